Context: an optimization exercise on an open-source flow, tuned for small area. The choices shown serve that exercise and are no tape-out recipe. The RTL was checked by simulation tests, not by an equivalence proof against the original design. The runs stand in the order in which they began. Some may have run side by side, so a run need not build on the results above it, and the first need not be the original design. The series may have gaps, and a smaller design here may also do less where the tests do not look. No activity file was given, so power comes from the tool's default toggle rates.

$ cat flow/config.mk
export PLATFORM = sky130hd
export DESIGN_NAME = multi_period_meter
export DESIGN_NICKNAME = multi_period_meter
export VERILOG_FILES = /design/flow/design.v
export SDC_FILE = /design/flow/constraint.sdc
export NUM_CORES = 4
export LEC_CHECK = 0
export CAP_MARGIN = 20
export CORE_MARGIN = 2
export CORE_UTILIZATION = 40
export SLEW_MARGIN = 20
$ cat flow/constraint.sdc
create_clock -name core_clock -period 5.0 [get_ports {ClkIn}]
set_input_delay 1.0000 -clock core_clock [delete_from_list [all_inputs] [get_ports {ClkIn}]]
set_output_delay 1.0000 -clock core_clock [all_outputs]
set_load 0.01 [all_outputs]
$ cat flow/design.v
package period_meter_pkg;
    typedef enum logic [1:0] {
        StIdle  = 2'd0,
        StArmed = 2'd1,
        StRun   = 2'd2,
        StStall = 2'd3
    } ch_state_e;
    localparam int unsigned CNT_W_DEF = 16;
    localparam logic [CNT_W_DEF-1:0] CNT_MAX = {CNT_W_DEF{1'b1}};
endpackage
module period_meter_ch #(
    parameter int unsigned CNT_W = period_meter_pkg::CNT_W_DEF
) (
    input  logic             clk_i,
    input  logic             rst_i,
    input  logic             sig_i,
    output logic [CNT_W-1:0] period_o,
    output logic [CNT_W-1:0] high_o,
    output logic             valid_o,
    output logic             ovf_o
);
    localparam logic [CNT_W-1:0] CntMax = '1;
    localparam logic [CNT_W-1:0] CntStallAt = {CntMax[CNT_W-1:1], 1'b0};
    logic             s1_q, s1_d;
    logic             s2_q, s2_d;
    logic             s3_q, s3_d;
    period_meter_pkg::ch_state_e state_q, state_d;
    logic [CNT_W-1:0] pcnt_q, pcnt_d;
    logic [CNT_W-1:0] hcnt_q, hcnt_d;
    logic [CNT_W-1:0] period_q, period_d;
    logic [CNT_W-1:0] high_q, high_d;
    logic             valid_q, valid_d;
    logic             ovf_q, ovf_d;
    logic             rise;
    logic [CNT_W-1:0] pcnt_inc;
    logic [CNT_W-1:0] hcnt_inc;
    assign rise     = s2_q & ~s3_q;
    assign pcnt_inc = (pcnt_q == CntMax) ? CntMax : pcnt_q + 1'b1;
    assign hcnt_inc = (hcnt_q == CntMax) ? CntMax : hcnt_q + 1'b1;
    always_comb begin
        s1_d     = sig_i;
        s2_d     = s1_q;
        s3_d     = s2_q;
        state_d  = state_q;
        period_d = period_q;
        high_d   = high_q;
        valid_d  = valid_q;
        ovf_d    = ovf_q;
        pcnt_d = rise ? '0 : pcnt_inc;
        if (rise) begin
            hcnt_d = {{(CNT_W-1){1'b0}}, 1'b1};
        end else if (s2_q) begin
            hcnt_d = hcnt_inc;
        end else begin
            hcnt_d = hcnt_q;
        end
        unique case (state_q)
            period_meter_pkg::StIdle: begin
                state_d = period_meter_pkg::StArmed;
            end
            period_meter_pkg::StArmed: begin
                if (rise) begin
                    state_d = period_meter_pkg::StRun;
                end
            end
            period_meter_pkg::StRun: begin
                if (rise) begin
                    period_d = pcnt_inc;
                    high_d   = hcnt_q;
                    valid_d  = 1'b1;
                    ovf_d    = 1'b0;
                end else if (pcnt_d == CntStallAt) begin
                    state_d = period_meter_pkg::StStall;
                    valid_d = 1'b0;
                    ovf_d   = 1'b1;
                end
            end
            period_meter_pkg::StStall: begin
                if (rise) begin
                    state_d  = period_meter_pkg::StRun;
                    period_d = pcnt_inc;
                    high_d   = hcnt_q;
                    valid_d  = 1'b1;
                    ovf_d    = 1'b0;
                end
            end
            default: begin
                state_d = period_meter_pkg::StIdle;
            end
        endcase
    end
    always_ff @(posedge clk_i) begin
        if (rst_i) begin
            s1_q     <= 1'b0;
            s2_q     <= 1'b0;
            s3_q     <= 1'b0;
            state_q  <= period_meter_pkg::StIdle;
            pcnt_q   <= '0;
            hcnt_q   <= '0;
            period_q <= '0;
            high_q   <= '0;
            valid_q  <= 1'b0;
            ovf_q    <= 1'b0;
        end else begin
            s1_q     <= s1_d;
            s2_q     <= s2_d;
            s3_q     <= s3_d;
            state_q  <= state_d;
            pcnt_q   <= pcnt_d;
            hcnt_q   <= hcnt_d;
            period_q <= period_d;
            high_q   <= high_d;
            valid_q  <= valid_d;
            ovf_q    <= ovf_d;
        end
    end
    assign period_o = period_q;
    assign high_o   = high_q;
    assign valid_o  = valid_q;
    assign ovf_o    = ovf_q;
endmodule
module multi_period_meter #(
    parameter int unsigned NB_CH = 24,
    parameter int unsigned CNT_W = period_meter_pkg::CNT_W_DEF,
    parameter int unsigned CH_W  = (NB_CH > 1) ? $clog2(NB_CH) : 1
) (
    input  logic             ClkIn,
    input  logic             Reset,
    input  logic [NB_CH-1:0] SigIn,
    input  logic             RdReq,
    input  logic [CH_W-1:0]  RdChan,
    output logic             RdAck,
    output logic [CNT_W-1:0] RdPeriod,
    output logic [CNT_W-1:0] RdHigh,
    output logic             RdValid,
    output logic             RdOvf
);
    logic [CNT_W-1:0] ch_period [NB_CH];
    logic [CNT_W-1:0] ch_high   [NB_CH];
    logic [NB_CH-1:0] ch_valid;
    logic [NB_CH-1:0] ch_ovf;
    for (genvar g = 0; g < NB_CH; g++) begin : gen_ch
        period_meter_ch #(
            .CNT_W (CNT_W)
        ) u_ch (
            .clk_i    (ClkIn),
            .rst_i    (Reset),
            .sig_i    (SigIn[g]),
            .period_o (ch_period[g]),
            .high_o   (ch_high[g]),
            .valid_o  (ch_valid[g]),
            .ovf_o    (ch_ovf[g])
        );
    end
    logic [CNT_W-1:0] sel_period;
    logic [CNT_W-1:0] sel_high;
    logic             sel_valid;
    logic             sel_ovf;
    logic             rd_ack_q, rd_ack_d;
    logic [CNT_W-1:0] rd_period_q, rd_period_d;
    logic [CNT_W-1:0] rd_high_q, rd_high_d;
    logic             rd_valid_q, rd_valid_d;
    logic             rd_ovf_q, rd_ovf_d;
    always_comb begin
        sel_period = '0;
        sel_high   = '0;
        sel_valid  = 1'b0;
        sel_ovf    = 1'b0;
        for (int i = 0; i < NB_CH; i++) begin
            if (RdChan == CH_W'(i)) begin
                sel_period = ch_period[i];
                sel_high   = ch_high[i];
                sel_valid  = ch_valid[i];
                sel_ovf    = ch_ovf[i];
            end
        end
    end
    always_comb begin
        rd_ack_d    = RdReq;
        rd_period_d = rd_period_q;
        rd_high_d   = rd_high_q;
        rd_valid_d  = rd_valid_q;
        rd_ovf_d    = rd_ovf_q;
        if (RdReq) begin
            rd_period_d = sel_period;
            rd_high_d   = sel_high;
            rd_valid_d  = sel_valid;
            rd_ovf_d    = sel_ovf;
        end
    end
    always_ff @(posedge ClkIn) begin
        if (Reset) begin
            rd_ack_q    <= 1'b0;
            rd_period_q <= '0;
            rd_high_q   <= '0;
            rd_valid_q  <= 1'b0;
            rd_ovf_q    <= 1'b0;
        end else begin
            rd_ack_q    <= rd_ack_d;
            rd_period_q <= rd_period_d;
            rd_high_q   <= rd_high_d;
            rd_valid_q  <= rd_valid_d;
            rd_ovf_q    <= rd_ovf_d;
        end
    end
    assign RdAck    = rd_ack_q;
    assign RdPeriod = rd_period_q;
    assign RdHigh   = rd_high_q;
    assign RdValid  = rd_valid_q;
    assign RdOvf    = rd_ovf_q;
endmodule
$ cat flow/run.sh
#!/bin/bash
# synth_recipe.tcl (not shown) runs the flow's synth.tcl, then flattens the netlist and writes it again
# the make line also repeats each setting of config.mk as NAME=value (left out here)
make -C /OpenROAD-flow-scripts/flow DESIGN_CONFIG=/design/flow/config.mk WORK_HOME=/design/flow/orfs CLKGATE_MAP_FILE= SYNTH_SCRIPT=/design/flow/synth_recipe.tcl finish
==> results.json, run 1 <==
{
  "setup_tns_ns": 0,
  "synth-async-reset-ratio": 0,
  "initial_core_util": 0.402,
  "worstMarginPinSlew_ns": 1.11,
  "fillers": 18600,
  "numClockSinks": 1739,
  "whs_path_depth": 1,
  "synth-main-ff-cell": "dfxtp_1",
  "vdd_drop_max_v": 0.000359,
  "crit_type": "register to register",
  "rows": 160,
  "status": "finished clean",
  "area_growth_syn_to_layout_pct": 11.9,
  "drive_above_1_share": 0.0641,
  "routed_wl_um": 283000,
  "synthCells": 9380,
  "cap_viol_max_count": 0,
  "synth_area_leader_cell": "dfxtp_1",
  "cp-start-kind": "register",
  "cts_setup_buffers": 0,
  "h-tree-depth": 4,
  "combPwrFrac": 0.043,
  "die_w_um": 441,
  "ys_seq_elements": 1739,
  "switching_share": 0.238,
  "drt_iter0_drc": 7783,
  "post_cts_resized": 0,
  "clock_path_buffers": 3,
  "grt_pass1_vias": 62600,
  "rsz0062_at_grt": "false",
  "place_congestion": 1.04,
  "reg2reg_depth": 8,
  "netSwitchingPower_uw": 7080,
  "finalSetupViolCount": 0,
  "yosys_warnings": 4,
  "syn-cell-area_um2": 76400,
  "synth-edff-count": 0,
  "endpoint_kind": "register",
  "grt_max_degree": 170,
  "ant_nets": 0,
  "vias": 69600,
  "route.detailed.drc": 0,
  "clock-root-buffer": "clkbuf_16",
  "fin_crit_sh": 0.786,
  "reg2reg_slack_ns": 1.07,
  "cts_tree": "done",
  "fmax_mhz": 254,
  "p_leak_uw": 0.0285,
  "die_h_um": 441,
  "hold_ws_ns": 0.433,
  "die-area_um2": 194000,
  "synth_cell_types": 88,
  "synth_area_per_cell_um2": 8.14,
  "clk_pin_slew_ns": 0.06,
  "post-route-min-period_ns": 3.93,
  "cts_buffers": 187,
  "dr.pass1.iters": 6,
  "finalClockSkew_ns": 0.0356,
  "cp.required_ns": 5.79,
  "antenna_found_initial": 18,
  "globalRouteOverflowTotal": 0,
  "core_um2": 190000,
  "hold_buffers": 0,
  "r2r-end": "gen_ch[19].u_ch.ovf_q",
  "crit_fanout": 15,
  "viasPerCell": 5.87,
  "grt_pass1_wl_um": 417000,
  "min_to": "gen_ch[12].u_ch.s2_q",
  "portBuffers": 66,
  "synth_most_common_cell": "dfxtp_1",
  "synth_area_leaders": "dfxtp_1 (46%), a21oi_1 (7.0%), nor2_1 (6.6%)",
  "track_usage": 0.283,
  "p_int_uw": 22700,
  "pwr-share-seq": 0.477,
  "hp-class": "register to register",
  "worstHoldStart": "gen_ch[12].u_ch.s1_q",
  "relSlewSlack": 0.259,
  "wl_per_cell_um": 23.9,
  "clock_latency_ns": 0.85,
  "pwr-share-clk": 0.480,
  "hpwl_um": 214000,
  "power_density_nw_per_um2": 349,
  "synth_top_area_share": 0.456,
  "r2r_start": "gen_ch[19].u_ch.pcnt_q[0]",
  "slew_violations": 0,
  "pin_count": 67,
  "cp_data_arrival_time_ns": 4.72,
  "yosysSeqAreaShare": 0.456,
  "fin_nets": 9271,
  "synth_nets": 9460,
  "hold_viol_final": 0,
  "synth_commonest_cells": "dfxtp_1 (1739), nor2_1 (1350), nand2_1 (1313), a21oi_1 (1066), clkbuf_1 (486)"
}
worst max-delay path, stage by stage (launching register included):
cell and delay, ns:
dfxtp_1 0.48, ha_1 0.29, nand3_1 0.25, nor4_1 0.81, nand2_1 0.62, a221oi_1 0.41
nand4b_1 0.17, nor4_1 0.59, a22o_1 0.26
routing by layer:
layer  GRT usage  up-vias  wire (µm)
li1            -    32800          -
met1       0.430    33900     135000
met2       0.393     2573     114000
met3      0.0537      400      24300
met4      0.0988        2       9930
met5           0        -         13
metrics by stage:
stage | utilization | total power (µW) | std cells | worst slack (ns) | cell area (µm²)
3_3_place_gp | 0.416 | 15800 | 11500 | 0.437 | 79000
3_5_place_dp | 0.416 | 15800 | 11500 | 0.419 | 79000
5_1_grt | 0.450 | 30700 | 11900 | 0.771 | 85500
4_1_cts | 0.450 | 30000 | 11900 | 1.22 | 85400
6_report | 0.450 | 29800 | 11900 | 1.07 | 85500
2_1_floorplan | - | 15200 | 9380 | 1.98 | 76400
kinds of logic after synthesis:
kind of cell             count (synthesis)  share of synthesized area
AND/OR/NAND/NOR                       4123                      0.246
AO/OA/AOI/OAI                         2193                      0.178
flip-flops                            1739                      0.456
buffers and inverters                  664                     0.0331
XOR/XNOR                               431                     0.0494
multiplexers                           182                     0.0296
adder cells (fa/ha/maj)                 48                    0.00787
registers in the layout, summed over array words and instances, names as in the netlist, 48 cells and up:
register	cells
gen_ch.u_ch.hcnt_q	384
gen_ch.u_ch.high_q	384
gen_ch.u_ch.pcnt_q	384
gen_ch.u_ch.period_q	384
gen_ch.u_ch.state_q	48
power groups by stage:
stage / Clock (µW) / Sequential [µW] / Combinational (µW)
floorplan: 0 / 14400 / 807
global placement: 0 / 14500 / 1260
detailed placement: 0 / 14500 / 1260
CTS: 14500 / 14200 / 1270
global route: 15100 / 14200 / 1380
finish: 14300 / 14200 / 1290
cell type report:
class	count	area (µm²)	share of cell area
clock inverter	81	963	0.0113
tap	2511	3140	0.0368
clock buffer	264	5410	0.0633
timing repair buffer	192	1700	0.0199
multi-input combinational	6977	39100	0.457
inverter	94	354	0.00414
sequential	1739	34800	0.407
antenna	12	30.0	0.000351
cell usage in the layout (no fill, tap or decap), types with 46 or more instances in the layout:
| cell type | count |
|---|---|
| dfxtp_1 | 1739 |
| nor2_1 | 1349 |
| nand2_1 | 1312 |
| a21oi_1 | 1064 |
| nand3_1 | 358 |
| xor2_1 | 233 |
| a211oi_1 | 226 |
| o21ai_0 | 222 |
| nor3_1 | 207 |
| xnor2_1 | 198 |
| clkbuf_16 | 188 |
| nand4_1 | 180 |
| and3_1 | 129 |
| mux2i_1 | 128 |
| nor2b_1 | 127 |
| buf_4 | 118 |
| o22ai_1 | 106 |
| inv_1 | 91 |
| a311oi_1 | 90 |
| and2_1 | 81 |
| nor4_1 | 76 |
| clkdlybuf4s50_1 | 62 |
| nand2b_1 | 59 |
| a31oi_1 | 58 |
| or2_2 | 48 |
| a22oi_1 | 48 |
| ha_1 | 48 |
| a22o_1 | 46 |
worst max-delay path by stage:
stage / start / to / slack [ns]
floorplan: RdChan[0] / rd_period_q[7] / 1.98
global placement: RdChan[4] / rd_high_q[5] / 0.44
detailed placement: RdChan[4] / rd_high_q[6] / 0.42
CTS: gen_ch[19].u_ch.pcnt_q[0] / gen_ch[19].u_ch.ovf_q / 1.22
global route: gen_ch[19].u_ch.pcnt_q[0] / gen_ch[19].u_ch.ovf_q / 0.77
finish: gen_ch[19].u_ch.pcnt_q[0] / gen_ch[19].u_ch.ovf_q / 1.07
==> run 2: changes to the inputs <==
==> flow/design.v (replaced) <==
package period_meter_pkg;
    localparam int unsigned CNT_W_DEF = 16;
    localparam logic [CNT_W_DEF-1:0] CNT_MAX = {CNT_W_DEF{1'b1}};
endpackage
module period_meter_ch #(
    parameter int unsigned CNT_W = period_meter_pkg::CNT_W_DEF
) (
    input  logic             clk_i,
    input  logic             rst_i,
    input  logic             blk_i,
    input  logic             sig_i,
    output logic [CNT_W-1:0] per_o,
    output logic [CNT_W-1:0] high_o,
    output logic             lat_o,
    output logic             stall_o
);
    logic             s1_q, s2_q, s3_q;
    logic             run_q, stall_q, lat_q;
    logic [CNT_W-1:0] cnt_q, cnt_d;
    logic [CNT_W-1:0] hcap_q;
    logic [CNT_W-1:0] per_q, high_q;
    logic             rise;
    logic             inc;
    assign rise  = s2_q & ~s3_q;
    assign inc   = ~stall_q;
    assign cnt_d = rise ? CNT_W'(2) : cnt_q + CNT_W'(inc);
    always_ff @(posedge clk_i) begin
        s1_q <= sig_i & ~rst_i;
        s2_q <= s1_q;
        s3_q <= s2_q;
    end
    always_ff @(posedge clk_i) begin
        cnt_q <= cnt_d;
        if (s2_q) hcap_q <= cnt_d;
        if (rise && run_q) begin
            per_q  <= cnt_q;
            high_q <= hcap_q;
        end
    end
    always_ff @(posedge clk_i) begin
        if (rst_i) begin
            run_q   <= 1'b0;
            stall_q <= 1'b0;
            lat_q   <= 1'b0;
        end else begin
            run_q   <= run_q | (rise & ~blk_i);
            stall_q <= ~rise & (stall_q | (run_q & (&cnt_q)));
            lat_q   <= lat_q | (rise & run_q);
        end
    end
    assign per_o   = per_q;
    assign high_o  = high_q;
    assign lat_o   = lat_q;
    assign stall_o = stall_q;
endmodule
module multi_period_meter #(
    parameter int unsigned NB_CH = 24,
    parameter int unsigned CNT_W = period_meter_pkg::CNT_W_DEF,
    parameter int unsigned CH_W  = (NB_CH > 1) ? $clog2(NB_CH) : 1
) (
    input  logic             ClkIn,
    input  logic             Reset,
    input  logic [NB_CH-1:0] SigIn,
    input  logic             RdReq,
    input  logic [CH_W-1:0]  RdChan,
    output logic             RdAck,
    output logic [CNT_W-1:0] RdPeriod,
    output logic [CNT_W-1:0] RdHigh,
    output logic             RdValid,
    output logic             RdOvf
);
    logic [CNT_W-1:0] ch_per  [NB_CH];
    logic [CNT_W-1:0] ch_high [NB_CH];
    logic [NB_CH-1:0] ch_lat;
    logic [NB_CH-1:0] ch_stall;
    logic blk_q;
    always_ff @(posedge ClkIn) blk_q <= Reset;
    for (genvar g = 0; g < NB_CH; g++) begin : gen_ch
        period_meter_ch #(
            .CNT_W (CNT_W)
        ) u_ch (
            .clk_i    (ClkIn),
            .rst_i    (Reset),
            .blk_i    (blk_q),
            .sig_i    (SigIn[g]),
            .per_o    (ch_per[g]),
            .high_o   (ch_high[g]),
            .lat_o    (ch_lat[g]),
            .stall_o  (ch_stall[g])
        );
    end
    logic [CNT_W-1:0] sel_per;
    logic [CNT_W-1:0] sel_high;
    logic             sel_lat;
    logic             sel_stall;
    always_comb begin
        sel_per   = '0;
        sel_high  = '0;
        sel_lat   = 1'b0;
        sel_stall = 1'b0;
        for (int i = 0; i < NB_CH; i++) begin
            if (RdChan == CH_W'(i)) begin
                sel_per   = sel_per   | ch_per[i];
                sel_high  = sel_high  | ch_high[i];
                sel_lat   = sel_lat   | ch_lat[i];
                sel_stall = sel_stall | ch_stall[i];
            end
        end
    end
    logic             rd_ack_q;
    logic [CNT_W-1:0] rd_period_q;
    logic [CNT_W-1:0] rd_high_q;
    logic             rd_valid_q;
    logic             rd_ovf_q;
    always_ff @(posedge ClkIn) begin
        if (Reset) begin
            rd_ack_q    <= 1'b0;
            rd_period_q <= '0;
            rd_high_q   <= '0;
            rd_valid_q  <= 1'b0;
            rd_ovf_q    <= 1'b0;
        end else begin
            rd_ack_q <= RdReq;
            if (RdReq) begin
                rd_period_q <= sel_lat ? sel_per  - 1'b1 : '0;
                rd_high_q   <= sel_lat ? sel_high - 1'b1 : '0;
                rd_valid_q  <= sel_lat & ~sel_stall;
                rd_ovf_q    <= sel_stall;
            end
        end
    end
    assign RdAck    = rd_ack_q;
    assign RdPeriod = rd_period_q;
    assign RdHigh   = rd_high_q;
    assign RdValid  = rd_valid_q;
    assign RdOvf    = rd_ovf_q;
endmodule
==> run 2 against run 1 <==
Still clean. Synthesized area fell by 18%. Routed wire length fell by 12%. Final area fell by 15%. Clock power fell by 9.8%. Sequential cell count fell by 23. First-iteration DRC count fell by 29%. Combinational power rose by about 60%. Hold slack got worse by 0.11 ns. Synthesized cell count fell by 53%. Critical path type is now input pin to register. Critical endpoint is now rd_high_q[5].
==> results.json, run 2 <==
{
  "status": "finished clean",
  "routed_wl_um": 249000,
  "yosys.area_share.simple": 0.123,
  "cts_setup_buffers": 0,
  "grt_pass1_vias": 37200,
  "synth_most_common_cell": "edfxtp_1",
  "wl_met2_um": 108000,
  "cp.required_ns": 5.70,
  "h-tree-depth": 4,
  "synth_area_per_cell_um2": 14.1,
  "path_cells": "buf_4 -> buf_12 -> mux2i_1 -> o22ai_1 -> a2111oi_0 -> buf_4 -> and4_1 -> nand3b_1 -> buf_4 -> nor3_1 -> buf_4 -> nand3_1 -> xnor2_1 -> o21ai_0",
  "maxUsedRoutingLayer": "met5",
  "synth_top_area_share": 0.554,
  "clk_pin_slew_ns": 0.06,
  "finalClockSkew_ns": 0.0567,
  "synth-async-reset-ratio": 0,
  "vdd_drop_max_v": 0.000348,
  "clock_latency_ns": 0.83,
  "setup_tns_ns": 0,
  "wl_per_cell_um": 35.5,
  "cp.depth": 14,
  "relSlewSlack": 0.160,
  "synth_xor_area_frac": 0.0427,
  "min_to": "gen_ch[12].u_ch.s2_q",
  "viasPerCell": 5.68,
  "vias": 39900,
  "hold_viol_final": 0,
  "reg2reg_depth": 12,
  "crit_type": "input pin to register",
  "pwr-share-clk": 0.405,
  "wl_met3_um": 19000,
  "synth_nets": 4511,
  "cap_viol_max_count": 0,
  "place_congestion": 1.09,
  "track_usage": 0.310,
  "rows": 145,
  "cts_tree": "done",
  "synth-edff-count": 1152,
  "power_uw": 31900,
  "p_leak_uw": 0.0259,
  "antenna_found_initial": 23,
  "synth_cell_types": 83,
  "cpLargestDelayFamily": "compound AO/OA/AOI/OAI gates",
  "yosysSeqAreaShare": 0.734,
  "switching_share": 0.244,
  "synth_area_leader_cell": "edfxtp_1",
  "grt_max_degree": 50,
  "crit_path_max_incr_delay_ns": 0.84,
  "die-area_um2": 159000,
  "slew_violations": 0,
  "cp_data_arrival_time_ns": 5.12,
  "pin_count": 67,
  "layout_common_cells": "edfxtp_1 (1152), dfxtp_1 (564), nor2_1 (449)",
  "cts_buffers": 172,
  "whs_path_depth": 0,
  "wl_met1_um": 107000,
  "synthAdderAreaFrac": 0.0100,
  "synth_comb_area_leader": "simple AND/OR/NAND/NOR gates",
  "globalRouteOverflowTotal": 0,
  "endpoint_kind": "register",
  "die_h_um": 399,
  "clock_path_buffers": 3,
  "p_int_uw": 24200,
  "combPwrFrac": 0.065,
  "layout_commonest_cell": "edfxtp_1",
  "setup_slack_ns": 0.575,
  "place_ws_ns": -0.264,
  "fin_util": 0.469,
  "area_growth_syn_to_layout_pct": 16.9,
  "die_w_um": 399,
  "synthMuxAreaShare": 0.0141,
  "r2r_start": "gen_ch[4].u_ch.high_q[0]",
  "multi_input_area_um2": 15700,
  "slowest_stage": "a2111oi_0",
  "portBuffers": 66,
  "worstMarginPinSlew_ns": 1.25,
  "core_um2": 156000,
  "hold_buffers": 0,
  "fin_crit_sh": 0.885,
  "synth_commonest_cells": "edfxtp_1 (1152), dfxtp_1 (564), nor2_1 (458), nand2_1 (269), xor2_1 (243)",
  "critPathMostFrequentCell": "buf_4",
  "post_cts_resized": 0,
  "path_buf_inv": 5,
  "ant_nets": 0,
  "fin_nets": 4879,
  "ff_latch_area_um2": 45900,
  "r2r-end": "rd_high_q[5]",
  "finalSetupViolCount": 0,
  "cp-start-kind": "input pin",
  "grt_pass1_wl_um": 327000,
  "post-route-min-period_ns": 4.43,
  "power_density_nw_per_um2": 437,
  "synthCells": 4429,
  "hp-class": "register to register",
  "netSwitchingPower_uw": 7780,
  "synth-main-ff-cell": "edfxtp_1",
  "clock-root-buffer": "clkbuf_16",
  "fillers": 13700,
  "route.detailed.drc": 0,
  "crit_fanout": 31,
  "syn-cell-area_um2": 62500,
  "drive_above_1_share": 0.136,
  "drt_iter0_drc": 5492,
  "hpwl_um": 195000,
  "numClockSinks": 1716,
  "worstHoldStart": "gen_ch[12].u_ch.s1_q",
  "reg2reg_slack_ns": 1.12,
  "pwr-share-seq": 0.530,
  "dr.pass1.iters": 8,
  "yosys_warnings": 4,
  "synth_compound_area_frac": 0.0598,
  "rsz0062_at_grt": "false",
  "fmax_mhz": 226,
  "initial_core_util": 0.401,
  "synth_area_leaders": "edfxtp_1 (55%), dfxtp_1 (18%), xor2_1 (3.4%)",
  "ys_seq_elements": 1716
}
[run 2: changes by cell type after synthesis, moves of 90 or more]
cell,change
dfxtp_1,-1175
xnor2_1,-136
nor3_1,-127
nor2_1,-892
a211oi_1,-222
a22oi_1,+152
o21ai_0,-145
a311oi_1,-90
nand2_1,-1044
edfxtp_1,+1152
clkbuf_1,-383
a21oi_1,-957
nand3_1,-191
[run 2: worst register-to-register path, stage by stage (launching register included)]
cell,delay (ns)
edfxtp_1,0.40
mux2i_1,0.46
o22ai_1,0.33
a2111oi_0,0.84
buf_4,0.22
and4_1,0.28
nand3b_1,0.15
buf_4,0.16
nor3_1,0.20
buf_4,0.16
nand3_1,0.09
xnor2_1,0.37
o21ai_0,0.13
[run 2: power by group through the flow]
| stage | clock (µW) | combinational [µW] | sequential (µW) |
|---|---|---|---|
| 4_1_cts | 13100 | 2040 | 16900 |
| 5_1_grt | 13700 | 2240 | 17000 |
| 6_report | 12900 | 2060 | 16900 |
| 2_1_floorplan | 0 | 1300 | 16900 |
| 3_3_place_gp | 0 | 1990 | 17200 |
| 3_5_place_dp | 0 | 2020 | 17200 |
[run 2: per-stage QoR]
| step | hold slack, ns | cells | instance area [µm²] |
|---|---|---|---|
| finish | 0.318 | 7012 | 73100 |
| global route | 0.330 | 7006 | 73000 |
| detailed placement | 0.312 | 6681 | 67300 |
| CTS | 0.327 | 7006 | 73000 |
| global placement | 0.310 | 6680 | 67300 |
| floorplan | 0.310 | 4429 | 62500 |
[run 2: cell type report]
| cell class | count | share of cell area |
|---|---|---|
| inverter | 37 | 0.00192 |
| multi-input combinational | 2503 | 0.215 |
| antenna | 6 | 0.000206 |
| clock inverter | 99 | 0.0145 |
| tap | 2058 | 0.0352 |
| sequential | 1716 | 0.628 |
| clock buffer | 226 | 0.0642 |
| timing repair buffer | 367 | 0.0411 |
[run 2: worst max path at each step]
stage	startpoint	endpoint
floorplan	RdChan[2]	rd_period_q[15]
global placement	RdChan[1]	rd_high_q[5]
detailed placement	RdChan[1]	rd_high_q[5]
CTS	RdChan[1]	rd_high_q[5]
global route	RdChan[1]	rd_high_q[5]
finish	RdChan[1]	rd_high_q[5]
[run 2: kinds of logic after synthesis]
| family | Yosys count |
|---|---|
| AOI/OAI and AO/OA | 539 |
| muxes | 85 |
| buffers and inverters | 210 |
| DFF | 1716 |
| adders and majority gates | 50 |
| and+or+nand+nor | 1524 |
| xor gates and xnor gates | 305 |
[run 2: routing by layer]
| metal | GRT usage | up-vias |
|---|---|---|
| met3 | 0.0500 | 391 |
| met5 | 0 | - |
| met2 | 0.458 | 1993 |
| met4 | 0.166 | 10 |
| li1 | - | 17200 |
| met1 | 0.437 | 20300 |
==> run 3: changes to the inputs <==
--- a/flow/config.mk
+++ b/flow/config.mk
@@ -7,5 +7,7 @@
 export LEC_CHECK = 0
 export CAP_MARGIN = 20
 export CORE_MARGIN = 2
-export CORE_UTILIZATION = 40
+export CORE_UTILIZATION = 60
+export CTS_BUF_LIST = sky130_fd_sc_hd__clkbuf_4 sky130_fd_sc_hd__clkbuf_8
+export CTS_CLUSTER_SIZE = 30
 export SLEW_MARGIN = 20
==> run 3 against run 2 <==
Critical path depth is 3 lower. First-iteration DRC count is 31% higher. Utilization is 22 points higher. Sequential power hardly changed. Final area is 2.0% lower. Setup slack better by 0.31 ns. Sequential share of layout area is 1.3 points higher. Clock skew is 0.020 ns higher. Global-route usage is 15 points higher. Critical endpoint is now rd_high_q[13]. Largest power group unchanged.
==> results.json, run 3 <==
{
  "status": "finished clean",
  "h-tree-depth": 5,
  "ys_seq_elements": 1716,
  "synth-edff-count": 1152,
  "crit_fanout": 28,
  "rsz0062_at_grt": "false",
  "synth_comb_area_leader": "simple AND/OR/NAND/NOR gates",
  "synthMuxAreaShare": 0.0141,
  "dr.pass1.iters": 7,
  "place_area_um2": 66000,
  "portBuffers": 66,
  "hold_viol_final": 0,
  "final_area_um2": 71600,
  "hold_buffers": 0,
  "synth_area_leader_cell": "edfxtp_1",
  "synth_commonest_cells": "edfxtp_1 (1152), dfxtp_1 (564), nor2_1 (458), nand2_1 (269), xor2_1 (243)",
  "numClockSinks": 1716,
  "core_um2": 103000,
  "route.detailed.drc": 0,
  "cp_data_arrival_time_ns": 4.98,
  "grt_pass1_vias": 39900,
  "clock_path_buffers": 4,
  "crit_type": "input pin to register",
  "synth_compound_area_frac": 0.0598,
  "grt_pass1_wl_um": 326000,
  "fin_nets": 4918,
  "grt_max_degree": 67,
  "syn-cell-area_um2": 62500,
  "fin_crit_sh": 0.823,
  "p_leak_uw": 0.0258,
  "ff_latch_area_um2": 45900,
  "synth-async-reset-ratio": 0,
  "synth-main-ff-cell": "edfxtp_1",
  "yosysSeqAreaShare": 0.734,
  "finalSetupViolCount": 0,
  "fillers": 6703,
  "fmax_mhz": 243,
  "die_w_um": 327,
  "clk_pin_slew_ns": 0.06,
  "cts_setup_buffers": 0,
  "worstMarginPinSlew_ns": 1.23,
  "synthAdderAreaFrac": 0.0100,
  "globalRouteOverflowTotal": 0,
  "synth_area_leaders": "edfxtp_1 (55%), dfxtp_1 (18%), xor2_1 (3.4%)",
  "multi_input_area_um2": 15700,
  "die-area_um2": 107000,
  "place_ws_ns": 0.157,
  "setup_slack_ns": 0.887,
  "hp-class": "register to register",
  "synth_area_per_cell_um2": 14.1,
  "rows": 118,
  "clock_latency_ns": 0.98,
  "post_cts_resized": 0,
  "synth_most_common_cell": "edfxtp_1",
  "power_density_nw_per_um2": 437,
  "whs_path_depth": 0,
  "hpwl_um": 186000,
  "track_usage": 0.456,
  "clock-root-buffer": "clkbuf_8",
  "endpoint_kind": "register",
  "ant_nets": 0,
  "drive_above_1_share": 0.160,
  "cap_viol_max_count": 0,
  "relSlewSlack": 0.180,
  "cp.required_ns": 5.86,
  "drt_iter0_drc": 7209,
  "yosys_warnings": 4,
  "setup_tns_ns": 0,
  "routed_wl_um": 243000,
  "reg2reg_depth": 9,
  "area_growth_syn_to_layout_pct": 14.6,
  "post-route-min-period_ns": 4.11,
  "cp-start-kind": "input pin",
  "synth_nets": 4511,
  "layout_common_cells": "edfxtp_1 (1152), dfxtp_1 (564), nor2_1 (447)",
  "synth_cell_types": 83,
  "synthCells": 4429,
  "synth_top_area_share": 0.554,
  "finalClockSkew_ns": 0.0771,
  "layout_commonest_cell": "edfxtp_1",
  "place_congestion": 1.10,
  "vias": 42300,
  "cts_tree": "done",
  "wl_per_cell_um": 37.8,
  "slew_violations": 0,
  "cts_buffers": 275,
  "synth_xor_area_frac": 0.0427,
  "pin_count": 67,
  "viasPerCell": 6.57,
  "vdd_drop_max_v": 0.000395,
  "yosys.area_share.simple": 0.123,
  "die_h_um": 327,
  "antenna_found_initial": 32,
  "initial_core_util": 0.605
}
## run 3: path summary, 6_finish.rpt
check                                               start                    to  slack [ns]
worst max-delay path                            RdChan[0]         rd_high_q[13]        0.89
worst min-delay path                 gen_ch[23].u_ch.s1_q  gen_ch[23].u_ch.s2_q        0.31
worst max register to register  gen_ch[12].u_ch.high_q[9]         rd_high_q[13]        1.37
worst min register to register       gen_ch[23].u_ch.s1_q  gen_ch[23].u_ch.s2_q        0.31
## run 3: final cells by class
| cell class | instances | area share |
|---|---|---|
| diodes | 17 | 0.000594 |
| well taps | 1380 | 0.0241 |
| clock inverters | 70 | 0.00723 |
| inverters | 37 | 0.00196 |
| flip-flops and latches | 1716 | 0.641 |
| multi-input cells | 2503 | 0.219 |
| clock buffers | 409 | 0.0704 |
| repair buffers | 303 | 0.0358 |
## run 3: cells by family (layout without fill, tap and decap cells)
group | after synthesis | after routing
muxes | 85 | 85
DFF | 1716 | 1716
other | 0 | 17
AOI/OAI and AO/OA | 539 | 539
xor gates and xnor gates | 305 | 305
buffers and inverters | 210 | 819
adders and majority gates | 50 | 50
and+or+nand+nor | 1524 | 1524
## run 3: worst max-delay path, stage by stage
cell and delay, ns:
buf_4 0.21, buf_4 0.49, mux2i_1 0.57, o22ai_1 0.22
nor3_1 0.61, nand3_1 0.16, a2111o_1 0.47, or4b_4 0.61
nor3_2 0.20, xnor2_1 0.14, a32o_1 0.28
## run 3: per-layer routing
| metal | GRT usage | vias up | part of all wire |
|---|---|---|---|
| met1 | 0.592 | 20800 | 0.36 |
| met4 | 0.348 | 18 | 0.090 |
| met2 | 0.648 | 3359 | 0.43 |
| met3 | 0.138 | 767 | 0.12 |
| met5 | 0 | - | 0.00048 |
| li1 | - | 17300 | - |
## run 3: power breakdown
| group | total, µW | leakage [µW] | switching [µW] | internal [µW] |
|---|---|---|---|---|
| registers | 17000 | 0.0157 | 876 | 16100 |
| clock network | 12200 | 0.00295 | 5470 | 6760 |
| logic | 2070 | 0.00718 | 1270 | 791 |
| total | 31300 | 0.0258 | 7620 | 23600 |
## run 3: through the flow
step | utilization | instances | power [µW] | hold WS [ns]
2_1_floorplan | - | 4429 | 18200 | 0.310
6_report | 0.693 | 6435 | 31300 | 0.309
3_5_place_dp | 0.639 | 5938 | 19200 | 0.312
3_3_place_gp | 0.638 | 5936 | 19100 | 0.310
5_1_grt | 0.693 | 6422 | 32100 | 0.313
4_1_cts | 0.692 | 6417 | 31200 | 0.311
==> run 4: changes to the inputs <==
--- a/flow/design.v
+++ b/flow/design.v
@@ -23,7 +23,7 @@
     logic             inc;
     assign rise  = s2_q & ~s3_q;
     assign inc   = ~stall_q;
-    assign cnt_d = rise ? CNT_W'(2) : cnt_q + CNT_W'(inc);
+    assign cnt_d = rise ? CNT_W'(1) : cnt_q + CNT_W'(inc);
     always_ff @(posedge clk_i) begin
         s1_q <= sig_i & ~rst_i;
         s2_q <= s1_q;
@@ -44,7 +44,7 @@
             lat_q   <= 1'b0;
         end else begin
             run_q   <= run_q | (rise & ~blk_i);
-            stall_q <= ~rise & (stall_q | (run_q & (&cnt_q)));
+            stall_q <= ~rise & (stall_q | (run_q & (cnt_q == {{(CNT_W-1){1'b1}}, 1'b0})));
             lat_q   <= lat_q | (rise & run_q);
         end
     end
@@ -122,8 +122,8 @@
         end else begin
             rd_ack_q <= RdReq;
             if (RdReq) begin
-                rd_period_q <= sel_lat ? sel_per  - 1'b1 : '0;
-                rd_high_q   <= sel_lat ? sel_high - 1'b1 : '0;
+                rd_period_q <= sel_lat ? sel_per  : '0;
+                rd_high_q   <= sel_lat ? sel_high : '0;
                 rd_valid_q  <= sel_lat & ~sel_stall;
                 rd_ovf_q    <= sel_stall;
             end
==> flow/flow/run.sh (new file) <==
#!/bin/bash
# Standard layout, with two changes: CTS without dummy loads, and the port
# buffers are the smallest buffer. Each tool's output goes to its own log here.
set -o pipefail
cp standard.sh standard.sh.txt 2>/dev/null
export CTS_ARGS="-sink_clustering_enable -repair_clock_nets -buf_list sky130_fd_sc_hd__clkbuf_8 -sink_clustering_size 12 -sink_clustering_max_diameter 60 -dont_use_dummy_load"
export BUFFER_PORTS_ARGS="-buffer_cell sky130_fd_sc_hd__buf_1"
bash standard.sh > standard.log 2>&1
==> flow/standard.sh (new file) <==
#!/bin/bash
# synth_recipe.tcl (not shown) runs the flow's synth.tcl, then flattens the netlist and writes it again
# the make line also repeats each setting of config.mk as NAME=value (left out here)
make -C /OpenROAD-flow-scripts/flow DESIGN_CONFIG=/design/flow/config.mk WORK_HOME=/design/flow/orfs CLKGATE_MAP_FILE= SYNTH_SCRIPT=/design/flow/synth_recipe.tcl "${@:-finish}"
--- a/flow/config.mk
+++ b/flow/config.mk
@@ -7,7 +7,9 @@
 export LEC_CHECK = 0
 export CAP_MARGIN = 20
 export CORE_MARGIN = 2
-export CORE_UTILIZATION = 60
-export CTS_BUF_LIST = sky130_fd_sc_hd__clkbuf_4 sky130_fd_sc_hd__clkbuf_8
-export CTS_CLUSTER_SIZE = 30
+export CORE_UTILIZATION = 50
+export CTS_BUF_LIST = sky130_fd_sc_hd__clkbuf_8
+export CTS_CLUSTER_DIAMETER = 60
+export CTS_CLUSTER_SIZE = 12
+export GPL_TIMING_DRIVEN = 0
 export SLEW_MARGIN = 20
removed: flow/run.sh
==> run 4 against run 3 <==
Non-clock buffer count fell by 50. Routed wire length fell by 24%. Clock-buffer cell count is 245 lower. Synthesized cell count decreased by 4.9%. Power is 18% lower. Setup slack gained 0.12 ns. Clock power fell by about 40%. Sequential power about the same. Sequential cell count stayed put. Highest routed layer unchanged. Die area up 17%. Register-to-register slack gained 0.89 ns. Still clean.
==> results.json, run 4 <==
{
  "crit_type": "input pin to register",
  "hp-class": "input pin to register",
  "synth-edff-count": 1152,
  "routed_wl_um": 184000,
  "r2r-end": "gen_ch[20].u_ch.high_q[11]",
  "vdd_drop_max_v": 0.000242,
  "vias": 36700,
  "ant_nets": 0,
  "status": "finished clean",
  "setup_tns_ns": 0,
  "slew_violations": 0,
  "syn-cell-area_um2": 60900,
  "cp_data_arrival_time_ns": 4.72,
  "fin_crit_sh": 0.799,
  "grt_pass1_vias": 34200,
  "cp.required_ns": 5.72,
  "globalRouteOverflowTotal": 0,
  "finalSetupViolCount": 0,
  "synth_cell_types": 62,
  "p_leak_uw": 0.0226,
  "wl_per_cell_um": 30.2,
  "whs_path_depth": 2,
  "synth_nets": 4290,
  "route.detailed.drc": 0,
  "min_to": "gen_ch[3].u_ch.s1_q",
  "clk_pin_slew_ns": 0.08,
  "clock_path_buffers": 3,
  "clock-root-buffer": "clkbuf_8",
  "fmax_mhz": 250,
  "power_density_nw_per_um2": 386,
  "die-area_um2": 125000,
  "hold_ws_ns": 0.310,
  "ys_seq_elements": 1716,
  "worstMarginPinSlew_ns": 1.18,
  "synth_area_per_cell_um2": 14.5,
  "cp-start-kind": "input pin",
  "post-route-min-period_ns": 4.00,
  "fin_nets": 4548,
  "reg2reg_depth": 4,
  "hold_viol_final": 0,
  "rsz0062_at_grt": "false",
  "place_congestion": 1.03,
  "antenna_found_initial": 20,
  "synthCells": 4210,
  "drt_iter0_drc": 4905,
  "reg2reg_slack_ns": 2.26,
  "place_area_um2": 63900,
  "relSlewSlack": 0.212,
  "synth_top_area_share": 0.568,
  "dr.pass1.iters": 8,
  "power_uw": 25600,
  "synth_commonest_cells": "edfxtp_1 (1152), dfxtp_1 (564), nor2_1 (441), a22oi_1 (291), nand2_1 (236)",
  "viasPerCell": 6.03,
  "hold_buffers": 0,
  "synth-main-ff-cell": "edfxtp_1",
  "drive_above_1_share": 0.0721,
  "cap_viol_max_count": 0,
  "hpwl_um": 139000,
  "core_um2": 121000,
  "yosysSeqAreaShare": 0.753,
  "grt_max_degree": 34,
  "cts_buffers": 164,
  "area_growth_syn_to_layout_pct": 8.59,
  "track_usage": 0.293,
  "synth_most_common_cell": "edfxtp_1",
  "layout_common_cells": "edfxtp_1 (1152), dfxtp_1 (563), nor2_1 (439)",
  "post_cts_resized": 0,
  "layout_commonest_cell": "edfxtp_1",
  "rows": 128,
  "final_area_um2": 66100,
  "clock_latency_ns": 0.86,
  "die_h_um": 353,
  "endpoint_kind": "register",
  "yosys_warnings": 4,
  "synth_area_leader_cell": "edfxtp_1",
  "grt_pass1_wl_um": 256000,
  "crit_fanout": 10,
  "r2r_start": "gen_ch[20].u_ch.s2_q",
  "synth_area_leaders": "edfxtp_1 (57%), dfxtp_1 (19%), a22oi_1 (3.6%)",
  "pin_count": 67,
  "cts_tree": "done",
  "synth-async-reset-ratio": 0,
  "h-tree-depth": 4,
  "portBuffers": 66,
  "numClockSinks": 1716,
  "die_w_um": 353,
  "cts_setup_buffers": 0,
  "finalClockSkew_ns": 0.0719,
  "initial_core_util": 0.502,
  "fin_util": 0.545,
  "worstHoldStart": "SigIn[3]"
}
-- run 4: changes by cell type in the layout (fill, tap and decap cells not counted), sizes merged, moves of 23 or more --
cell / delta
clkbuf: -148
a22oi: +91
buf: -87
and3: -65
clkdlybuf4s50: -60
clkinv: -52
mux2i: -44
nor3: -36
nand2: -33
xor2: -30
a22o: -26
nor2: -23
-- run 4: kinds of logic after synthesis --
group	count (synthesis)	synth area share
compound gates	577	0.0666
xor+xnor	275	0.0395
fa+ha+maj	48	0.00986
buf+inv	201	0.0138
flops	1716	0.753
mux	38	0.00653
simple gates	1355	0.110
-- run 4: metal layers --
layer,up-vias,part of all wire,track usage
li1,16100,-,-
met1,18600,0.43,0.430
met2,1703,0.44,0.435
met3,281,0.090,0.0561
met4,12,0.041,0.113
met5,-,0.00038,0
-- run 4: power by group --
group	total, µW	switching (µW)	internal, µW
clock	7300	4390	2920
sequential	16700	729	16000
combinational	1570	988	578
total	25600	6100	19400
-- run 4: critical path, stage by stage --
cell	delay [ns]
buf_1	0.27
buf_4	0.27
buf_4	0.24
buf_4	0.25
buf_2	0.36
mux2i_1	0.38
nor2_1	0.08
a21oi_1	0.29
nand4_1	0.53
nor4_1	0.88
o32ai_1	0.14
-- run 4: area by class of cell --
cell class	count	area [µm²]
clock buffer	164	2260
sequential	1716	45900
inverter	40	150
buffer	161	701
multi-input combinational	2293	14200
fill	10200	55300
tap	1625	2030
timing repair buffer	92	888
antenna	2	5.00
-- run 4: worst max path at each step --
| stage | cells past startpoint | end | from | slack [ns] |
|---|---|---|---|---|
| after global routing | 11 | rd_period_q[7] | RdChan[0] | 1.03 |
| after detailed placement | 11 | rd_period_q[7] | RdChan[0] | 0.37 |
| after CTS | 11 | rd_period_q[7] | RdChan[0] | 1.31 |
| after floorplan | 10 | rd_period_q[11] | RdChan[0] | 2.35 |
| final | 11 | rd_period_q[7] | RdChan[0] | 1.00 |
| after global placement | 11 | rd_period_q[7] | RdChan[0] | 0.37 |
-- run 4: per-stage QoR --
step | std cells | setup WS, ns
after floorplan | 4210 | 2.35
after global placement | 5901 | 0.368
after detailed placement | 5927 | 0.372
after CTS | 6091 | 1.31
after global routing | 6092 | 1.03
final | 6093 | 1.00
==> run 5: changes to the inputs <==
==> flow/run.sh (new file) <==
#!/bin/bash
# synth_recipe.tcl (not shown) runs the flow's synth.tcl, then flattens the netlist and writes it again
# the make line also repeats each setting of config.mk as NAME=value (left out here)
make -C /OpenROAD-flow-scripts/flow DESIGN_CONFIG=/design/flow/config.mk WORK_HOME=/design/flow/orfs CLKGATE_MAP_FILE= SYNTH_SCRIPT=/design/flow/synth_recipe.tcl finish
removed: flow/flow/run.sh
removed: flow/standard.sh
==> run 5 against run 4 <==
Still clean. Synthesized cell count unchanged. Maximum frequency is 6.2% lower. Sequential cell count unchanged. Clock skew fell by 0.022 ns. Sequential power about the same. First-iteration DRC count increased by 3.6%. Final area rose by 1.6%. Final cell count grew 2.2%. Non-clock buffer count stayed put.
==> results.json, run 5 <==
{
  "worstMarginPinSlew_ns": 1.19,
  "vias": 36900,
  "hold_buffers": 0,
  "synth_cell_types": 62,
  "synthCells": 4210,
  "synth-edff-count": 1152,
  "r2r-end": "gen_ch[20].u_ch.hcap_q[3]",
  "wl_per_cell_um": 29.8,
  "h-tree-depth": 4,
  "slowest_stage": "nor4_1",
  "hpwl_um": 139000,
  "syn-cell-area_um2": 60900,
  "post_cts_resized": 0,
  "cp.required_ns": 5.78,
  "cpLargestDelayFamily": "buffers and inverters",
  "path_cells": "clkdlybuf4s50_1 -> buf_4 -> buf_4 -> buf_4 -> buf_2 -> mux2i_1 -> nor2_1 -> a21oi_1 -> nand4_1 -> nor4_1 -> o32ai_1",
  "routed_wl_um": 185000,
  "synth_area_leader_cell": "edfxtp_1",
  "critPathMostFrequentCell": "buf_4",
  "cts_setup_buffers": 0,
  "slew_violations": 0,
  "rsz0062_at_grt": "false",
  "crit_fanout": 10,
  "synth_area_per_cell_um2": 14.5,
  "cp-startpoint": "RdChan[0]",
  "area_growth_syn_to_layout_pct": 10.3,
  "synth_most_common_cell": "edfxtp_1",
  "clock_latency_ns": 0.93,
  "post-route-min-period_ns": 4.26,
  "core_um2": 121000,
  "pwr-share-seq": 0.636,
  "crit_path_max_incr_delay_ns": 0.90,
  "dr.pass1.iters": 7,
  "hold_viol_final": 0,
  "place_congestion": 1.05,
  "cp.depth": 11,
  "die_h_um": 353,
  "yosysSeqAreaShare": 0.753,
  "power_density_nw_per_um2": 390,
  "ant_nets": 0,
  "pin_count": 67,
  "synth_area_leaders": "edfxtp_1 (57%), dfxtp_1 (19%), a22oi_1 (3.6%)",
  "fillers": 10200,
  "synth-async-reset-ratio": 0,
  "grt_pass1_wl_um": 259000,
  "synth_commonest_cells": "edfxtp_1 (1152), dfxtp_1 (564), nor2_1 (441), a22oi_1 (291), nand2_1 (236)",
  "netSwitchingPower_uw": 6450,
  "globalRouteOverflowTotal": 0,
  "reg2reg_slack_ns": 2.24,
  "clock-root-buffer": "clkbuf_8",
  "synth_nets": 4290,
  "rows": 128,
  "drt_iter0_drc": 5084,
  "reg2reg_depth": 4,
  "portBuffers": 66,
  "crit_type": "input pin to register",
  "status": "finished clean",
  "pwr-share-clk": 0.302,
  "synth_top_area_share": 0.568,
  "relSlewSlack": 0.206,
  "finalClockSkew_ns": 0.0497,
  "route.detailed.drc": 0,
  "fmax_mhz": 235,
  "clk_pin_slew_ns": 0.08,
  "fin_nets": 4547,
  "viasPerCell": 5.92,
  "grt_max_degree": 34,
  "layout_common_cells": "edfxtp_1 (1152), dfxtp_1 (564), nor2_1 (439)",
  "drive_above_1_share": 0.0744,
  "yosys_warnings": 4,
  "cap_viol_max_count": 0,
  "r2r_start": "gen_ch[20].u_ch.s2_q",
  "setup_tns_ns": 0,
  "initial_core_util": 0.502,
  "finalSetupViolCount": 0,
  "track_usage": 0.297,
  "die-area_um2": 125000,
  "crit_end": "rd_period_q[7]",
  "numClockSinks": 1716,
  "path_buf_inv": 5,
  "fin_crit_sh": 0.852,
  "hp-class": "register to register",
  "cts_buffers": 163,
  "synth-main-ff-cell": "edfxtp_1",
  "cp_data_arrival_time_ns": 5.04,
  "cp-start-kind": "input pin",
  "power_uw": 26200,
  "layout_commonest_cell": "edfxtp_1",
  "antenna_found_initial": 11,
  "cts_tree": "done",
  "grt_pass1_vias": 34800,
  "p_leak_uw": 0.0235,
  "die_w_um": 353,
  "p_int_uw": 19800,
  "switching_share": 0.246,
  "ys_seq_elements": 1716,
  "clock_path_buffers": 3,
  "vdd_drop_max_v": 0.000266,
  "endpoint_kind": "register",
  "combPwrFrac": 0.061
}
[run 5: cell counts after synthesis]
Identical to the previous run, type by type.
[run 5: cell families (layout without fill, tap and decap cells)]
group / count (synthesis) / count (layout) / synth area share
xor gates and xnor gates: 275 / 275 / 0.0395
muxes: 38 / 38 / 0.00653
buffers and inverters: 201 / 590 / 0.0138
other: 0 / 5 / 0
and+or+nand+nor: 1355 / 1355 / 0.110
AOI/OAI and AO/OA: 577 / 577 / 0.0666
DFF: 1716 / 1716 / 0.753
adders and majority gates: 48 / 48 / 0.00986
[run 5: power by group through the flow]
stage                     clock network, µW  registers (µW)  logic, µW
after floorplan                           0           16700       1010
after global placement                    0           17000       1530
after detailed placement                  0           17000       1570
after CTS                              8090           16700       1580
after global routing                   8630           16800       1750
final                                  7930           16700       1610
[run 5: routing by layer]
layer / vias up / GRT usage / wire length (µm)
met5: - / 0 / 21
met1: 18700 / 0.436 / 80200
met4: 4 / 0.128 / 8820
li1: 16300 / - / -
met2: 1627 / 0.431 / 80000
met3: 294 / 0.0586 / 16500
[run 5: per-stage QoR]
stage           util  std cells  worst slack [ns]  hold WS [ns]  area [µm²]
2_1_floorplan      -       4210              2.35         0.310       60900
3_3_place_gp   0.524       5901            0.0203         0.309       63600
3_5_place_dp   0.529       5926            0.0134         0.312       64300
4_1_cts        0.553       6223              1.04         0.318       67200
5_1_grt        0.553       6225             0.766         0.322       67200
6_report       0.553       6229             0.738         0.319       67200
[run 5: worst min-delay path by stage]
stage                         startpoint                   end  cells past startpoint
finish              gen_ch[10].u_ch.s1_q  gen_ch[10].u_ch.s2_q                      0
detailed placement  gen_ch[11].u_ch.s1_q  gen_ch[11].u_ch.s2_q                      0
floorplan            gen_ch[0].u_ch.s1_q   gen_ch[0].u_ch.s2_q                      0
CTS                 gen_ch[10].u_ch.s1_q  gen_ch[10].u_ch.s2_q                      0
global route        gen_ch[10].u_ch.s1_q  gen_ch[10].u_ch.s2_q                      0
global placement     gen_ch[0].u_ch.s1_q   gen_ch[0].u_ch.s2_q                      0
[run 5: layout make-up]
| cell class | instances | area, µm² | area share |
|---|---|---|---|
| antenna | 5 | 12.5 | 0.000186 |
| buffer | 161 | 702 | 0.0104 |
| clock buffer | 169 | 2330 | 0.0346 |
| clock inverter | 128 | 571 | 0.00849 |
| inverter | 40 | 150 | 0.00223 |
| multi-input combinational | 2293 | 14200 | 0.212 |
| sequential | 1716 | 45900 | 0.683 |
| tap | 1625 | 2030 | 0.0303 |
| timing repair buffer | 92 | 1290 | 0.0192 |
==> run 6: changes to the inputs <==
--- a/flow/design.v
+++ b/flow/design.v
@@ -32,10 +32,8 @@
     always_ff @(posedge clk_i) begin
         cnt_q <= cnt_d;
         if (s2_q) hcap_q <= cnt_d;
-        if (rise && run_q) begin
-            per_q  <= cnt_q;
-            high_q <= hcap_q;
-        end
+        if (rise) per_q <= cnt_q;
+        if (rise) high_q <= hcap_q;
     end
     always_ff @(posedge clk_i) begin
         if (rst_i) begin
==> flow/flow/run.sh (new file) <==
#!/bin/bash
# The standard layout (standard.sh), with two changes made through the
# environment that ORFS reads:
#   - CTS without dummy loads (same clustering and buffer as config.mk);
#   - the port buffers are the smallest buffer, sky130_fd_sc_hd__buf_1.
# standard.sh's full output (synthesis through the final report) is in
# standard.log here; ORFS's per-step logs are under orfs/logs/.
set -o pipefail
export CTS_ARGS="-sink_clustering_enable -repair_clock_nets -buf_list sky130_fd_sc_hd__clkbuf_8 -sink_clustering_size 16 -sink_clustering_max_diameter 70 -dont_use_dummy_load"
export BUFFER_PORTS_ARGS="-buffer_cell sky130_fd_sc_hd__buf_1"
bash standard.sh > standard.log 2>&1
==> flow/standard.sh (new file) <==
#!/bin/bash
# synth_recipe.tcl (not shown) runs the flow's synth.tcl, then flattens the netlist and writes it again
# the make line also repeats each setting of config.mk as NAME=value (left out here)
make -C /OpenROAD-flow-scripts/flow DESIGN_CONFIG=/design/flow/config.mk WORK_HOME=/design/flow/orfs CLKGATE_MAP_FILE= SYNTH_SCRIPT=/design/flow/synth_recipe.tcl "${@:-finish}"
--- a/flow/config.mk
+++ b/flow/config.mk
@@ -9,7 +9,7 @@
 export CORE_MARGIN = 2
 export CORE_UTILIZATION = 50
 export CTS_BUF_LIST = sky130_fd_sc_hd__clkbuf_8
-export CTS_CLUSTER_DIAMETER = 60
-export CTS_CLUSTER_SIZE = 12
+export CTS_CLUSTER_DIAMETER = 70
+export CTS_CLUSTER_SIZE = 16
 export GPL_TIMING_DRIVEN = 0
 export SLEW_MARGIN = 20
removed: flow/run.sh
==> run 6 against run 5 <==
Register-to-register slack lost 0.21 ns. Clock skew grew 0.054 ns. Sequential share of layout area rose by 1.9 points. Die area is 0.51% lower. Synthesized area decreased by 0.52%. Maximum frequency is 1.6% lower. Clock power fell by 17%. Largest power group unchanged.
==> results.json, run 6 <==
{
  "status": "finished clean",
  "post_cts_resized": 0,
  "die-area_um2": 124000,
  "synth_cell_types": 65,
  "maxUsedRoutingLayer": "met5",
  "synthMuxAreaShare": 0.00225,
  "ys_seq_elements": 1716,
  "pwr-share-clk": 0.259,
  "place_area_um2": 63600,
  "wl_met3_um": 20400,
  "dr.pass1.iters": 8,
  "p_int_uw": 19200,
  "slowest_stage": "nor3b_2",
  "route.detailed.drc": 0,
  "synth-edff-count": 1152,
  "post-route-min-period_ns": 4.33,
  "synth_most_common_cell": "edfxtp_1",
  "grt_max_degree": 33,
  "wl_met2_um": 77100,
  "yosys.area_share.simple": 0.107,
  "routed_wl_um": 186000,
  "combPwrFrac": 0.067,
  "final_area_um2": 65400,
  "antenna_found_initial": 10,
  "yosysSeqAreaShare": 0.757,
  "synth_comb_area_leader": "simple AND/OR/NAND/NOR gates",
  "power_density_nw_per_um2": 388,
  "cts_buffers": 130,
  "synth-main-ff-cell": "edfxtp_1",
  "path_cells": "buf_1 -> buf_2 -> nor3b_2 -> and2_1 -> clkbuf_1 -> clkbuf_1 -> a22oi_1 -> nand4_1 -> or3_1 -> a22o_1",
  "synth_compound_area_frac": 0.0709,
  "synth-async-reset-ratio": 0,
  "clk_pin_slew_ns": 0.10,
  "cp.required_ns": 5.85,
  "vdd_drop_max_v": 0.000261,
  "synth_area_leader_cell": "edfxtp_1",
  "worstMarginPinSlew_ns": 1.28,
  "p_leak_uw": 0.0227,
  "cp-start-kind": "input pin",
  "layout_common_cells": "edfxtp_1 (1152), dfxtp_1 (564), nor2_1 (376)",
  "pwr-share-seq": 0.674,
  "power_uw": 25400,
  "synth_commonest_cells": "edfxtp_1 (1152), dfxtp_1 (564), nor2_1 (377), a22oi_1 (352), xor2_1 (229)",
  "fin_crit_sh": 0.867,
  "pin_count": 67,
  "wl_per_cell_um": 31.2,
  "synth_top_area_share": 0.571,
  "grt_pass1_wl_um": 256000,
  "drive_above_1_share": 0.0609,
  "ant_nets": 0,
  "synthAdderAreaFrac": 0.00991,
  "netSwitchingPower_uw": 6180,
  "synth_area_leaders": "edfxtp_1 (57%), dfxtp_1 (19%), a22oi_1 (4.4%)",
  "hold_buffers": 0,
  "synth_nets": 4190,
  "switching_share": 0.244,
  "crit_path_max_incr_delay_ns": 0.93,
  "finalSetupViolCount": 0,
  "crit_fanout": 11,
  "track_usage": 0.298,
  "h-tree-depth": 4,
  "slew_violations": 0,
  "wl_met1_um": 79500,
  "crit_type": "input pin to register",
  "endpoint_kind": "register",
  "die_w_um": 352,
  "yosys_warnings": 4,
  "numClockSinks": 1716,
  "fin_util": 0.544,
  "cap_viol_max_count": 0,
  "synthCells": 4110,
  "clock_latency_ns": 0.91,
  "clock-root-buffer": "clkbuf_8",
  "core_um2": 120000,
  "hold_viol_final": 0,
  "finalClockSkew_ns": 0.104,
  "place_congestion": 1.05,
  "fmax_mhz": 231,
  "grt_pass1_vias": 33500,
  "layout_commonest_cell": "edfxtp_1",
  "initial_core_util": 0.504,
  "hp-class": "input pin to register",
  "cp_data_arrival_time_ns": 5.18,
  "hpwl_um": 141000,
  "hold_ws_ns": 0.284,
  "cts_tree": "done",
  "drt_iter0_drc": 5818,
  "critPathMostFrequentCell": "clkbuf_1",
  "synth_xor_area_frac": 0.0405,
  "portBuffers": 66,
  "die_h_um": 352,
  "rows": 127,
  "rsz0062_at_grt": "false",
  "cts_setup_buffers": 0,
  "area_growth_syn_to_layout_pct": 7.92,
  "synth_area_per_cell_um2": 14.7,
  "vias": 36100,
  "fillers": 9978,
  "viasPerCell": 6.07,
  "globalRouteOverflowTotal": 0,
  "syn-cell-area_um2": 60600,
  "fin_nets": 4417,
  "clock_path_buffers": 3,
  "relSlewSlack": 0.145
}
-- run 6: cell count changes after synthesis, sizes merged, moves of 29 or more --
cell | previous run | this run
nor4 | 31 | 2
clkbuf | 97 | 126
nand2 | 237 | 203
nor2 | 444 | 378
buf | 64 | 33
a22oi | 291 | 352
-- run 6: cell families (layout without fill, tap and decap cells) --
family / Yosys count / count (layout)
AOI/OAI and AO/OA: 609 / 609
adders and majority gates: 48 / 48
xor gates and xnor gates: 280 / 280
other: 0 / 9
and+or+nand+nor: 1256 / 1256
DFF: 1716 / 1716
muxes: 13 / 13
buffers and inverters: 188 / 413
-- run 6: final cells by class --
type | instances | area, µm² | area share
inverters | 29 | 109 | 0.00166
flip-flops and latches | 1716 | 45900 | 0.702
well taps | 1612 | 2020 | 0.0308
repair buffers | 95 | 913 | 0.0140
multi-input cells | 2206 | 14000 | 0.213
plain buffers | 159 | 699 | 0.0107
clock buffers | 130 | 1790 | 0.0274
diodes | 9 | 22.5 | 0.000344
-- run 6: power by group through the flow --
stage	Sequential [µW]	Clock, µW	Combinational, µW
floorplan	17000	0	1040
global placement	17400	0	1570
detailed placement	17400	0	1660
CTS	17100	6720	1680
global route	17200	7190	1850
finish	17100	6570	1700
-- run 6: worst max-delay path: cells and delay by family --
kind            cells  cell delay, ns
simple gates        4            1.79
buf+inv             4            1.61
compound gates      2            0.75
-- run 6: metal layers --
| metal | vias to the layer above | GRT usage |
|---|---|---|
| met2 | 1856 | 0.415 |
| met1 | 18200 | 0.441 |
| met5 | - | 0 |
| met4 | 2 | 0.133 |
| li1 | 15800 | - |
| met3 | 302 | 0.0757 |
-- run 6: final timing paths --
check | start | to | slack (ns) | cells past startpoint
hold reg to reg | gen_ch[3].u_ch.s1_q | gen_ch[3].u_ch.s2_q | 0.31 | 0
setup / recovery | RdChan[4] | rd_high_q[1] | 0.67 | 10
setup reg to reg | gen_ch[10].u_ch.high_q[10] | rd_high_q[10] | 2.03 | 5
hold / removal | SigIn[17] | gen_ch[17].u_ch.s1_q | 0.28 | 2
-- run 6: through the flow --
step,cells,worst slack (ns),TNS (ns)
after global routing,5952,0.747,0
after detailed placement,5817,0.0878,0
after global placement,5788,-0.0747,-0.0747
after CTS,5947,1.07,0
final,5956,0.666,0
after floorplan,4110,2.11,0
==> run 7: changes to the inputs <==
--- a/flow/design.v
+++ b/flow/design.v
@@ -23,7 +23,13 @@
     logic             inc;
     assign rise  = s2_q & ~s3_q;
     assign inc   = ~stall_q;
-    assign cnt_d = rise ? CNT_W'(1) : cnt_q + CNT_W'(inc);
+    for (genvar i = 0; i < CNT_W; i++) begin : gen_cnt
+        if (i == 0) begin : g0
+            assign cnt_d[i] = rise | (cnt_q[i] ^ inc);
+        end else begin : gi
+            assign cnt_d[i] = ~rise & (cnt_q[i] ^ (inc & (&cnt_q[i-1:0])));
+        end
+    end
     always_ff @(posedge clk_i) begin
         s1_q <= sig_i & ~rst_i;
         s2_q <= s1_q;
==> run 7 against run 6 <==
Power is 1.4% lower. First-iteration DRC count is 28% lower. Non-clock buffer count is 7 higher. Largest cell class unchanged. Still clean. Combinational power hardly changed. Synthesized cell count is 1.5% lower.
==> results.json, run 7 <==
{
  "ys_seq_elements": 1716,
  "cts_tree": "done",
  "r2r_start": "gen_ch[0].u_ch.stall_q",
  "power_density_nw_per_um2": 386,
  "portBuffers": 66,
  "route.detailed.drc": 0,
  "initial_core_util": 0.503,
  "die_w_um": 351,
  "hold_viol_final": 0,
  "vias": 33900,
  "synth_nets": 4105,
  "crit_type": "input pin to register",
  "crit_end": "rd_period_q[14]",
  "synth-edff-count": 1152,
  "synth-main-ff-cell": "edfxtp_1",
  "multi_input_area_um2": 13500,
  "relSlewSlack": 0.216,
  "cp_data_arrival_time_ns": 4.69,
  "viasPerCell": 5.76,
  "hpwl_um": 123000,
  "antenna_found_initial": 17,
  "p_leak_uw": 0.0223,
  "synth_area_leader_cell": "edfxtp_1",
  "synth_most_common_cell": "edfxtp_1",
  "hold_ws_ns": 0.292,
  "syn-cell-area_um2": 60100,
  "cp-startpoint": "RdChan[1]",
  "clock-root-buffer": "clkbuf_8",
  "hold_buffers": 0,
  "die-area_um2": 123000,
  "finalSetupViolCount": 0,
  "cp-start-kind": "input pin",
  "ant_nets": 0,
  "synth_top_area_share": 0.575,
  "routed_wl_um": 164000,
  "drive_above_1_share": 0.0668,
  "fin_crit_sh": 0.775,
  "drt_iter0_drc": 4174,
  "grt_pass1_vias": 32200,
  "rsz0062_at_grt": "false",
  "yosysSeqAreaShare": 0.763,
  "post-route-min-period_ns": 3.88,
  "yosys_warnings": 4,
  "grt_pass1_wl_um": 229000,
  "crit_fanout": 10,
  "cts_buffers": 120,
  "worstMarginPinSlew_ns": 1.17,
  "status": "finished clean",
  "endpoint_kind": "register",
  "reg2reg_depth": 6,
  "setup_tns_ns": 0,
  "clock_path_buffers": 3,
  "slew_violations": 0,
  "layout_commonest_cell": "edfxtp_1",
  "die_h_um": 351,
  "post_cts_resized": 0,
  "layout_common_cells": "edfxtp_1 (1152), dfxtp_1 (564), nor2_1 (429)",
  "pin_count": 67,
  "wl_per_cell_um": 27.9,
  "synth_commonest_cells": "edfxtp_1 (1152), dfxtp_1 (564), nor2_1 (429), a22oi_1 (311), xor2_1 (217)",
  "synth_area_per_cell_um2": 14.9,
  "clk_pin_slew_ns": 0.10,
  "place_congestion": 0.993,
  "grt_max_degree": 34,
  "synthCells": 4049,
  "reg2reg_slack_ns": 2.27,
  "cap_viol_max_count": 0,
  "dr.pass1.iters": 9,
  "synth_area_leaders": "edfxtp_1 (58%), dfxtp_1 (19%), a22oi_1 (3.9%)",
  "synth-async-reset-ratio": 0,
  "numClockSinks": 1716,
  "clock_latency_ns": 0.86,
  "globalRouteOverflowTotal": 0,
  "vdd_drop_max_v": 0.000255,
  "cp.required_ns": 5.81,
  "rows": 127,
  "fin_nets": 4322,
  "h-tree-depth": 3,
  "ff_latch_area_um2": 45900,
  "cts_setup_buffers": 0,
  "track_usage": 0.266,
  "synth_cell_types": 59,
  "fmax_mhz": 258,
  "hp-class": "register to register",
  "core_um2": 120000,
  "fillers": 9883,
  "area_growth_syn_to_layout_pct": 7.78,
  "r2r-end": "gen_ch[0].u_ch.hcap_q[14]",
  "finalClockSkew_ns": 0.0617
}
[run 7: changes by cell type in the layout (fill, tap and decap cells not counted), sizes merged, moves of 20 or more]
cell    previous run  this run
xnor2             51       129
nor2             378       429
nor4               2        47
a21oi            107        65
a22oi            352       311
o21ai             57        20
and4              39         3
nor2b             90        58
a222oi             3        32
mux2               5        32
nor3              31        58
or4               27         2
ha                48        24
a31oi              5        25
[run 7: layout make-up]
cell class,count,area share
clock buffer,120,0.0255
buffer,166,0.0112
sequential,1716,0.708
inverter,28,0.00162
multi-input combinational,2139,0.209
antenna,5,0.000193
tap,1612,0.0311
timing repair buffer,95,0.0137
[run 7: stage by stage]
step | std cells | cell area (µm²) | total power (µW) | utilization | setup slack (ns)
final | 5881 | 64800 | 25000 | 0.542 | 1.12
after global routing | 5879 | 64800 | 25900 | 0.542 | 1.24
after CTS | 5876 | 64800 | 25100 | 0.541 | 1.35
after detailed placement | 5756 | 63100 | 19000 | 0.527 | 0.389
after global placement | 5727 | 62400 | 18900 | 0.522 | 0.280
after floorplan | 4049 | 60100 | 18200 | - | 2.03
[run 7: worst min-delay path by stage]
stage,slack [ns],cells past startpoint,to,from
4_1_cts,0.23,2,gen_ch[19].u_ch.s1_q,SigIn[19]
3_3_place_gp,0.31,0,gen_ch[19].u_ch.s2_q,gen_ch[19].u_ch.s1_q
6_report,0.29,0,gen_ch[23].u_ch.s2_q,gen_ch[23].u_ch.s1_q
5_1_grt,0.26,2,gen_ch[20].u_ch.s1_q,SigIn[20]
3_5_place_dp,0.31,0,gen_ch[3].u_ch.s2_q,gen_ch[3].u_ch.s1_q
2_1_floorplan,0.31,0,gen_ch[0].u_ch.s2_q,gen_ch[0].u_ch.s1_q
[run 7: layer usage]
layer,wire (µm),global-route usage,part of all wire,vias up
met5,96,0,0.00059,-
li1,-,-,-,15500
met1,71600,0.385,0.44,17000
met2,73900,0.410,0.45,1239
met4,4690,0.0721,0.029,16
met3,13700,0.0553,0.084,222
[run 7: worst max-delay path, cell delays in order]
cell and delay (ns):
buf_1 0.27, buf_2 0.28, nor3b_1 0.56, nor2b_1 0.20
clkbuf_1 0.61, clkbuf_1 0.75, a22oi_1 0.28, nand4_1 0.26
or3_1 0.28, a22o_1 0.16
[run 7: cell families (layout without fill, tap and decap cells)]
family,Yosys count,in the layout,synth area share
xor+xnor,346,346,0.0504
buf+inv,194,409,0.0132
other cells,0,5,0
mux,35,35,0.00649
compound gates,514,514,0.0629
flops,1716,1716,0.763
simple gates,1220,1220,0.0991
fa+ha+maj,24,24,0.00499
[run 7: report_power, final]
part / switching [µW] / internal (µW)
Combinational: 1100 / 623
Clock: 4130 / 2140
Sequential: 751 / 16300
Total: 5980 / 19000
==> run 8: changes to the inputs <==
--- a/flow/design.v
+++ b/flow/design.v
@@ -39,7 +39,7 @@
         cnt_q <= cnt_d;
         if (s2_q) hcap_q <= cnt_d;
         if (rise) per_q <= cnt_q;
-        if (rise) high_q <= hcap_q;
+        if (rise && run_q) high_q <= hcap_q;
     end
     always_ff @(posedge clk_i) begin
         if (rst_i) begin
==> run 8 against run 7 <==
Clock power increased by 4.6%. Clock skew up 0.037 ns. Register-to-register slack lost 0.26 ns. Critical path type unchanged. Critical endpoint is now rd_high_q[3].
==> results.json, run 8 <==
{
  "status": "finished clean",
  "p_leak_uw": 0.0219,
  "dr.pass1.iters": 6,
  "yosys_warnings": 4,
  "hp-class": "register to register",
  "antenna_found_initial": 11,
  "cts_setup_buffers": 0,
  "relSlewSlack": 0.248,
  "endpoint_kind": "register",
  "route.detailed.drc": 0,
  "drive_above_1_share": 0.0576,
  "cts_tree": "done",
  "initial_core_util": 0.503,
  "portBuffers": 65,
  "hpwl_um": 127000,
  "fin_nets": 4349,
  "clock_latency_ns": 0.87,
  "fillers": 9842,
  "synth_area_leader_cell": "edfxtp_1",
  "synth_most_common_cell": "edfxtp_1",
  "slew_violations": 0,
  "die_h_um": 351,
  "syn-cell-area_um2": 60200,
  "layout_commonest_cell": "edfxtp_1",
  "routed_wl_um": 171000,
  "place_congestion": 1.01,
  "wl_per_cell_um": 28.9,
  "die_w_um": 351,
  "grt_max_degree": 26,
  "synth_commonest_cells": "edfxtp_1 (1152), dfxtp_1 (564), nor2_1 (489), a22oi_1 (310), xor2_1 (233)",
  "rsz0062_at_grt": "false",
  "fmax_mhz": 241,
  "clock-root-buffer": "clkbuf_8",
  "synth_area_leaders": "edfxtp_1 (57%), dfxtp_1 (19%), a22oi_1 (3.9%)",
  "yosysSeqAreaShare": 0.762,
  "reg2reg_depth": 5,
  "pin_count": 67,
  "cap_viol_max_count": 0,
  "cts_buffers": 130,
  "synth_nets": 4147,
  "cp-start-kind": "input pin",
  "synthCells": 4091,
  "clock_path_buffers": 3,
  "synth_area_per_cell_um2": 14.7,
  "numClockSinks": 1716,
  "globalRouteOverflowTotal": 0,
  "cp_data_arrival_time_ns": 4.87,
  "vias": 34600,
  "vdd_drop_max_v": 0.000292,
  "synth_cell_types": 54,
  "ff_latch_area_um2": 45900,
  "grt_pass1_wl_um": 236000,
  "finalClockSkew_ns": 0.0988,
  "synth-async-reset-ratio": 0,
  "synth-edff-count": 1152,
  "power_density_nw_per_um2": 389,
  "h-tree-depth": 4,
  "ys_seq_elements": 1716,
  "min_to": "gen_ch[18].u_ch.s2_q",
  "track_usage": 0.277,
  "layout_common_cells": "edfxtp_1 (1152), dfxtp_1 (564), nor2_1 (489)",
  "hold_viol_final": 0,
  "clk_pin_slew_ns": 0.09,
  "drt_iter0_drc": 4358,
  "area_growth_syn_to_layout_pct": 7.03,
  "crit_type": "input pin to register",
  "whs_path_depth": 0,
  "r2r-end": "rd_period_q[3]",
  "synth_top_area_share": 0.575,
  "stdcell_count": 5911,
  "multi_input_area_um2": 13500,
  "crit_fanout": 10,
  "cp.required_ns": 5.73,
  "worstHoldStart": "gen_ch[18].u_ch.s1_q",
  "post_cts_resized": 0,
  "die-area_um2": 123000,
  "placed_cells": 5773,
  "worstMarginPinSlew_ns": 1.12,
  "grt_pass1_vias": 32100,
  "rows": 127,
  "r2r_start": "gen_ch[5].u_ch.per_q[3]",
  "setup_tns_ns": 0,
  "core_um2": 120000,
  "synth-main-ff-cell": "edfxtp_1",
  "ant_nets": 0,
  "viasPerCell": 5.85,
  "finalSetupViolCount": 0,
  "hold_buffers": 0,
  "fin_crit_sh": 0.829,
  "reg2reg_slack_ns": 2.01,
  "post-route-min-period_ns": 4.14
}
## run 8: changes by cell type in the layout (fill, tap and decap cells not counted), moves of 29 or more
cell	change
nor2_1	+60
or3_1	-39
nor3_1	+32
a22o_1	+31
mux2_2	-29
nand2_1	+29
## run 8: worst max path at each step
stage	startpoint	to	slack, ns	cells after the start
6_report	RdChan[3]	rd_high_q[3]	0.86	10
5_1_grt	RdChan[3]	rd_high_q[3]	0.81	10
4_1_cts	RdChan[3]	rd_high_q[3]	1.08	10
3_5_place_dp	RdChan[3]	rd_high_q[3]	0.17	10
3_3_place_gp	RdChan[3]	rd_high_q[3]	0.23	10
2_1_floorplan	RdChan[2]	rd_high_q[0]	2.27	10
## run 8: cells by family after synthesis
logic type	after synthesis	synth area share
buf+inv	191	0.0133
compound gates	493	0.0620
xor+xnor	357	0.0519
mux	14	0.00278
simple gates	1296	0.103
fa+ha+maj	24	0.00499
flops	1716	0.762
## run 8: where the power goes
| group | switching, µW | internal, µW | leakage (µW) |
|---|---|---|---|
| clock network | 4210 | 2340 | 0.000935 |
| logic | 1100 | 594 | 0.00532 |
| registers | 687 | 16100 | 0.0157 |
| total | 6000 | 19100 | 0.0219 |
## run 8: layout make-up
cell class	instances	area share
flip-flops and latches	1716	0.712
well taps	1612	0.0313
repair buffers	70	0.00557
multi-input cells	2184	0.210
plain buffers	159	0.0112
clock buffers	130	0.0278
inverters	32	0.00186
diodes	8	0.000311
## run 8: routing by layer
metal / GRT usage / wire length (µm) / vias to the layer above
li1: - / - / 15500
met3: 0.0501 / 14200 / 236
met1: 0.403 / 74100 / 17400
met4: 0.0987 / 6330 / 10
met5: 0 / 51 / -
met2: 0.418 / 76000 / 1471
## run 8: critical path, cell delays in order
cell and delay (ns):
buf_1 0.23, nand3b_1 0.34, nor3_1 0.20, buf_2 0.29, buf_1 0.32, a22oi_1 0.61, nand4_1 0.51, nor3_1 0.95
nand4_1 0.19, a22o_1 0.22
## run 8: stage by stage
step | area [µm²] | utilization | power [µW] | setup slack, ns | hold WS (ns)
global route | 64400 | 0.539 | 25900 | 0.807 | 0.260
finish | 64400 | 0.539 | 25100 | 0.857 | 0.257
floorplan | 60200 | - | 18000 | 2.27 | 0.310
detailed placement | 62600 | 0.523 | 18800 | 0.174 | 0.312
CTS | 64400 | 0.538 | 25200 | 1.08 | 0.264
global placement | 62500 | 0.522 | 18700 | 0.227 | 0.311
==> run 9: changes to the inputs <==
--- a/flow/design.v
+++ b/flow/design.v
@@ -15,14 +15,17 @@
     output logic             stall_o
 );
     logic             s1_q, s2_q, s3_q;
-    logic             run_q, stall_q, lat_q;
+    logic             run_q, lat_q;
+    logic             sat, stall;
     logic [CNT_W-1:0] cnt_q, cnt_d;
     logic [CNT_W-1:0] hcap_q;
     logic [CNT_W-1:0] per_q, high_q;
     logic             rise;
     logic             inc;
     assign rise  = s2_q & ~s3_q;
-    assign inc   = ~stall_q;
+    assign sat   = &cnt_q;
+    assign stall = run_q & sat;
+    assign inc   = ~sat;
     for (genvar i = 0; i < CNT_W; i++) begin : gen_cnt
         if (i == 0) begin : g0
             assign cnt_d[i] = rise | (cnt_q[i] ^ inc);
@@ -44,18 +47,16 @@
     always_ff @(posedge clk_i) begin
         if (rst_i) begin
             run_q   <= 1'b0;
-            stall_q <= 1'b0;
             lat_q   <= 1'b0;
         end else begin
             run_q   <= run_q | (rise & ~blk_i);
-            stall_q <= ~rise & (stall_q | (run_q & (cnt_q == {{(CNT_W-1){1'b1}}, 1'b0})));
             lat_q   <= lat_q | (rise & run_q);
         end
     end
     assign per_o   = per_q;
     assign high_o  = high_q;
     assign lat_o   = lat_q;
-    assign stall_o = stall_q;
+    assign stall_o = stall;
 endmodule
 module multi_period_meter #(
     parameter int unsigned NB_CH = 24,
==> run 9 against run 8 <==
Still clean. Maximum frequency fell by 4.5%. Global-route usage fell by 1.4 points. Final area fell by 0.64%. Clock-buffer cell count fell by 12. Critical path depth rose by 1. Largest cell class unchanged. Largest power group unchanged.
==> results.json, run 9 <==
{
  "viasPerCell": 5.78,
  "track_usage": 0.263,
  "synth_area_leader_cell": "edfxtp_1",
  "ys_seq_elements": 1692,
  "slew_violations": 0,
  "rows": 127,
  "worstMarginPinSlew_ns": 1.24,
  "synth-main-ff-cell": "edfxtp_1",
  "cts_setup_buffers": 0,
  "crit_type": "input pin to register",
  "post-route-min-period_ns": 4.34,
  "yosys_warnings": 4,
  "reg2reg_depth": 3,
  "vias": 34100,
  "layout_commonest_cell": "edfxtp_1",
  "worstHoldStart": "gen_ch[3].u_ch.s1_q",
  "numClockSinks": 1692,
  "cap_viol_max_count": 0,
  "area_growth_syn_to_layout_pct": 6.71,
  "die_h_um": 350,
  "min_to": "gen_ch[3].u_ch.s2_q",
  "grt_pass1_vias": 32200,
  "place_congestion": 0.929,
  "die-area_um2": 123000,
  "crit_fanout": 10,
  "pin_count": 67,
  "endpoint_kind": "register",
  "yosysSeqAreaShare": 0.757,
  "initial_core_util": 0.502,
  "clk_pin_slew_ns": 0.09,
  "synth-edff-count": 1152,
  "clock_path_buffers": 3,
  "drive_above_1_share": 0.0664,
  "drt_iter0_drc": 3677,
  "synth_cell_types": 66,
  "relSlewSlack": 0.162,
  "clock_latency_ns": 0.82,
  "status": "finished clean",
  "routed_wl_um": 162000,
  "synth-async-reset-ratio": 0,
  "cts_tree": "done",
  "grt_max_degree": 26,
  "hold_buffers": 0,
  "die_w_um": 350,
  "fmax_mhz": 230,
  "hp-class": "register to register",
  "portBuffers": 65,
  "rsz0062_at_grt": "false",
  "globalRouteOverflowTotal": 0,
  "finalClockSkew_ns": 0.0679,
  "clock-root-buffer": "clkbuf_8",
  "synth_top_area_share": 0.577,
  "synth_most_common_cell": "edfxtp_1",
  "power_density_nw_per_um2": 382,
  "hold_ws_ns": 0.332,
  "synth_commonest_cells": "edfxtp_1 (1152), dfxtp_1 (540), nor2_1 (437), a22oi_1 (340), nand2_1 (238)",
  "h-tree-depth": 3,
  "fin_nets": 4337,
  "grt_pass1_wl_um": 228000,
  "vdd_drop_max_v": 0.000272,
  "core_um2": 119000,
  "ant_nets": 0,
  "wl_per_cell_um": 27.6,
  "layout_common_cells": "edfxtp_1 (1152), dfxtp_1 (540), nor2_1 (437)",
  "synth_area_leaders": "edfxtp_1 (58%), dfxtp_1 (18%), a22oi_1 (4.3%)",
  "synth_area_per_cell_um2": 14.7,
  "cp_data_arrival_time_ns": 5.02,
  "syn-cell-area_um2": 60000,
  "route.detailed.drc": 0,
  "fin_crit_sh": 0.868,
  "setup_tns_ns": 0,
  "hold_viol_final": 0,
  "dr.pass1.iters": 6,
  "cp-start-kind": "input pin",
  "hpwl_um": 120000,
  "cts_buffers": 118,
  "antenna_found_initial": 8,
  "whs_path_depth": 0,
  "cp.required_ns": 5.68,
  "p_leak_uw": 0.0213,
  "reg2reg_slack_ns": 1.82,
  "r2r_start": "gen_ch[16].u_ch.s2_q",
  "synth_nets": 4148,
  "synthCells": 4092,
  "finalSetupViolCount": 0,
  "post_cts_resized": 0,
  "r2r-end": "gen_ch[16].u_ch.high_q[11]"
}
[run 9: cell types whose count changed in the layout (fill, tap and decap cells not counted), moves of 30 or more]
cell,delta
a21oi_1,+36
a22oi_1,+30
nand2b_1,+31
nor2_1,-52
xor2_1,-92
[run 9: layer usage]
layer  vias to the layer above  wire length (µm)  global-route usage
met5                         -                28                   0
li1                      15500                 -                   -
met4                         4              7770               0.119
met3                       250             11800              0.0417
met2                      1311             74100               0.411
met1                     17000             68800               0.365
[run 9: worst max path at each step]
stage	endpoint	depth (start not counted)	from	slack (ns)
4_1_cts	rd_high_q[3]	11	RdChan[1]	0.98
3_3_place_gp	rd_high_q[3]	11	RdChan[1]	0.08
6_report	rd_high_q[3]	11	RdChan[1]	0.66
3_5_place_dp	rd_high_q[3]	11	RdChan[1]	0.07
5_1_grt	rd_high_q[3]	11	RdChan[1]	0.83
2_1_floorplan	rd_high_q[10]	10	RdChan[2]	2.09
[run 9: final cells by class]
cell class / count / area (µm²)
flip-flops and latches: 1692 / 45400
diodes: 1 / 2.50
inverters: 35 / 131
repair buffers: 69 / 312
well taps: 1612 / 2020
multi-input cells: 2193 / 13800
clock buffers: 118 / 1620
plain buffers: 172 / 756
fillers: 10000 / 55500
[run 9: power by group]
group / switching (µW) / internal [µW] / leakage [µW] / total, µW
Clock: 4100 / 2100 / 0.000848 / 6210
Sequential: 746 / 16000 / 0.0153 / 16800
Combinational: 951 / 542 / 0.00523 / 1490
Total: 5800 / 18700 / 0.0213 / 24500
[run 9: cells by family after synthesis]
logic type / Yosys count / share of synthesized area
AO/OA/AOI/OAI: 627 / 0.0811
XOR/XNOR: 263 / 0.0384
adder cells (fa/ha/maj): 24 / 0.00500
multiplexers: 2 / 0.000334
AND/OR/NAND/NOR: 1277 / 0.104
flip-flops: 1692 / 0.757
buffers and inverters: 207 / 0.0142
[run 9: metrics by stage]
stage | area, µm² | worst slack [ns] | power [µW] | util | cells
final | 64000 | 0.661 | 24500 | 0.536 | 5892
after global routing | 64000 | 0.830 | 25300 | 0.536 | 5892
after CTS | 64000 | 0.983 | 24600 | 0.536 | 5890
after detailed placement | 62400 | 0.0733 | 18600 | 0.522 | 5772
after global placement | 62300 | 0.0796 | 18500 | 0.521 | 5769
after floorplan | 60000 | 2.09 | 17800 | - | 4092
[run 9: critical path, stage by stage]
cell and delay (ns):
buf_1 0.18, buf_2 0.23, and3b_1 0.32, and3_1 0.24, clkbuf_1 0.22, clkbuf_1 0.31, a22oi_1 0.50, nand4_1 0.50
nor4_1 1.17, a21bo_4 0.28, a21oi_2 0.06
==> run 10: changes to the inputs <==
--- a/flow/design.v
+++ b/flow/design.v
@@ -26,11 +26,14 @@
     assign sat   = &cnt_q;
     assign stall = run_q & sat;
     assign inc   = ~sat;
+    logic [CNT_W:0] cy;
+    assign cy[0] = inc;
     for (genvar i = 0; i < CNT_W; i++) begin : gen_cnt
+        assign cy[i+1] = cy[i] & cnt_q[i];
         if (i == 0) begin : g0
-            assign cnt_d[i] = rise | (cnt_q[i] ^ inc);
+            assign cnt_d[i] = rise | (cnt_q[i] ^ cy[i]);
         end else begin : gi
-            assign cnt_d[i] = ~rise & (cnt_q[i] ^ (inc & (&cnt_q[i-1:0])));
+            assign cnt_d[i] = ~(rise | (cnt_q[i] ~^ cy[i]));
         end
     end
     always_ff @(posedge clk_i) begin
==> run 10 against run 9 <==
Still clean on timing, DRC and antenna. Synthesized area decreased by 0.11%. First-iteration DRC count increased by 6.7%. Sequential cell count unchanged. Clock-buffer cell count increased by 2. Register-to-register slack got worse by 1.6 ns. Combinational power decreased by 17%. Maximum frequency decreased by 8.5%. Critical endpoint is now gen_ch[14].u_ch.hcap_q[15]. Largest cell class unchanged. Largest power group unchanged.
==> results.json, run 10 <==
{
  "synth_area_leader_cell": "edfxtp_1",
  "p_int_uw": 18600,
  "track_usage": 0.287,
  "synth_top_area_share": 0.577,
  "grt_pass1_vias": 30700,
  "wl_met2_um": 76500,
  "hold_ws_ns": 0.320,
  "cts_buffers": 120,
  "place_congestion": 1.02,
  "cp_data_arrival_time_ns": 5.30,
  "slew_violations": 0,
  "layout_common_cells": "edfxtp_1 (1152), dfxtp_1 (539), a22oi_1 (390)",
  "cts_setup_buffers": 0,
  "pwr-share-clk": 0.259,
  "hp-class": "register to register",
  "synth-async-reset-ratio": 0,
  "slowest_stage": "nor4_1",
  "syn-cell-area_um2": 59900,
  "netSwitchingPower_uw": 5540,
  "dr.pass1.iters": 6,
  "stdcell_count": 5477,
  "drt_iter0_drc": 3922,
  "cp.required_ns": 5.56,
  "crit_type": "register to register",
  "wl_per_cell_um": 32.0,
  "cap_viol_max_count": 0,
  "wl_met1_um": 73900,
  "synthCells": 3676,
  "clock-root-buffer": "clkbuf_8",
  "relSlewSlack": 0.189,
  "synth_area_leaders": "edfxtp_1 (58%), dfxtp_1 (18%), ha_1 (7.5%)",
  "fin_crit_sh": 0.948,
  "synth_nets": 4068,
  "rsz0062_at_grt": "false",
  "switching_share": 0.230,
  "crit_path_max_incr_delay_ns": 0.64,
  "critPathMostFrequentCell": "ha_1",
  "die-area_um2": 123000,
  "grt_pass1_wl_um": 239000,
  "viasPerCell": 5.87,
  "finalClockSkew_ns": 0.0594,
  "path_cells": "nand4_1 -> nor4_1 -> inv_1 -> ha_1 -> ha_1 -> ha_1 -> ha_1 -> ha_1 -> ha_1 -> ha_1 -> ha_1 -> ha_1 -> ha_1 -> ha_1 -> ha_1 -> ha_1 -> ha_1 -> ha_1 -> xnor2_1 -> nor2_1",
  "yosys_warnings": 4,
  "hold_viol_final": 0,
  "cpLargestDelayFamily": "adder cells",
  "clock_latency_ns": 0.87,
  "fmax_mhz": 211,
  "h-tree-depth": 3,
  "crit_fanout": 3,
  "initial_core_util": 0.502,
  "route.detailed.drc": 0,
  "hold_buffers": 0,
  "drive_above_1_share": 0.0533,
  "rows": 127,
  "numClockSinks": 1692,
  "synth_commonest_cells": "edfxtp_1 (1152), dfxtp_1 (540), a22oi_1 (390), and2_1 (361), ha_1 (360)",
  "cp-start-kind": "register",
  "ys_seq_elements": 1692,
  "finalSetupViolCount": 0,
  "grt_max_degree": 19,
  "yosysSeqAreaShare": 0.758,
  "cts_tree": "done",
  "power_density_nw_per_um2": 378,
  "path_buf_inv": 1,
  "post-route-min-period_ns": 4.74,
  "maxUsedRoutingLayer": "met5",
  "combPwrFrac": 0.051,
  "hpwl_um": 133000,
  "status": "finished clean",
  "vdd_drop_max_v": 0.000257,
  "endpoint_kind": "register",
  "wl_met3_um": 15500,
  "die_w_um": 350,
  "fin_nets": 4257,
  "routed_wl_um": 175000,
  "placed_cells": 5355,
  "synth-main-ff-cell": "edfxtp_1",
  "synth_area_per_cell_um2": 16.3,
  "antenna_found_initial": 13,
  "p_leak_uw": 0.0236,
  "globalRouteOverflowTotal": 0,
  "synth-edff-count": 1152,
  "portBuffers": 65,
  "post_cts_resized": 0,
  "ant_nets": 0,
  "core_um2": 119000,
  "area_growth_syn_to_layout_pct": 6.67,
  "clock_path_buffers": 3,
  "synth_cell_types": 45,
  "vias": 32100,
  "setup_tns_ns": 0,
  "clk_pin_slew_ns": 0.10,
  "synth_most_common_cell": "edfxtp_1",
  "die_h_um": 350,
  "pin_count": 67,
  "pwr-share-seq": 0.690,
  "layout_commonest_cell": "edfxtp_1",
  "worstMarginPinSlew_ns": 1.21
}
## run 10: per-stage QoR
stage | setup WS (ns) | total power (µW) | instance area [µm²] | utilization
after global routing | 0.0572 | 25000 | 63900 | 0.535
after global placement | 0.366 | 18100 | 62200 | 0.521
after floorplan | 0.994 | 17400 | 59900 | -
after detailed placement | 0.376 | 18200 | 62300 | 0.521
final | 0.258 | 24100 | 63900 | 0.535
after CTS | 0.314 | 24300 | 63900 | 0.535
## run 10: kinds of logic (layout without fill, tap and decap cells)
family | count (synthesis) | after routing | share of synthesized area
xor gates and xnor gates | 24 | 24 | 0.00351
DFF | 1692 | 1692 | 0.758
AOI/OAI and AO/OA | 491 | 491 | 0.0616
adders and majority gates | 360 | 360 | 0.0752
buffers and inverters | 168 | 355 | 0.0118
other | 0 | 2 | 0
and+or+nand+nor | 941 | 941 | 0.0905
## run 10: worst paths after layout
path	startpoint	endpoint	slack, ns	depth (start not counted)
worst min register to register	gen_ch[3].u_ch.s1_q	gen_ch[3].u_ch.s2_q	0.32	0
worst min-delay path	gen_ch[3].u_ch.s1_q	gen_ch[3].u_ch.s2_q	0.32	0
worst max register to register	gen_ch[14].u_ch.cnt_q[11]	gen_ch[14].u_ch.hcap_q[15]	0.26	20
worst max-delay path	gen_ch[14].u_ch.cnt_q[11]	gen_ch[14].u_ch.hcap_q[15]	0.26	20
## run 10: worst reg2reg max path, stage by stage (launching register included)
cell and delay, ns:
dfxtp_1 0.47, nand4_1 0.12, nor4_1 0.64, inv_1 0.10
ha_1 0.22, ha_1 0.18, ha_1 0.23, ha_1 0.20
ha_1 0.18, ha_1 0.18, ha_1 0.18, ha_1 0.19
ha_1 0.20, ha_1 0.19, ha_1 0.21, ha_1 0.20
ha_1 0.18, ha_1 0.19, ha_1 0.19, xnor2_1 0.13
nor2_1 0.08
## run 10: area by class of cell
type | count | area (µm²)
Antenna cell | 2 | 5.00
Buffer | 127 | 562
Clock buffer | 120 | 1650
Fill cell | 9913 | 55600
Inverter | 41 | 154
Multi-Input combinational cell | 1816 | 13900
Sequential cell | 1692 | 45400
Tap cell | 1612 | 2020
Timing Repair Buffer | 67 | 284
## run 10: power by group through the flow
stage	clock network, µW	registers [µW]	logic (µW)
3_3_place_gp	0	16900	1180
2_1_floorplan	0	16600	769
5_1_grt	6860	16700	1400
4_1_cts	6380	16600	1220
3_5_place_dp	0	17000	1200
6_report	6260	16600	1230
## run 10: layer usage
| metal | track usage | vias up |
|---|---|---|
| li1 | - | 14200 |
| met1 | 0.401 | 16300 |
| met2 | 0.426 | 1365 |
| met3 | 0.0663 | 304 |
| met4 | 0.135 | 12 |
| met5 | 0.000392 | - |
==> run 11: changes to the inputs <==
--- a/flow/design.v
+++ b/flow/design.v
@@ -7,7 +7,6 @@
 ) (
     input  logic             clk_i,
     input  logic             rst_i,
-    input  logic             blk_i,
     input  logic             sig_i,
     output logic [CNT_W-1:0] per_o,
     output logic [CNT_W-1:0] high_o,
@@ -38,7 +37,7 @@
     end
     always_ff @(posedge clk_i) begin
         s1_q <= sig_i & ~rst_i;
-        s2_q <= s1_q;
+        s2_q <= s1_q & ~rst_i;
         s3_q <= s2_q;
     end
     always_ff @(posedge clk_i) begin
@@ -52,7 +51,7 @@
             run_q   <= 1'b0;
             lat_q   <= 1'b0;
         end else begin
-            run_q   <= run_q | (rise & ~blk_i);
+            run_q   <= run_q | rise;
             lat_q   <= lat_q | (rise & run_q);
         end
     end
@@ -81,15 +80,12 @@
     logic [CNT_W-1:0] ch_high [NB_CH];
     logic [NB_CH-1:0] ch_lat;
     logic [NB_CH-1:0] ch_stall;
-    logic blk_q;
-    always_ff @(posedge ClkIn) blk_q <= Reset;
     for (genvar g = 0; g < NB_CH; g++) begin : gen_ch
         period_meter_ch #(
             .CNT_W (CNT_W)
         ) u_ch (
             .clk_i    (ClkIn),
             .rst_i    (Reset),
-            .blk_i    (blk_q),
             .sig_i    (SigIn[g]),
             .per_o    (ch_per[g]),
             .high_o   (ch_high[g]),
@@ -120,21 +116,16 @@
     logic [CNT_W-1:0] rd_high_q;
     logic             rd_valid_q;
     logic             rd_ovf_q;
+    logic rd_load, rd_keep;
+    assign rd_load = RdReq | Reset;
+    assign rd_keep = sel_lat & ~Reset;
     always_ff @(posedge ClkIn) begin
-        if (Reset) begin
-            rd_ack_q    <= 1'b0;
-            rd_period_q <= '0;
-            rd_high_q   <= '0;
-            rd_valid_q  <= 1'b0;
-            rd_ovf_q    <= 1'b0;
-        end else begin
-            rd_ack_q <= RdReq;
-            if (RdReq) begin
-                rd_period_q <= sel_lat ? sel_per  : '0;
-                rd_high_q   <= sel_lat ? sel_high : '0;
-                rd_valid_q  <= sel_lat & ~sel_stall;
-                rd_ovf_q    <= sel_stall;
-            end
+        rd_ack_q <= RdReq & ~Reset;
+        if (rd_load) begin
+            rd_period_q <= rd_keep ? sel_per  : '0;
+            rd_high_q   <= rd_keep ? sel_high : '0;
+            rd_valid_q  <= rd_keep & ~sel_stall;
+            rd_ovf_q    <= sel_stall & ~Reset;
         end
     end
     assign RdAck    = rd_ack_q;
==> run 11 against run 10 <==
Critical path depth stayed put. Maximum frequency is 3.1% lower. Critical path type unchanged. Clock-buffer cell count stayed put. Die area is 0.60% lower. Still clean on timing, DRC and antenna.
==> results.json, run 11 <==
{
  "status": "finished clean",
  "power_uw": 24200,
  "synth_area_leaders": "edfxtp_1 (60%), dfxtp_1 (17%), ha_1 (7.6%)",
  "fin_crit_sh": 0.978,
  "place_congestion": 0.990,
  "ff_latch_area_um2": 45700,
  "hp-class": "register to register",
  "synth-main-ff-cell": "edfxtp_1",
  "hold_ws_ns": 0.371,
  "endpoint_kind": "register",
  "area_growth_syn_to_layout_pct": 6.94,
  "slowest_stage": "nor4_4",
  "initial_core_util": 0.505,
  "clock_latency_ns": 0.80,
  "die_w_um": 349,
  "syn-cell-area_um2": 59600,
  "synth_commonest_cells": "edfxtp_1 (1186), dfxtp_1 (505), ha_1 (360), and2_1 (352), a22oi_1 (326)",
  "synth_area_leader_cell": "edfxtp_1",
  "worstMarginPinSlew_ns": 1.25,
  "pin_count": 67,
  "dr.pass1.iters": 5,
  "hold_viol_final": 0,
  "synth_cell_types": 42,
  "fillers": 9543,
  "drt_iter0_drc": 4156,
  "layout_commonest_cell": "edfxtp_1",
  "post-route-min-period_ns": 4.89,
  "rsz0062_at_grt": "false",
  "synth_nets": 3936,
  "yosysSeqAreaShare": 0.767,
  "cp.required_ns": 5.62,
  "crit_type": "register to register",
  "power_density_nw_per_um2": 381,
  "ant_nets": 0,
  "die_h_um": 349,
  "finalClockSkew_ns": 0.0785,
  "path_buf_inv": 1,
  "hpwl_um": 121000,
  "vias": 31200,
  "cap_viol_max_count": 0,
  "cp_data_arrival_time_ns": 5.51,
  "cp-start-kind": "register",
  "portBuffers": 65,
  "setup_tns_ns": 0,
  "globalRouteOverflowTotal": 0,
  "clk_pin_slew_ns": 0.10,
  "slew_violations": 0,
  "ys_seq_elements": 1691,
  "final_area_um2": 63700,
  "numClockSinks": 1691,
  "crit_path_max_incr_delay_ns": 0.54,
  "cpLargestDelayFamily": "adder cells",
  "fin_nets": 4135,
  "synth_area_per_cell_um2": 16.8,
  "routed_wl_um": 159000,
  "synth_top_area_share": 0.598,
  "viasPerCell": 5.92,
  "critPathMostFrequentCell": "ha_1",
  "crit_fanout": 3,
  "multi_input_area_um2": 13300,
  "grt_pass1_vias": 30300,
  "synth-async-reset-ratio": 0,
  "grt_pass1_wl_um": 222000,
  "p_leak_uw": 0.0232,
  "wl_per_cell_um": 30.1,
  "place_area_um2": 62000,
  "cts_tree": "done",
  "layout_common_cells": "edfxtp_1 (1186), dfxtp_1 (505), ha_1 (360)",
  "core_um2": 118000,
  "route.detailed.drc": 0,
  "antenna_found_initial": 9,
  "synthCells": 3544,
  "synth_most_common_cell": "edfxtp_1",
  "clock-root-buffer": "clkbuf_8",
  "synth-edff-count": 1186,
  "finalSetupViolCount": 0,
  "drive_above_1_share": 0.0527,
  "fmax_mhz": 204,
  "cts_buffers": 120,
  "track_usage": 0.261,
  "yosys_warnings": 4,
  "path_cells": "nand4_1 -> nor4_4 -> inv_1 -> ha_1 -> ha_1 -> ha_1 -> ha_1 -> ha_1 -> ha_1 -> ha_1 -> ha_1 -> ha_1 -> ha_1 -> ha_1 -> ha_1 -> ha_1 -> ha_1 -> ha_1 -> xnor2_1 -> nor2_1",
  "grt_max_degree": 35,
  "relSlewSlack": 0.168,
  "rows": 126,
  "clock_path_buffers": 3,
  "die-area_um2": 122000,
  "h-tree-depth": 3,
  "vdd_drop_max_v": 0.000216
}
run 11: cell types whose count changed after synthesis, moves of 32 or more:
| cell | previous run | this run |
|---|---|---|
| a22oi_1 | 390 | 326 |
| nand2_1 | 129 | 66 |
| nor3_1 | 1 | 43 |
| dfxtp_1 | 540 | 505 |
| a22o_1 | 2 | 34 |
| a221oi_1 | 2 | 34 |
| edfxtp_1 | 1152 | 1186 |
run 11: path summary, 6_finish.rpt:
path                                  start                          to  slack [ns]  cells past startpoint
setup / recovery  gen_ch[18].u_ch.cnt_q[15]  gen_ch[18].u_ch.hcap_q[15]        0.11                     20
hold / removal    gen_ch[23].u_ch.hcap_q[9]   gen_ch[23].u_ch.high_q[9]        0.37                      0
setup reg to reg  gen_ch[18].u_ch.cnt_q[15]  gen_ch[18].u_ch.hcap_q[15]        0.11                     20
hold reg to reg   gen_ch[23].u_ch.hcap_q[9]   gen_ch[23].u_ch.high_q[9]        0.37                      0
run 11: cells by family (layout without fill, tap and decap cells):
group                      count (synthesis)  after routing  synth area share
buffers and inverters                    175            372            0.0121
DFF                                     1691           1691             0.767
and+or+nand+nor                          824            824            0.0797
xor gates and xnor gates                  24             24           0.00353
adders and majority gates                360            360            0.0756
other                                      0              4                 0
AOI/OAI and AO/OA                        470            470            0.0616
run 11: report_power, final:
part           internal [µW]  total [µW]  switching (µW)
clock                   2140        6230            4090
sequential             16000       16600             603
combinational            547        1430             879
total                  18700       24200            5570
run 11: final cells by class:
cell class / instances / share of cell area
flip-flops and latches: 1691 / 0.718
inverters: 58 / 0.00342
repair buffers: 77 / 0.00660
diodes: 4 / 0.000157
well taps: 1536 / 0.0302
multi-input cells: 1678 / 0.208
clock buffers: 120 / 0.0259
plain buffers: 117 / 0.00797
run 11: routing by layer:
metal  wire length, µm  vias up  track usage
met4              5060        4       0.0759
li1                  -    13900            -
met1             72100    15900        0.401
met2             67100     1223        0.373
met5                14        -            0
met3             14500      209       0.0575
run 11: worst reg2reg max path, stage by stage, from the launching register on:
cell and delay (ns):
dfxtp_1 0.48, nand4_1 0.27, nor4_4 0.54, inv_1 0.11, ha_1 0.21, ha_1 0.20, ha_1 0.18, ha_1 0.19
ha_1 0.19, ha_1 0.19, ha_1 0.19, ha_1 0.19, ha_1 0.22, ha_1 0.20, ha_1 0.18, ha_1 0.18
ha_1 0.18, ha_1 0.18, ha_1 0.20, xnor2_1 0.12, nor2_1 0.29
run 11: repair_timing:
item | in CTS | in global routing
setup buffers | 0 | 0
setup endpoints to repair | 3 | 16
resized for setup | 1 | 9
hold buffers | 0 | 0
gates cloned | 0 | 0
run 11: through the flow:
step                      utilization  std cells  setup WS (ns)
final                           0.540       5281          0.109
after global routing            0.540       5278         0.0133
after CTS                       0.539       5277         0.0476
after detailed placement        0.525       5157         -0.106
after global placement          0.523       5145         -0.472
after floorplan                     -       3544          0.994
==> run 12: changes to the inputs <==
--- a/flow/design.v
+++ b/flow/design.v
@@ -25,14 +25,11 @@
     assign sat   = &cnt_q;
     assign stall = run_q & sat;
     assign inc   = ~sat;
-    logic [CNT_W:0] cy;
-    assign cy[0] = inc;
     for (genvar i = 0; i < CNT_W; i++) begin : gen_cnt
-        assign cy[i+1] = cy[i] & cnt_q[i];
         if (i == 0) begin : g0
-            assign cnt_d[i] = rise | (cnt_q[i] ^ cy[i]);
+            assign cnt_d[i] = rise | (cnt_q[i] ^ inc);
         end else begin : gi
-            assign cnt_d[i] = ~(rise | (cnt_q[i] ~^ cy[i]));
+            assign cnt_d[i] = ~rise & (cnt_q[i] ^ (inc & (&cnt_q[i-1:0])));
         end
     end
     always_ff @(posedge clk_i) begin
==> run 12 against run 11 <==
Routed wire length is 13% higher. Global-route usage grew 3.3 points. Register-to-register slack improved by 1.4 ns. Highest routed layer unchanged.
==> results.json, run 12 <==
{
  "status": "finished clean",
  "cap_viol_max_count": 0,
  "die-area_um2": 122000,
  "yosys_warnings": 4,
  "fin_nets": 4268,
  "synth_area_leader_cell": "edfxtp_1",
  "p_leak_uw": 0.0212,
  "synth_nets": 4075,
  "drt_iter0_drc": 4195,
  "relSlewSlack": 0.118,
  "hold_buffers": 0,
  "worstMarginPinSlew_ns": 1.31,
  "ant_nets": 0,
  "hold_viol_final": 0,
  "globalRouteOverflowTotal": 0,
  "route.detailed.drc": 0,
  "synth_area_leaders": "edfxtp_1 (60%), dfxtp_1 (17%), a22oi_1 (3.5%)",
  "die_h_um": 349,
  "cts_tree": "done",
  "crit_type": "input pin to register",
  "cp-start-kind": "input pin",
  "layout_commonest_cell": "edfxtp_1",
  "wl_per_cell_um": 31.2,
  "cp_data_arrival_time_ns": 4.74,
  "synth_commonest_cells": "edfxtp_1 (1186), dfxtp_1 (505), nor2_1 (442), a22oi_1 (278), nand2_1 (253)",
  "fillers": 9818,
  "die_w_um": 349,
  "synth-async-reset-ratio": 0,
  "cp.required_ns": 5.51,
  "synth_cell_types": 55,
  "place_congestion": 1.07,
  "pwr-share-clk": 0.252,
  "maxUsedRoutingLayer": "met5",
  "initial_core_util": 0.504,
  "setup_slack_ns": 0.769,
  "grt_pass1_wl_um": 246000,
  "pin_count": 67,
  "rsz0062_at_grt": "false",
  "rows": 126,
  "crit_fanout": 10,
  "synth-main-ff-cell": "edfxtp_1",
  "yosysSeqAreaShare": 0.767,
  "wl_met2_um": 80200,
  "numClockSinks": 1691,
  "drive_above_1_share": 0.0587,
  "syn-cell-area_um2": 59600,
  "finalClockSkew_ns": 0.0928,
  "synthCells": 4019,
  "pwr-share-seq": 0.683,
  "switching_share": 0.244,
  "hold_ws_ns": 0.317,
  "grt_pass1_vias": 32100,
  "clock-root-buffer": "clkbuf_8",
  "synth_area_per_cell_um2": 14.8,
  "post-route-min-period_ns": 4.23,
  "grt_max_degree": 35,
  "cts_setup_buffers": 0,
  "vdd_drop_max_v": 0.000324,
  "combPwrFrac": 0.065,
  "h-tree-depth": 3,
  "area_growth_syn_to_layout_pct": 6.71,
  "track_usage": 0.294,
  "clock_path_buffers": 3,
  "wl_met3_um": 16300,
  "power_density_nw_per_um2": 390,
  "finalSetupViolCount": 0,
  "setup_tns_ns": 0,
  "post_cts_resized": 0,
  "hp-class": "input pin to register",
  "layout_common_cells": "edfxtp_1 (1186), dfxtp_1 (505), nor2_1 (440)",
  "routed_wl_um": 180000,
  "ys_seq_elements": 1691,
  "wl_met1_um": 75100,
  "synth_top_area_share": 0.597,
  "core_um2": 118000,
  "place_ws_ns": 0.209,
  "fin_crit_sh": 0.846,
  "antenna_found_initial": 11,
  "synth-edff-count": 1186,
  "clock_latency_ns": 0.89,
  "cts_buffers": 118,
  "synth_most_common_cell": "edfxtp_1",
  "vias": 34400,
  "hpwl_um": 134000,
  "portBuffers": 66,
  "fmax_mhz": 236,
  "viasPerCell": 5.99,
  "clk_pin_slew_ns": 0.09,
  "slew_violations": 0,
  "dr.pass1.iters": 6,
  "p_int_uw": 18800,
  "reg2reg_slack_ns": 1.46,
  "endpoint_kind": "register",
  "netSwitchingPower_uw": 6070
}
[run 12: critical path, stage by stage]
cell,delay (ns)
buf_1,0.38
nand2b_1,0.17
clkbuf_1,0.32
nor3_2,0.24
clkbuf_1,0.46
a22oi_1,0.48
nand2_1,0.26
nor4_1,1.06
a31oi_1,0.35
[run 12: metal layers]
layer,up-vias,global-route usage
li1,15400,-
met1,17300,0.412
met2,1475,0.446
met3,301,0.0697
met4,14,0.115
met5,-,0
[run 12: cell families after synthesis]
group / after synthesis / share of synthesized area
buffers and inverters: 181 / 0.0125
flip-flops: 1691 / 0.767
adder cells (fa/ha/maj): 24 / 0.00503
XOR/XNOR: 264 / 0.0388
AND/OR/NAND/NOR: 1292 / 0.106
AO/OA/AOI/OAI: 567 / 0.0710
[run 12: power by group through the flow]
stage / combinational [µW] / clock, µW / sequential [µW]
2_1_floorplan: 1120 / 0 / 16900
3_3_place_gp: 1550 / 0 / 17200
3_5_place_dp: 1600 / 0 / 17200
4_1_cts: 1610 / 6390 / 16900
5_1_grt: 1800 / 6840 / 17100
6_report: 1620 / 6260 / 16900
[run 12: layout make-up]
type / count / area [µm²] / share of cell area
tap: 1536 / 1920 / 0.0302
multi-input combinational: 2147 / 13200 / 0.208
antenna: 3 / 7.51 / 0.000118
inverter: 35 / 131 / 0.00206
clock buffer: 118 / 1620 / 0.0255
sequential: 1691 / 45700 / 0.718
timing repair buffer: 73 / 339 / 0.00533
buffer: 146 / 656 / 0.0103
[run 12: path summary, 6_finish.rpt]
path	end	startpoint	cells after the start
max	rd_high_q[12]	RdChan[0]	9
min	gen_ch[18].u_ch.s1_q	SigIn[18]	2
max reg2reg	rd_ovf_q	gen_ch[5].u_ch.cnt_q[2]	6
min reg2reg	gen_ch[21].u_ch.high_q[12]	gen_ch[21].u_ch.hcap_q[12]	0
[run 12: per-stage QoR]
stage / util / std cells / power (µW) / cell area [µm²]
2_1_floorplan: - / 4019 / 18000 / 59600
3_3_place_gp: 0.523 / 5621 / 18800 / 61800
3_5_place_dp: 0.524 / 5626 / 18800 / 62000
4_1_cts: 0.538 / 5744 / 24900 / 63600
5_1_grt: 0.538 / 5749 / 25700 / 63600
6_report: 0.538 / 5749 / 24800 / 63600

separate check: timing with driven ports:
How much do the figures lean on ideal ports? The routed layouts below were timed once more, with nothing changed but the port constraints. Step 1: set_driving_cell puts a clkbuf_16 on ClkIn and a buf_2 on each other input, an assumption about the parent block. Step 2 times the ports against the registers' clock, not the clock port: input delays grow and output delays shrink by t, the midpoint of the rising clock arrivals with the driver on. Three values: ideal, step 1, step 2; two values: the first two.
run	t (ns)	slack for setup (ns)	worst register clock-pin slew, ns
run 1	0.925	1.070 / 1.070 / 0.198	0.07 / 0.07
run 2	0.893	0.575 / 0.634 / -0.259	0.07 / 0.07
run 3	1.018	0.887 / 0.932 / -0.086	0.07 / 0.07
run 4	0.907	1.003 / 1.048 / 0.141	0.09 / 0.09
run 5	0.974	0.738 / 0.783 / -0.191	0.09 / 0.09
run 6	0.936	0.666 / 0.715 / -0.221	0.12 / 0.12
run 7	0.924	1.125 / 1.177 / 0.253	0.11 / 0.11
run 8	0.895	0.857 / 0.849 / -0.046	0.11 / 0.11
run 9	0.866	0.661 / 0.704 / -0.162	0.12 / 0.12
run 10	0.911	0.258 / 0.258 / 0.226	0.12 / 0.12
run 11	0.854	0.109 / 0.109 / 0.109	0.11 / 0.11
run 12	0.922	0.769 / 0.820 / -0.102	0.11 / 0.11
Met with ideal ports but missed after step 2: setup timing in 7 of these runs. The setup slack of run 3, which loses most, moves by +0.045 ns with the drivers and by -0.973 ns with both steps.
